Source: an optimization exercise on an open RTL-to-GDS flow (aim: small area and few clock cycles). Production flows keep margins and buffers that such runs may drop.
In this exercise RTL edits were held to simulation tests only and were not proved equivalent to the original.
The runs stand in the order in which they began. Some may have run side by side, so a run need not build on the results above it, and the first need not be the original design.
The series may have gaps, and a smaller design here may also do less where the tests do not look.

===== design/flow/run.sh =====
#!/bin/bash
# synth_recipe.tcl (not shown) runs the flow's synth.tcl, then flattens the netlist and writes it again
# the make line also repeats each setting of config.mk as NAME=value (left out here)
make -C /OpenROAD-flow-scripts/flow DESIGN_CONFIG=/design/flow/config.mk WORK_HOME=/design/flow/orfs CLKGATE_MAP_FILE= SYNTH_SCRIPT=/design/flow/synth_recipe.tcl finish

===== design/flow/config.mk =====
export PLATFORM = sky130hd
export DESIGN_NAME = sphere_grid_triangle_index_generator
export DESIGN_NICKNAME = sphere_grid_triangle_index_generator
export VERILOG_FILES = /design/flow/design.v
export SDC_FILE = /design/flow/constraint.sdc
export NUM_CORES = 4
export LEC_CHECK = 0
export CAP_MARGIN = 20
export CORE_MARGIN = 2
export CORE_UTILIZATION = 40
export SLEW_MARGIN = 20

===== design/flow/constraint.sdc =====
create_clock -name core_clock -period 10.0 [get_ports {clk}]
set_input_delay 2.0000 -clock core_clock [delete_from_list [all_inputs] [get_ports {clk}]]
set_output_delay 2.0000 -clock core_clock [all_outputs]
set_load 0.01 [all_outputs]

===== design/flow/design.v =====
package sgti_pkg;
	localparam int IDX_W     = 20;
	localparam int ROW_W     = 10;
	localparam int REG_W     = 11;
	localparam int CFG_IDX_W = 2;
	localparam int IN_DATA_W  = 8;
	localparam int OUT_DATA_W = 64;
	localparam logic [CFG_IDX_W-1:0] REG_SLICE_COUNT = CFG_IDX_W'(0);
	localparam logic [CFG_IDX_W-1:0] REG_STACK_COUNT = CFG_IDX_W'(1);
	typedef enum logic [1:0] {
		REGION_TOP = 2'd0,
		REGION_MID = 2'd1,
		REGION_BOT = 2'd2
	} region_t;
	typedef struct packed {
		logic              last_triangle;
		region_t           region;
		logic [IDX_W-1:0]  vertex_c;
		logic [IDX_W-1:0]  vertex_b;
		logic [IDX_W-1:0]  vertex_a;
	} tri_t;
endpackage
import sgti_pkg::*;
module sphere_grid_triangle_index_generator #(
	parameter int MAX_SLICES = 1024,
	parameter int MAX_STACKS = 1024
) (
	input  logic                                clk,
	input  logic                                arst_n,
	input  logic                                s_axis_tvalid,
	output logic                                s_axis_tready,
	input  logic [sgti_pkg::IN_DATA_W-1:0]      s_axis_tdata,    
	output logic                                m_axis_tvalid,
	input  logic                                m_axis_tready,
	output logic [sgti_pkg::OUT_DATA_W-1:0]     m_axis_tdata,    
	output logic [1:0]                          m_axis_tuser,    
	output logic                                m_axis_tlast,    
	input  logic                                cfg_valid,
	output logic                                cfg_ready,
	input  logic [sgti_pkg::CFG_IDX_W-1:0]      cfg_index,
	input  logic [sgti_pkg::REG_W-1:0]          cfg_data
);
	localparam int SW = $clog2(MAX_SLICES + 1);
	localparam int TW = $clog2(MAX_STACKS + 1);
	localparam int PW = SW + TW;
	localparam int S_RST = (32 > MAX_SLICES) ? MAX_SLICES : 32;
	localparam int T_RST = (16 > MAX_STACKS) ? MAX_STACKS : 16;
	localparam int POLE_RST = (1 + (T_RST - 1) * S_RST) % (1 << IDX_W);
	typedef enum logic [1:0] {
		PH_TOP = 2'd0,
		PH_MID = 2'd1,
		PH_BOT = 2'd2
	} phase_t;
	logic [SW-1:0]    s_eff_q;
	logic [TW-1:0]    t_eff_q;
	logic [IDX_W-1:0] pole_q;
	phase_t           phase_q;
	logic [ROW_W-1:0] row_q;
	logic [SW-1:0]    col_q;
	logic             pair_q;
	logic [IDX_W-1:0] upper_q;
	logic [IDX_W-1:0] lower_q;
	sgti_pkg::tri_t             out_q;
	sgti_pkg::tri_t             skid_q;
	logic             out_valid_q;
	logic             skid_valid_q;
	logic             in_xfer;
	logic             out_xfer;
	logic             cfg_hit;
	logic [31:0]      cfg_raw;
	logic [31:0]      sat_s;
	logic [31:0]      sat_t;
	logic [SW-1:0]    new_s;
	logic [TW-1:0]    new_t;
	logic [PW-1:0]    new_prod;
	logic [IDX_W-1:0] new_pole;
	logic             do_rst;
	phase_t           st_phase;
	logic [SW-1:0]    st_col;
	logic             st_pair;
	logic [ROW_W-1:0] st_row;
	logic [IDX_W-1:0] st_upper;
	logic [IDX_W-1:0] st_lower;
	logic [IDX_W-1:0] lower_init;
	logic [SW-1:0]    s_m1;
	logic [SW-1:0]    col;
	logic             col_last;
	logic [SW-1:0]    col_nxt;
	logic [IDX_W-1:0] col_i;
	logic [IDX_W-1:0] nxt_i;
	logic             row_last;
	phase_t           n_phase;
	logic [ROW_W-1:0] n_row;
	logic [SW-1:0]    n_col;
	logic             n_pair;
	logic [IDX_W-1:0] n_upper;
	logic [IDX_W-1:0] n_lower;
	sgti_pkg::tri_t             n_tri;
	assign in_xfer  = s_axis_tvalid && s_axis_tready;
	assign out_xfer = out_valid_q && m_axis_tready;
	assign cfg_hit  = cfg_valid && ((cfg_index == REG_SLICE_COUNT) ||
		(cfg_index == REG_STACK_COUNT));
	always_comb begin
		cfg_raw = 32'(cfg_data);
		sat_s = cfg_raw;
		if (cfg_raw < 32'd3) sat_s = 32'd3;
		else if (cfg_raw > 32'(MAX_SLICES)) sat_s = 32'(MAX_SLICES);
		sat_t = cfg_raw;
		if (cfg_raw < 32'd2) sat_t = 32'd2;
		else if (cfg_raw > 32'(MAX_STACKS)) sat_t = 32'(MAX_STACKS);
		new_s = (cfg_valid && cfg_index == REG_SLICE_COUNT) ? SW'(sat_s) : s_eff_q;
		new_t = (cfg_valid && cfg_index == REG_STACK_COUNT) ? TW'(sat_t) : t_eff_q;
		new_prod = PW'(new_t - TW'(1)) * PW'(new_s);
		new_pole = IDX_W'(new_prod) + IDX_W'(1);
	end
	always_comb begin
		do_rst = s_axis_tdata[0] ||
			!((phase_q == PH_TOP) || (phase_q == PH_MID) || (phase_q == PH_BOT));
		lower_init = IDX_W'(s_eff_q) + IDX_W'(1);
		st_phase = do_rst ? PH_TOP : phase_q;
		st_col   = do_rst ? '0 : col_q;
		st_pair  = do_rst ? 1'b0 : pair_q;
		st_row   = do_rst ? '0 : row_q;
		st_upper = do_rst ? IDX_W'(1) : upper_q;
		st_lower = do_rst ? lower_init : lower_q;
		s_m1     = s_eff_q - SW'(1);
		col      = (st_col >= s_eff_q) ? s_m1 : st_col;
		col_last = (col == s_m1);
		col_nxt  = col_last ? '0 : col + SW'(1);
		col_i    = IDX_W'(col);
		nxt_i    = IDX_W'(col_nxt);
		row_last = (32'(st_row) + 32'd1) >= (32'(t_eff_q) - 32'd2);
		n_phase = st_phase;
		n_row   = st_row;
		n_col   = st_col;
		n_pair  = st_pair;
		n_upper = st_upper;
		n_lower = st_lower;
		n_tri   = '0;
		case (st_phase)
			PH_TOP: begin
				n_tri.region   = REGION_TOP;
				n_tri.vertex_a = '0;
				if (!col_last) begin
					n_tri.vertex_b = col_i + IDX_W'(1);
					n_tri.vertex_c = col_i + IDX_W'(2);
					n_col = col + SW'(1);
				end else begin
					n_tri.vertex_b = IDX_W'(s_eff_q);
					n_tri.vertex_c = IDX_W'(1);
					n_col = '0;
					n_phase = (32'(t_eff_q) > 32'd2) ? PH_MID : PH_BOT;
				end
			end
			PH_MID: begin
				n_tri.region   = REGION_MID;
				n_tri.vertex_a = st_lower + col_i;
				if (!st_pair) begin
					n_tri.vertex_b = st_lower + nxt_i;
					n_tri.vertex_c = st_upper + nxt_i;
					n_pair = 1'b1;
				end else begin
					n_tri.vertex_b = st_upper + nxt_i;
					n_tri.vertex_c = st_upper + col_i;
					n_pair = 1'b0;
					n_col = col_nxt;
					if (col_last) begin
						if (row_last) begin
							n_row = '0;
							n_phase = PH_BOT;
						end else begin
							n_row = st_row + ROW_W'(1);
							n_upper = st_lower;
							n_lower = st_lower + IDX_W'(s_eff_q);
						end
					end
				end
			end
			PH_BOT: begin
				n_tri.region   = REGION_BOT;
				n_tri.vertex_a = pole_q;
				if (!col_last) begin
					n_tri.vertex_b = pole_q - IDX_W'(1) - col_i;
					n_tri.vertex_c = pole_q - IDX_W'(2) - col_i;
					n_col = col + SW'(1);
				end else begin
					n_tri.vertex_b = pole_q - IDX_W'(s_eff_q);
					n_tri.vertex_c = pole_q - IDX_W'(1);
					n_tri.last_triangle = 1'b1;
					n_phase = PH_TOP;
					n_col   = '0;
					n_pair  = 1'b0;
					n_row   = '0;
					n_upper = IDX_W'(1);
					n_lower = lower_init;
				end
			end
			default: begin
				n_phase = PH_TOP;
			end
		endcase
	end
	always_ff @(posedge clk or negedge arst_n) begin
		if (!arst_n) begin
			s_eff_q <= SW'(S_RST);
			t_eff_q <= TW'(T_RST);
			pole_q  <= IDX_W'(POLE_RST);
			phase_q <= PH_TOP;
			row_q   <= '0;
			col_q   <= '0;
			pair_q  <= 1'b0;
			upper_q <= IDX_W'(1);
			lower_q <= IDX_W'(S_RST + 1);
		end else if (cfg_hit) begin
			s_eff_q <= new_s;
			t_eff_q <= new_t;
			pole_q  <= new_pole;
			phase_q <= PH_TOP;
			row_q   <= '0;
			col_q   <= '0;
			pair_q  <= 1'b0;
			upper_q <= IDX_W'(1);
			lower_q <= IDX_W'(new_s) + IDX_W'(1);
		end else if (in_xfer) begin
			phase_q <= n_phase;
			row_q   <= n_row;
			col_q   <= n_col;
			pair_q  <= n_pair;
			upper_q <= n_upper;
			lower_q <= n_lower;
		end
	end
	always_ff @(posedge clk or negedge arst_n) begin
		if (!arst_n) begin
			out_valid_q  <= 1'b0;
			skid_valid_q <= 1'b0;
		end else if (out_xfer || !out_valid_q) begin
			if (skid_valid_q) begin
				out_valid_q  <= 1'b1;
				skid_valid_q <= 1'b0;
			end else begin
				out_valid_q <= in_xfer;
			end
		end else if (in_xfer) begin
			skid_valid_q <= 1'b1;
		end
	end
	always_ff @(posedge clk) begin
		if (out_xfer || !out_valid_q) begin
			if (skid_valid_q) out_q <= skid_q;
			else if (in_xfer) out_q <= n_tri;
		end else if (in_xfer) begin
			skid_q <= n_tri;
		end
	end
	assign s_axis_tready = !skid_valid_q;
	assign cfg_ready     = 1'b1;
	assign m_axis_tvalid = out_valid_q;
	assign m_axis_tdata  = {(OUT_DATA_W - 3 * IDX_W)'(0), out_q.vertex_c, out_q.vertex_b,
		out_q.vertex_a};
	assign m_axis_tuser  = out_q.region;
	assign m_axis_tlast  = out_q.last_triangle;
endmodule

==> results.sh, run 1 <==
export IMPL_hold_ws_ps=501
export IMPL_tightestPinTransition_ps=1230
export IMPL_antenna_found_initial=2
export IMPL_start_util=0.405
export IMPL_core_mm2=0.0604
export IMPL_die_w_um=251
export IMPL_dr_wl_met3_um=6080
export IMPL_final_setup_skew_ps=10.2
export IMPL_setup_viol=0
export IMPL_io_buffer_count=83
export IMPL_io_pins=96
export IMPL_grt_max_degree=69
export IMPL_final_common_cell="nand2_1"
export IMPL_cts_tree="done"
export IMPL_routed_via_density=5.92
export IMPL_hold_path_depth=1
export IMPL_root_buffer="clkbuf_16"
export IMPL_hpwl_um=69700
export IMPL_grt_total_usage=0.279
export IMPL_max_slew_margin=0.178
export IMPL_rsz0062_at_grt="no"
export IMPL_wl_met2_um=40400
export IMPL_syn2layout_area_growth_pct=11.2
export IMPL_fin_nets=3254
export IMPL_antenna_cells=0
export IMPL_reg2reg_depth=25
export IMPL_final_hold_violation_count=0
export IMPL_end_kind="flip-flop"
export IMPL_crit_type="in2reg"
export IMPL_postSynthCellCount=2884
export IMPL_r2r_slack_ps=2220
export IMPL_vias=22121
export IMPL_cp_max_fo=14
export IMPL_synth_edf_count=126
export IMPL_postCtsResizedCells=0
export IMPL_routed_wl_um=88700
export IMPL_ys_flop_type="edfxtp_1"
export IMPL_clk_latency_ps=580
export IMPL_final_cell_mix="347 x nand2_1, 268 x inv_1, 224 x nor2_1"
export IMPL_synth_xor_area_frac=0.0727
export IMPL_async_reset_ff_frac=0.462
export IMPL_synth_distinct_cells=94
export IMPL_synth_seq_cells=234
export IMPL_outcome="no timing/DRC/antenna violations"
export IMPL_ctsHoldBuffers=0
export IMPL_drt_iter0_markers=1955
export IMPL_ys_warn_count=1
export IMPL_r2r_end="out_q[57]$_DFFE_PP_"
export IMPL_synthAdderAreaFrac=0.185
export IMPL_wl_per_cell_um=23.7
export IMPL_drc=0
export IMPL_max_cap_viol_count=0
export IMPL_start_kind="input pin"
export IMPL_cp_startpoint="s_axis_tdata[0]"
export IMPL_wirelength_met1_um=37600
export IMPL_fmax_mhz=110
export IMPL_hp_class="reg2reg"
export IMPL_ant_nets=0
export IMPL_cts_buffer_depth=3
export IMPL_postCtsSetupRepairBufs=0
export IMPL_finalWeightedCongestion=0.982
export IMPL_arrival_ps=9390
export IMPL_cts_htree_levels=1
export IMPL_worstPathRequired_ps=10330
export IMPL_numCtsBuffers=27
export IMPL_clkTransAtPathRegs_ps=60
export IMPL_synth_simple_area_share=0.179
export IMPL_grt_pass1_wl_um=135000
export IMPL_synth_comb_area_leader="compound AO/OA/AOI/OAI gates"
export IMPL_drive_above_1_share=0.0731
export IMPL_die_h_um=251
export IMPL_grt_remaining_overflow=0
export IMPL_top_layer_used="met4"
export IMPL_grt_pass1_vias=21928
export IMPL_post_route_period_util=0.906
export IMPL_syn_area_per_cell_um2=8.47
export IMPL_muxShareOfSynthArea=0.0333
export IMPL_cts_sinks=234
export IMPL_endpoint="out_q[57]$_DFFE_PP_"
export IMPL_ys_seq_area_frac=0.266
export IMPL_period_minus_slack_ps=9060
export IMPL_synth_compound_area_frac=0.196
export IMPL_num_rows=90
export IMPL_syn_area_mm2=0.0244
export IMPL_fin_setup_tns_ps=0
export IMPL_dieArea_mm2=0.0630
export IMPL_first_pass_iters=6
export IMPL_slew_violations=0
export IMPL_rr_startpoint="s_eff_q[6]$_DFFE_PN0P_"
[worst max-delay path, stage by stage]
cell and delay (ps):
clkdlybuf4s50_1 490, a21oi_4 430, and2_1 270, ha_1 270, a21oi_1 150, o21ai_0 90, a21oi_1 190, o21ai_0 220
a21oi_1 240, buf_4 290, nor2_1 60, a21oi_1 180, inv_1 250, ha_1 380, o21ai_0 190, nor3b_1 690
ha_1 320, o21ai_0 150, o21ai_0 440, nand3_1 290, nand2_1 350, nand2_1 130, o21ai_0 210, xnor2_1 180
nor4_1 70, or3_1 530, mux2_2 310
[cells by family after synthesis]
family,Yosys count
mux,76
simple gates,930
xor+xnor,202
fa+ha+maj,294
compound gates,727
flops,234
other cells,2
buf+inv,419
[synth_stat cells, drive strengths merged (20+ instances only)]
library cell  count  area share
nand3            69       0.015
xnor2           153       0.055
nand2           347       0.053
a31oi            42       0.011
clkbuf          111       0.017
nor2b            22      0.0056
buf              32      0.0078
a22o             28       0.010
a21o             43       0.013
nor2            229       0.036
nor4             22      0.0076
o22ai            32      0.0082
mux2             39       0.018
edfxtp          126        0.15
o21ai           193       0.040
nor3             61       0.014
o31ai            22      0.0073
and2             56       0.014
ha              183       0.094
nand2b           26      0.0067
dfrtp            98        0.10
o21a             24      0.0074
nand4            23      0.0059
a21oi           150       0.031
mux2i            37       0.015
inv             269       0.041
xor2             49       0.018
fa              111       0.091
a211oi           20      0.0061
[registers in the layout, summed over array words and instances, names as in the netlist]
name and count:
row_q 10, out_q 63, t_eff_q 11, skid_q 63
upper_q 20, skid_valid_q 1, pair_q 1, out_valid_q 1
lower_q 20, pole_q 20, phase_q 2, col_q 11
s_eff_q 11
[worst min-delay path by stage]
stage	slack [ps]	to	from
finish	500	upper_q[9]$_DFFE_PN0P_	upper_q[9]$_DFFE_PN0P_
global route	520	upper_q[9]$_DFFE_PN0P_	upper_q[9]$_DFFE_PN0P_
CTS	490	upper_q[9]$_DFFE_PN0P_	upper_q[9]$_DFFE_PN0P_
detailed placement	480	upper_q[9]$_DFFE_PN0P_	upper_q[9]$_DFFE_PN0P_
global placement	480	upper_q[8]$_DFFE_PN0P_	upper_q[8]$_DFFE_PN0P_
floorplan	450	col_q[8]$_DFFE_PN0P_	col_q[8]$_DFFE_PN0P_
[per-stage QoR]
| stage | instance area (um2) | utilization | cells | setup WS [ps] |
|---|---|---|---|---|
| 3_5_place_dp | 26300 | 0.435 | 3687 | 417 |
| 3_3_place_gp | 26200 | 0.435 | 3686 | 434 |
| 6_report | 27200 | 0.450 | 3735 | 939 |
| 2_1_floorplan | 24400 | - | 2887 | 1320 |
| 4_1_cts | 27200 | 0.450 | 3735 | 968 |
| 5_1_grt | 27200 | 0.450 | 3735 | 541 |
[layout make-up]
| class | count | area, um2 |
|---|---|---|
| Fill cell | 5855 | 33200 |
| Multi-Input combinational cell | 2234 | 16300 |
| Sequential cell | 234 | 6500 |
| Timing Repair Buffer | 161 | 1410 |
| Inverter | 276 | 1040 |
| Tap cell | 782 | 978 |
| Clock buffer | 30 | 687 |
| Clock inverter | 18 | 226 |
[layer usage]
metal / track usage / vias up
met5: 0 / -
met4: 0.127 / 0
met3: 0.0345 / 199
met2: 0.456 / 913
met1: 0.371 / 10781
li1: - / 10228
Testbench counts, summed over its fixed seeds: cycles 77,701.
Power of run 1 is not shown: the default activity estimate is doubtful for this run.
==> inputs of run 2 (changes only) <==
==> design/flow/design.v (replaced) <==
package sgti_pkg;
	localparam int IDX_W     = 20;
	localparam int ROW_W     = 10;
	localparam int REG_W     = 11;
	localparam int CFG_IDX_W = 2;
	localparam int IN_DATA_W  = 8;
	localparam int OUT_DATA_W = 64;
	localparam logic [CFG_IDX_W-1:0] REG_SLICE_COUNT = CFG_IDX_W'(0);
	localparam logic [CFG_IDX_W-1:0] REG_STACK_COUNT = CFG_IDX_W'(1);
	typedef enum logic [1:0] {
		REGION_TOP = 2'd0,
		REGION_MID = 2'd1,
		REGION_BOT = 2'd2
	} region_t;
	typedef struct packed {
		logic              last_triangle;
		region_t           region;
		logic [IDX_W-1:0]  vertex_c;
		logic [IDX_W-1:0]  vertex_b;
		logic [IDX_W-1:0]  vertex_a;
	} tri_t;
endpackage
import sgti_pkg::*;
module sphere_grid_triangle_index_generator #(
	parameter int MAX_SLICES = 1024,
	parameter int MAX_STACKS = 1024
) (
	input  logic                                clk,
	input  logic                                arst_n,
	input  logic                                s_axis_tvalid,
	output logic                                s_axis_tready,
	input  logic [sgti_pkg::IN_DATA_W-1:0]      s_axis_tdata,    
	output logic                                m_axis_tvalid,
	input  logic                                m_axis_tready,
	output logic [sgti_pkg::OUT_DATA_W-1:0]     m_axis_tdata,    
	output logic [1:0]                          m_axis_tuser,    
	output logic                                m_axis_tlast,    
	input  logic                                cfg_valid,
	output logic                                cfg_ready,
	input  logic [sgti_pkg::CFG_IDX_W-1:0]      cfg_index,
	input  logic [sgti_pkg::REG_W-1:0]          cfg_data
);
	localparam int CW = 10;
	typedef enum logic [1:0] {
		PH_TOP = 2'd0,
		PH_MID = 2'd1,
		PH_BOT = 2'd2
	} phase_t;
	logic [CW-1:0]    slices_q;
	logic [CW-1:0]    stacks_q;
	logic [1:0]       phase_q;
	logic [IDX_W-1:0] vtx_q;
	logic [IDX_W-1:0] aux_q;
	logic [CW-1:0]    col_q;
	logic             last_col_q;
	logic             pair_q;
	logic [CW-1:0]    row_q;
	logic             out_valid_q;
	logic             rewind_q;
	logic             cfg_s;
	logic             cfg_t;
	logic             cfg_hit;
	logic             restart;
	logic [CW-1:0]    sat_s;
	logic [CW-1:0]    sat_t;
	logic [IDX_W-1:0] vtx_p1;
	logic [IDX_W-1:0] vtx_m1;
	logic [IDX_W-1:0] aux_p1;
	logic [IDX_W-1:0] upper;
	logic [IDX_W-1:0] tri_a;
	logic [IDX_W-1:0] tri_b;
	logic [IDX_W-1:0] tri_c;
	logic [1:0]       tri_region;
	logic             tri_last;
	logic [CW-1:0]    col_p1;
	logic             col_hit;
	logic [1:0]       n_phase;
	logic [IDX_W-1:0] n_vtx;
	logic [IDX_W-1:0] n_aux;
	logic [CW-1:0]    n_col;
	logic             n_last_col;
	logic             n_pair;
	logic [CW-1:0]    n_row;
	logic             ld_first;
	logic             ld_next;
	assign cfg_s   = cfg_valid && (cfg_index == REG_SLICE_COUNT);
	assign cfg_t   = cfg_valid && (cfg_index == REG_STACK_COUNT);
	assign cfg_hit = cfg_s || cfg_t;
	assign restart = !out_valid_q && s_axis_tdata[0];
	always_comb begin
		if (cfg_data[10]) sat_s = '0;
		else if (cfg_data[9:0] < 10'd3) sat_s = 10'd3;
		else sat_s = cfg_data[9:0];
		if (cfg_data[10]) sat_t = '0;
		else if (cfg_data[9:0] < 10'd2) sat_t = 10'd2;
		else sat_t = cfg_data[9:0];
	end
	always_comb begin
		vtx_p1 = vtx_q + IDX_W'(1);
		vtx_m1 = vtx_q - IDX_W'(1);
		aux_p1 = aux_q + IDX_W'(1);
		upper  = aux_p1 - IDX_W'({(col_q == '0), col_q});
		tri_region = phase_q;
		tri_last   = 1'b0;
		case (phase_q)
			PH_TOP: begin
				tri_a = '0;
				tri_b = vtx_q;
				tri_c = last_col_q ? IDX_W'(1) : vtx_p1;
			end
			PH_MID: begin
				tri_a = vtx_q;
				if (!pair_q) begin
					tri_b = last_col_q ? aux_p1 : vtx_p1;
					tri_c = last_col_q ? upper : aux_p1;
				end else begin
					tri_b = last_col_q ? upper : aux_p1;
					tri_c = aux_q;
				end
			end
			default: begin
				tri_a = aux_p1;
				tri_b = vtx_q;
				tri_c = last_col_q ? aux_q : vtx_m1;
				tri_last = last_col_q;
			end
		endcase
		if (restart) begin
			tri_a = '0;
			tri_b = IDX_W'(1);
			tri_c = IDX_W'(2);
			tri_region = PH_TOP;
			tri_last = 1'b0;
		end
	end
	always_comb begin
		col_p1  = col_q + CW'(1);
		col_hit = (col_p1 == slices_q);
		n_phase    = phase_q;
		n_vtx      = vtx_q;
		n_aux      = aux_q;
		n_col      = col_p1;
		n_last_col = col_hit;
		n_pair     = 1'b0;
		n_row      = row_q;
		case (phase_q)
			PH_TOP: begin
				n_vtx = vtx_p1;
				if (last_col_q) begin
					n_col = CW'(1);
					n_last_col = 1'b0;
					if (stacks_q != CW'(2)) begin
						n_phase = PH_MID;
						n_aux   = IDX_W'(1);
						n_row   = stacks_q;
					end else begin
						n_phase = PH_BOT;
						n_vtx   = vtx_q;
						n_aux   = vtx_q;
					end
				end
			end
			PH_MID: begin
				if (!pair_q) begin
					n_pair     = 1'b1;
					n_col      = col_q;
					n_last_col = last_col_q;
				end else begin
					n_vtx = vtx_p1;
					n_aux = aux_p1;
					if (last_col_q) begin
						n_col = CW'(1);
						n_last_col = 1'b0;
						n_row = row_q - CW'(1);
						if (row_q == CW'(3)) begin
							n_phase = PH_BOT;
							n_vtx   = vtx_q;
							n_aux   = vtx_q;
						end
					end
				end
			end
			default: begin
				n_vtx = vtx_m1;
				if (last_col_q) begin
					n_phase = PH_TOP;
					n_vtx   = IDX_W'(1);
					n_col   = CW'(1);
					n_last_col = 1'b0;
				end
			end
		endcase
		if (restart) begin
			n_phase    = PH_TOP;
			n_vtx      = IDX_W'(2);
			n_aux      = aux_q;
			n_col      = CW'(2);
			n_last_col = 1'b0;
			n_pair     = 1'b0;
			n_row      = row_q;
		end
	end
	always_comb begin
		ld_first = 1'b0;
		ld_next  = 1'b0;
		if (!out_valid_q) begin
			if (s_axis_tvalid) begin
				if (m_axis_tready) begin
					ld_first = cfg_hit;
					ld_next  = !cfg_hit;
				end else begin
					ld_first = s_axis_tdata[0];
				end
			end else begin
				ld_first = cfg_hit;
			end
		end else if (m_axis_tready) begin
			if (s_axis_tvalid) begin
				ld_first = s_axis_tdata[0] || rewind_q;
				ld_next  = !(s_axis_tdata[0] || rewind_q);
			end else begin
				ld_first = cfg_hit || rewind_q;
				ld_next  = !(cfg_hit || rewind_q);
			end
		end
	end
	always_ff @(posedge clk or negedge arst_n) begin
		if (!arst_n) begin
			slices_q    <= CW'(32);
			stacks_q    <= CW'(16);
			out_valid_q <= 1'b0;
			rewind_q    <= 1'b0;
			phase_q     <= PH_TOP;
			vtx_q       <= IDX_W'(1);
			col_q       <= CW'(1);
			last_col_q  <= 1'b0;
			pair_q      <= 1'b0;
		end else begin
			if (cfg_s) slices_q <= sat_s;
			if (cfg_t) stacks_q <= sat_t;
			if (!out_valid_q) begin
				out_valid_q <= s_axis_tvalid && !m_axis_tready;
				rewind_q    <= s_axis_tvalid && !m_axis_tready && cfg_hit;
			end else if (m_axis_tready) begin
				out_valid_q <= s_axis_tvalid;
				rewind_q    <= s_axis_tvalid && cfg_hit;
			end else begin
				rewind_q    <= rewind_q || cfg_hit;
			end
			if (ld_first) begin
				phase_q    <= PH_TOP;
				vtx_q      <= IDX_W'(1);
				col_q      <= CW'(1);
				last_col_q <= 1'b0;
				pair_q     <= 1'b0;
			end else if (ld_next) begin
				phase_q    <= n_phase;
				vtx_q      <= n_vtx;
				col_q      <= n_col;
				last_col_q <= n_last_col;
				pair_q     <= n_pair;
			end
		end
	end
	always_ff @(posedge clk) begin
		if (ld_next) begin
			aux_q <= n_aux;
			row_q <= n_row;
		end
	end
	assign s_axis_tready = !out_valid_q || m_axis_tready;
	assign cfg_ready     = 1'b1;
	assign m_axis_tvalid = out_valid_q || s_axis_tvalid;
	assign m_axis_tdata  = {(OUT_DATA_W - 3 * IDX_W)'(0), tri_c, tri_b, tri_a};
	assign m_axis_tuser  = tri_region;
	assign m_axis_tlast  = tri_last;
endmodule
==> run 2 against run 1 <==
Cell area fell by 65%. Core utilization is 1.9 points higher. Critical path depth fell by 14. Register-to-register slack better by 4600 ps. Die area shrank 65%. Sequential cell count down 148. Routed wire length down 66%. Worst setup slack improved by 1800 ps. Critical endpoint is now m_axis_tdata[52].
==> results.sh, run 2 <==
export IMPL_outcome="no timing/DRC/antenna violations"
export IMPL_fillers=2086
export IMPL_dieArea_mm2=0.0220
export IMPL_io_pins=96
export IMPL_period_minus_slack_ps=7260
export IMPL_synth_simple_area_share=0.260
export IMPL_syn2layout_area_growth_pct=14.6
export IMPL_drive_above_1_share=0.0571
export IMPL_slew_violations=0
export IMPL_async_reset_ff_frac=0.651
export IMPL_hp_class="reg2reg"
export IMPL_fin_setup_tns_ps=0
export IMPL_synth_comb_area_leader="compound AO/OA/AOI/OAI gates"
export IMPL_max_slew_margin=0.353
export IMPL_cts_tree="done"
export IMPL_finalWeightedCongestion=0.978
export IMPL_first_pass_iters=6
export IMPL_synth_top_cells_by_count="156 x nand2_1, 131 x o21ai_0, 70 x nor2_1, 64 x clkbuf_1, 58 x a21oi_1"
export IMPL_rsz0062_at_grt="no"
export IMPL_postCtsResizedCells=0
export IMPL_routed_wl_um=30400
export IMPL_grt_pass1_wl_um=47600
export IMPL_layout_setup_ws_ps=2740
export IMPL_synth_compound_area_frac=0.265
export IMPL_die_w_um=148
export IMPL_synth_most_common_cell="nand2_1"
export IMPL_postCtsSetupRepairBufs=0
export IMPL_cts_sinks=86
export IMPL_synth_seq_cells=86
export IMPL_grt_total_usage=0.279
export IMPL_ctsHoldBuffers=0
export IMPL_cts_buffer_depth=2
export IMPL_hpwl_um=22100
export IMPL_core_mm2=0.0203
export IMPL_root_buffer="clkbuf_16"
export IMPL_synth_edf_count=30
export IMPL_clk_latency_ps=360
export IMPL_antenna_cells=0
export IMPL_io_buffer_count=83
export IMPL_wl_per_cell_um=21.6
export IMPL_synthAdderAreaFrac=0.0307
export IMPL_postSynthCellCount=1106
export IMPL_hold_path_depth=2
export IMPL_final_cell_mix="156 x nand2_1, 130 x o21ai_0, 82 x clkdlybuf4s50_1"
export IMPL_cts_htree_levels=3
export IMPL_netlist_area_leader_share=0.156
export IMPL_drc=0
export IMPL_die_h_um=148
export IMPL_start_util=0.410
export IMPL_grt_remaining_overflow=0
export IMPL_final_hold_violation_count=0
export IMPL_synth_xor_area_frac=0.0863
export IMPL_register_area_mm2=0.00231
export IMPL_yosys_top_cells_area="dfrtp_1 16%, edfxtp_1 11%, o21ai_0 7.9%"
export IMPL_top_regs="aux_q (20), vtx_q (20)"
export IMPL_syn_area_per_cell_um2=7.52
export IMPL_ys_seq_area_frac=0.277
export IMPL_cpPeakStageDelay_ps=770
export IMPL_setup_viol=0
export IMPL_ant_nets=0
export IMPL_antenna_found_initial=0
export IMPL_reg2reg_depth=8
export IMPL_routed_via_density=6.23
export IMPL_r2r_slack_ps=6800
export IMPL_synth_distinct_cells=85
export IMPL_dp_slack_ps=3070
export IMPL_final_common_cell="nand2_1"
export IMPL_grt_max_degree=74
export IMPL_drt_iter0_markers=987
export IMPL_numCtsBuffers=9
export IMPL_start_kind="flip-flop"
export IMPL_num_rows=52
export IMPL_multi_input_area_mm2=0.00549
export IMPL_ys_flop_type="dfrtp_1"
export IMPL_cp_slowest_cell="a2111oi_0"
export IMPL_muxShareOfSynthArea=0.0134
export IMPL_fmax_mhz=138
export IMPL_synth_area_leader_cell="dfrtp_1"
export IMPL_ys_warn_count=1
export IMPL_fin_nets=1179
export IMPL_end_kind="primary output"
export IMPL_clkTransAtPathRegs_ps=80
export IMPL_final_setup_skew_ps=6.60
export IMPL_arrival_ps=5260
export IMPL_max_cap_viol_count=0
export IMPL_post_route_period_util=0.726
export IMPL_vias=8782
export IMPL_crit_chain="ha_1, nand2_1, nor2_1, nand2_1, xor2_1, inv_1, ha_1, nand3_1, a211oi_1, nor3_1, xor2_1, a2111oi_0, clkdlybuf4s50_1"
export IMPL_tightestPinTransition_ps=963
export IMPL_cp_max_fo=13
export IMPL_crit_type="reg2out"
export IMPL_worstPathRequired_ps=8000
export IMPL_syn_area_mm2=0.00832
export IMPL_grt_pass1_vias=8181
-- run 2: cell types whose count changed after synthesis, moves of 37 or more --
cell	change
nand2_1	-191
xnor2_1	-101
o21ai_0	-55
inv_1	-235
ha_1	-165
mux2_2	-37
edfxtp_1	-96
dfrtp_1	-46
clkbuf_1	-47
a21oi_1	-91
and2_1	-51
fa_1	-110
nor2_1	-156
-- run 2: layout make-up --
| type | instances | share of cell area |
|---|---|---|
| timing repair buffer | 101 | 0.101 |
| multi-input combinational | 900 | 0.576 |
| clock buffer | 9 | 0.0236 |
| tap | 270 | 0.0354 |
| inverter | 36 | 0.0142 |
| clock inverter | 7 | 0.00774 |
| sequential | 86 | 0.242 |
-- run 2: worst paths after layout --
kind | end | start
worst min register to register | slices_q[5]$_DFFE_PN1P_ | slices_q[5]$_DFFE_PN1P_
max in group asynchronous | last_col_q$_DFFE_PN0P_ | arst_n
worst max-delay path | m_axis_tdata[52] | aux_q[0]$_DFFE_PP_
worst min-delay path | slices_q[5]$_DFFE_PN1P_ | slices_q[5]$_DFFE_PN1P_
min in group asynchronous | vtx_q[19]$_DFFE_PN0P_ | arst_n
worst max register to register | vtx_q[10]$_DFFE_PN0P_ | phase_q[0]$_DFFE_PN0P_
-- run 2: cells by family (layout without fill, tap and decap cells) --
family,after synthesis,after routing
xor gates and xnor gates,82,82
adders and majority gates,20,20
DFF,86,86
AOI/OAI and AO/OA,344,344
buffers and inverters,123,153
and+or+nand+nor,438,438
muxes,11,11
other,2,5
-- run 2: critical path, delay by kind of cell (launching register included) --
family          cells  cell delay [ps]
compound gates      2             1290
xor+xnor            2              580
fa+ha+maj           2              730
buf+inv             2              850
flops               1              660
simple gates        5              770
-- run 2: stage by stage --
stage | hold slack (ps) | instances | area [um2] | utilization
after detailed placement | 486 | 1393 | 9230 | 0.455
after global placement | 485 | 1393 | 9230 | 0.455
after global routing | 534 | 1409 | 9530 | 0.470
after floorplan | 462 | 1109 | 8330 | -
final | 496 | 1409 | 9530 | 0.470
after CTS | 498 | 1409 | 9530 | 0.470
-- run 2: per-layer routing --
| layer | wire length [um] | part of all wire | global-route usage | vias up |
|---|---|---|---|---|
| li1 | - | - | - | 4099 |
| met2 | 14100 | 0.46 | 0.459 | 438 |
| met3 | 2330 | 0.077 | 0.0371 | 87 |
| met5 | 0 | 0 | 0 | - |
| met4 | 1390 | 0.046 | 0.123 | 0 |
| met1 | 12600 | 0.41 | 0.367 | 4158 |
Testbench counts for the RTL of run 2, summed over its fixed seeds: cycles 77,619.
Power of run 2 is not shown: the default activity estimate is doubtful for this run.
==> inputs of run 3 (changes only) <==
--- a/design/flow/design.v
+++ b/design/flow/design.v
@@ -61,9 +61,8 @@
 	logic             cfg_t;
 	logic             cfg_hit;
-	logic             restart;
+	logic             restart;    
 	logic [CW-1:0]    sat_s;
 	logic [CW-1:0]    sat_t;
-	logic [IDX_W-1:0] vtx_p1;
-	logic [IDX_W-1:0] vtx_m1;
+	logic [IDX_W-1:0] vtx_k;
 	logic [IDX_W-1:0] aux_p1;
 	logic [IDX_W-1:0] upper;
@@ -87,5 +86,4 @@
 	assign cfg_t   = cfg_valid && (cfg_index == REG_STACK_COUNT);
 	assign cfg_hit = cfg_s || cfg_t;
-	assign restart = !out_valid_q && s_axis_tdata[0];
 	always_comb begin
 		if (cfg_data[10]) sat_s = '0;
@@ -97,8 +95,7 @@
 	end
 	always_comb begin
-		vtx_p1 = vtx_q + IDX_W'(1);
-		vtx_m1 = vtx_q - IDX_W'(1);
+		vtx_k  = vtx_q + ((phase_q == PH_BOT) ? '1 : IDX_W'(1));
 		aux_p1 = aux_q + IDX_W'(1);
-		upper  = aux_p1 - IDX_W'({(col_q == '0), col_q});
+		upper  = aux_p1 - (last_col_q ? IDX_W'({(col_q == '0), col_q}) : '0);
 		tri_region = phase_q;
 		tri_last   = 1'b0;
@@ -107,13 +104,13 @@
 				tri_a = '0;
 				tri_b = vtx_q;
-				tri_c = last_col_q ? IDX_W'(1) : vtx_p1;
+				tri_c = last_col_q ? IDX_W'(1) : vtx_k;
 			end
 			PH_MID: begin
 				tri_a = vtx_q;
 				if (!pair_q) begin
-					tri_b = last_col_q ? aux_p1 : vtx_p1;
-					tri_c = last_col_q ? upper : aux_p1;
+					tri_b = last_col_q ? aux_p1 : vtx_k;
+					tri_c = upper;
 				end else begin
-					tri_b = last_col_q ? upper : aux_p1;
+					tri_b = upper;
 					tri_c = aux_q;
 				end
@@ -122,15 +119,8 @@
 				tri_a = aux_p1;
 				tri_b = vtx_q;
-				tri_c = last_col_q ? aux_q : vtx_m1;
+				tri_c = last_col_q ? aux_q : vtx_k;
 				tri_last = last_col_q;
 			end
 		endcase
-		if (restart) begin
-			tri_a = '0;
-			tri_b = IDX_W'(1);
-			tri_c = IDX_W'(2);
-			tri_region = PH_TOP;
-			tri_last = 1'b0;
-		end
 	end
 	always_comb begin
@@ -146,5 +136,5 @@
 		case (phase_q)
 			PH_TOP: begin
-				n_vtx = vtx_p1;
+				n_vtx = vtx_k;
 				if (last_col_q) begin
 					n_col = CW'(1);
@@ -167,5 +157,5 @@
 					n_last_col = last_col_q;
 				end else begin
-					n_vtx = vtx_p1;
+					n_vtx = vtx_k;
 					n_aux = aux_p1;
 					if (last_col_q) begin
@@ -182,5 +172,5 @@
 			end
 			default: begin
-				n_vtx = vtx_m1;
+				n_vtx = vtx_k;
 				if (last_col_q) begin
 					n_phase = PH_TOP;
@@ -191,38 +181,8 @@
 			end
 		endcase
-		if (restart) begin
-			n_phase    = PH_TOP;
-			n_vtx      = IDX_W'(2);
-			n_aux      = aux_q;
-			n_col      = CW'(2);
-			n_last_col = 1'b0;
-			n_pair     = 1'b0;
-			n_row      = row_q;
-		end
-	end
-	always_comb begin
-		ld_first = 1'b0;
-		ld_next  = 1'b0;
-		if (!out_valid_q) begin
-			if (s_axis_tvalid) begin
-				if (m_axis_tready) begin
-					ld_first = cfg_hit;
-					ld_next  = !cfg_hit;
-				end else begin
-					ld_first = s_axis_tdata[0];
-				end
-			end else begin
-				ld_first = cfg_hit;
-			end
-		end else if (m_axis_tready) begin
-			if (s_axis_tvalid) begin
-				ld_first = s_axis_tdata[0] || rewind_q;
-				ld_next  = !(s_axis_tdata[0] || rewind_q);
-			end else begin
-				ld_first = cfg_hit || rewind_q;
-				ld_next  = !(cfg_hit || rewind_q);
-			end
-		end
-	end
+	end
+	assign restart  = s_axis_tvalid ? s_axis_tdata[0] : cfg_hit;
+	assign ld_first = out_valid_q ? (m_axis_tready && (restart || rewind_q)) : restart;
+	assign ld_next  = out_valid_q && m_axis_tready && !(restart || rewind_q);
 	always_ff @(posedge clk or negedge arst_n) begin
 		if (!arst_n) begin
@@ -239,8 +199,5 @@
 			if (cfg_s) slices_q <= sat_s;
 			if (cfg_t) stacks_q <= sat_t;
-			if (!out_valid_q) begin
-				out_valid_q <= s_axis_tvalid && !m_axis_tready;
-				rewind_q    <= s_axis_tvalid && !m_axis_tready && cfg_hit;
-			end else if (m_axis_tready) begin
+			if (!out_valid_q || m_axis_tready) begin
 				out_valid_q <= s_axis_tvalid;
 				rewind_q    <= s_axis_tvalid && cfg_hit;
@@ -271,5 +228,5 @@
 	assign s_axis_tready = !out_valid_q || m_axis_tready;
 	assign cfg_ready     = 1'b1;
-	assign m_axis_tvalid = out_valid_q || s_axis_tvalid;
+	assign m_axis_tvalid = out_valid_q;
 	assign m_axis_tdata  = {(OUT_DATA_W - 3 * IDX_W)'(0), tri_c, tri_b, tri_a};
 	assign m_axis_tuser  = tri_region;
==> design/flow/flow/run.sh (new file) <==
#!/bin/bash
set -euo pipefail
W=$(pwd)

# ORFS's synth.tcl with the ABC mapping script swapped
sed -e 's#log_cmd abc {\*}$abc_args#lset abc_args 1 $::env(AREA_ABC_SCRIPT); log_cmd abc {*}$abc_args#' \
	"$FLOW_HOME/scripts/synth.tcl" > "$W/synth_area_body.tcl"
grep -q 'AREA_ABC_SCRIPT' "$W/synth_area_body.tcl"
# The standard flow's synthesis script, sourcing that copy
sed -e "s#\$::env(SCRIPTS_DIR)/synth.tcl#$W/synth_area_body.tcl#" "$W/synth_recipe.tcl" > "$W/synth_area.tcl"
grep -q 'synth_area_body' "$W/synth_area.tcl"
# standard.sh's make line, with that synthesis script
sed -e "s#SYNTH_SCRIPT=[^ ]*#SYNTH_SCRIPT=$W/synth_area.tcl#" "$W/standard.sh" > "$W/standard_area.sh"

export AREA_ABC_SCRIPT="$W/flow/area.abc"
export BUFFER_PORTS_ARGS="-buffer_cell sky130_fd_sc_hd__buf_1"

bash "$W/standard_area.sh" synth > "$W/synth.log" 2>&1
bash "$W/standard.sh" > "$W/layout.log" 2>&1
==> design/flow/flow/area.abc (new file) <==
strash
dch -f
amap
strash
dch -f
amap
strash
dch -f
amap
strash
dch -f
amap
strash
dch -f
amap
strash
dch -f
amap
strash
dch -f
amap
strash
dch -f
amap
strash
dch -f
amap
strash
dch -f
amap
==> design/flow/standard.sh (new file) <==
#!/bin/bash
# synth_recipe.tcl (not shown) runs the flow's synth.tcl, then flattens the netlist and writes it again
# the make line also repeats each setting of config.mk as NAME=value (left out here)
make -C /OpenROAD-flow-scripts/flow DESIGN_CONFIG=/design/flow/config.mk WORK_HOME=/design/flow/orfs CLKGATE_MAP_FILE= SYNTH_SCRIPT=/design/flow/synth_recipe.tcl "${@:-finish}"
--- a/design/flow/config.mk
+++ b/design/flow/config.mk
@@ -9,3 +9,4 @@
 export CORE_MARGIN = 2
 export CORE_UTILIZATION = 40
+export CTS_BUF_LIST = sky130_fd_sc_hd__clkbuf_8
 export SLEW_MARGIN = 20
removed: design/flow/run.sh
==> run 3 against run 2 <==
Non-clock buffer count is 8 lower. Sequential share of layout area rose by 7.8 points. Synthesized cell count shrank 26%. Routed wire length down 34%. Clock-buffer cell count rose by 1. Maximum frequency fell by 11%. Worst hold slack got worse by 5.6 ps. Worst setup slack got worse by 880 ps. Cell count shrank 19%. Critical endpoint is now m_axis_tdata[38]. Highest routed layer unchanged.
==> results.sh, run 3 <==
export IMPL_first_pass_iters=5
export IMPL_fin_setup_tns_ps=0
export IMPL_io_pins=96
export IMPL_die_h_um=130
export IMPL_final_setup_skew_ps=20.2
export IMPL_cts_tree="done"
export IMPL_synth_area_leader_cell="dfrtp_1"
export IMPL_routed_via_density=5.65
export IMPL_final_cell_mix="133 x clkinv_1, 106 x nor2_1, 106 x o22ai_1"
export IMPL_grt_remaining_overflow=0
export IMPL_antenna_found_initial=0
export IMPL_cts_sinks=86
export IMPL_final_cells=1141
export IMPL_clk_latency_ps=390
export IMPL_cts_htree_levels=3
export IMPL_ys_flop_type="dfrtp_1"
export IMPL_postCtsResizedCells=0
export IMPL_final_hold_violation_count=0
export IMPL_core_mm2=0.0157
export IMPL_synth_most_common_cell="clkinv_1"
export IMPL_tightestPinTransition_ps=1050
export IMPL_wl_per_cell_um=17.5
export IMPL_ys_warn_count=1
export IMPL_critPathMostFrequentCell="nor2_1"
export IMPL_cp_slowest_cell="dfrtp_1"
export IMPL_crit_type="reg2out"
export IMPL_cts_buffer_depth=2
export IMPL_hold_ws_ps=490
export IMPL_path_delay_family="compound AO/OA/AOI/OAI gates"
export IMPL_grt_total_usage=0.240
export IMPL_dp_cells=1125
export IMPL_synth_seq_cells=86
export IMPL_syn2layout_area_growth_pct=12.9
export IMPL_vias=6445
export IMPL_netlist_area_leader_share=0.204
export IMPL_start_util=0.406
export IMPL_postCtsSetupRepairBufs=0
export IMPL_postSynthCellCount=818
export IMPL_slew_violations=0
export IMPL_cpPeakStageDelay_ps=520
export IMPL_fmax_mhz=123
export IMPL_synth_edf_count=30
export IMPL_dieArea_mm2=0.0170
export IMPL_outcome="no timing/DRC/antenna violations"
export IMPL_arrival_ps=6140
export IMPL_syn_area_per_cell_um2=7.79
export IMPL_finalWeightedCongestion=0.850
export IMPL_end_kind="primary output"
export IMPL_io_buffer_count=83
export IMPL_setup_viol=0
export IMPL_root_buffer="clkbuf_8"
export IMPL_drive_above_1_share=0.0303
export IMPL_worstPathRequired_ps=8000
export IMPL_final_common_cell="clkinv_1"
export IMPL_drt_iter0_markers=360
export IMPL_numCtsBuffers=9
export IMPL_yosys_top_cells_area="dfrtp_1 20%, edfxtp_1 14%, o22ai_1 10%"
export IMPL_num_rows=46
export IMPL_drc=0
export IMPL_cp_max_fo=9
export IMPL_fin_nets=982
export IMPL_ctsHoldBuffers=0
export IMPL_grt_max_degree=57
export IMPL_top_regs="aux_q (20), vtx_q (20)"
export IMPL_start_kind="flip-flop"
export IMPL_rsz0062_at_grt="no"
export IMPL_clkTransAtPathRegs_ps=90
export IMPL_hp_class="reg2reg"
export IMPL_grt_pass1_wl_um=31200
export IMPL_routed_wl_um=20000
export IMPL_post_route_period_util=0.814
export IMPL_grt_pass1_vias=6039
export IMPL_antenna_cells=0
export IMPL_die_w_um=130
export IMPL_max_slew_margin=0.298
export IMPL_async_reset_ff_frac=0.651
export IMPL_syn_area_mm2=0.00637
export IMPL_cp_buffers_inverters=6
export IMPL_synth_top_cells_by_count="133 x clkinv_1, 107 x nor2_1, 106 x o22ai_1, 67 x o21ai_0, 64 x a21oi_1"
export IMPL_ant_nets=0
export IMPL_ys_seq_area_frac=0.362
export IMPL_synth_distinct_cells=43
export IMPL_max_cap_viol_count=0
export IMPL_period_minus_slack_ps=8140
export IMPL_hpwl_um=13900
run 3: changes by cell type after synthesis, moves of 37 or more:
cell      change
nand2_1     -108
xnor2_1      -50
o22ai_1      +97
nor2_1       +37
clkinv_1    +131
clkbuf_1     -64
o21ai_0      -64
run 3: path summary, 6_finish.rpt:
| check | from | endpoint | slack [ps] | cells after the start |
|---|---|---|---|---|
| setup / recovery | phase_q[1]$_DFFE_PN0P_ | m_axis_tdata[38] | 1860 | 32 |
| hold / removal | stacks_q[4]$_DFFE_PN1P_ | stacks_q[4]$_DFFE_PN1P_ | 490 | 2 |
| setup reg to reg | phase_q[1]$_DFFE_PN0P_ | vtx_q[18]$_DFFE_PN0P_ | 4590 | 30 |
| hold reg to reg | stacks_q[4]$_DFFE_PN1P_ | stacks_q[4]$_DFFE_PN1P_ | 490 | 2 |
| max in group asynchronous | arst_n | vtx_q[12]$_DFFE_PN0P_ | 7710 | 2 |
| min in group asynchronous | arst_n | vtx_q[5]$_DFFE_PN0P_ | 1780 | 2 |
run 3: cells by family (layout without fill, tap and decap cells):
family / count (synthesis) / count (layout) / synth area share
compound gates: 324 / 324 / 0.319
simple gates: 231 / 231 / 0.160
buf+inv: 138 / 242 / 0.0842
flops: 86 / 86 / 0.362
fa+ha+maj: 36 / 36 / 0.0730
other cells: 2 / 5 / 0.00118
xor+xnor: 1 / 1 / 0.00137
run 3: routing by layer:
| metal | track usage | routed length [um] | vias to the layer above |
|---|---|---|---|
| li1 | - | - | 3202 |
| met1 | 0.314 | 8850 | 2958 |
| met2 | 0.395 | 9330 | 235 |
| met3 | 0.0349 | 1180 | 50 |
| met4 | 0.110 | 648 | 0 |
| met5 | 0 | 0 | - |
run 3: worst reg2reg max path, delay by kind of cell, from the launching register on:
family          cells  cell delay, ps
compound gates     10            2240
fa+ha+maj           1             350
buf+inv             5             380
flops               1             520
simple gates       14            1780
run 3: metrics by stage:
stage | instance area (um2) | setup slack [ps] | utilization
after floorplan | 6390 | 2130 | -
after global placement | 7010 | 2380 | 0.446
after CTS | 7200 | 1850 | 0.458
after global routing | 7200 | 1310 | 0.458
final | 7200 | 1860 | 0.458
after detailed placement | 7010 | 2290 | 0.446
run 3: area by class of cell:
| cell class | count | area (um2) |
|---|---|---|
| sequential | 86 | 2310 |
| fill | 1670 | 8520 |
| clock inverter | 6 | 50.0 |
| inverter | 133 | 499 |
| tap | 216 | 270 |
| clock buffer | 10 | 138 |
| multi-input combinational | 597 | 3540 |
| timing repair buffer | 93 | 388 |
Testbench counts for the RTL of run 3, summed over its fixed seeds: cycles 77,703.
Power of run 3 is not shown: the default activity estimate is doubtful for this run.
==> inputs of run 4 (changes only) <==
==> design/flow/run.sh (new file) <==
#!/bin/bash
# synth_recipe.tcl (not shown) runs the flow's synth.tcl, then flattens the netlist and writes it again
# the make line also repeats each setting of config.mk as NAME=value (left out here)
make -C /OpenROAD-flow-scripts/flow DESIGN_CONFIG=/design/flow/config.mk WORK_HOME=/design/flow/orfs CLKGATE_MAP_FILE= SYNTH_SCRIPT=/design/flow/synth_recipe.tcl finish
--- a/design/flow/config.mk
+++ b/design/flow/config.mk
@@ -9,4 +9,3 @@
 export CORE_MARGIN = 2
 export CORE_UTILIZATION = 40
-export CTS_BUF_LIST = sky130_fd_sc_hd__clkbuf_8
 export SLEW_MARGIN = 20
removed: design/flow/flow/run.sh
removed: design/flow/flow/area.abc
removed: design/flow/standard.sh
==> run 4 against run 3 <==
Core utilization rose by 2.3 points. Critical endpoint is now m_axis_tdata[37]. Register-to-register slack improved by 1800 ps. Clock skew fell by 11 ps. Maximum frequency rose by 20%. Sequential share of layout area fell by 5.2 points. Critical path depth fell by 18. Clock-buffer cell count did not move. Routed wire length rose by 20%. Non-clock buffer count rose by 6.
==> results.sh, run 4 <==
export IMPL_crit_chain="ha_1, nand4_1, nor2_1, nand2_1, xnor2_1, ha_1, a21oi_1, nand2_1, o21ai_1, and4_4, and3_4, a211oi_1, o21ai_1, clkdlybuf4s50_1"
export IMPL_grt_pass1_wl_um=37600
export IMPL_crit_type="reg2out"
export IMPL_synth_edf_count=30
export IMPL_arrival_ps=4800
export IMPL_netlist_area_leader_share=0.179
export IMPL_fmax_mhz=147
export IMPL_worstPathRequired_ps=8000
export IMPL_outcome="no timing/DRC/antenna violations"
export IMPL_dp_slack_ps=3610
export IMPL_yosys_top_cells_area="dfrtp_1 18%, edfxtp_1 12%, nand2_1 6.8%"
export IMPL_postCtsResizedCells=0
export IMPL_hpwl_um=17400
export IMPL_root_buffer="clkbuf_16"
export IMPL_start_kind="flip-flop"
export IMPL_finalWeightedCongestion=0.867
export IMPL_synth_seq_cells=86
export IMPL_drive_above_1_share=0.0782
export IMPL_fin_setup_tns_ps=0
export IMPL_vias=6854
export IMPL_routed_via_density=5.89
export IMPL_final_setup_skew_ps=9.66
export IMPL_antenna_cells=0
export IMPL_ys_flop_type="dfrtp_1"
export IMPL_slew_violations=0
export IMPL_max_slew_margin=0.399
export IMPL_async_reset_ff_frac=0.651
export IMPL_final_common_cell="nand2_1"
export IMPL_syn_area_mm2=0.00728
export IMPL_postCtsSetupRepairBufs=0
export IMPL_final_cell_mix="132 x nand2_1, 82 x clkdlybuf4s50_1, 80 x o21ai_0"
export IMPL_end_kind="primary output"
export IMPL_post_route_period_util=0.680
export IMPL_synth_distinct_cells=82
export IMPL_grt_max_degree=57
export IMPL_routed_wl_um=24000
export IMPL_cpPeakStageDelay_ps=580
export IMPL_cts_sinks=86
export IMPL_multi_input_area_mm2=0.00466
export IMPL_tightestPinTransition_ps=899
export IMPL_numCtsBuffers=9
export IMPL_cp_slowest_cell="clkdlybuf4s50_1"
export IMPL_io_buffer_count=83
export IMPL_drc=0
export IMPL_cts_tree="done"
export IMPL_synth_most_common_cell="nand2_1"
export IMPL_clk_latency_ps=360
export IMPL_hp_class="reg2reg"
export IMPL_top_regs="aux_q (20), vtx_q (20)"
export IMPL_register_area_mm2=0.00231
export IMPL_clkTransAtPathRegs_ps=70
export IMPL_io_pins=96
export IMPL_syn2layout_area_growth_pct=18.2
export IMPL_grt_pass1_vias=6528
export IMPL_rsz0062_at_grt="no"
export IMPL_ant_nets=0
export IMPL_syn_area_per_cell_um2=8.44
export IMPL_core_mm2=0.0179
export IMPL_setup_viol=0
export IMPL_grt_remaining_overflow=0
export IMPL_die_w_um=139
export IMPL_max_cap_viol_count=0
export IMPL_drt_iter0_markers=476
export IMPL_layout_setup_ws_ps=3200
export IMPL_final_hold_violation_count=0
export IMPL_postSynthCellCount=863
export IMPL_synth_top_cells_by_count="132 x nand2_1, 81 x o21ai_0, 59 x nor2_1, 52 x dfrtp_1, 45 x a22o_1"
export IMPL_num_rows=49
export IMPL_ys_seq_area_frac=0.317
export IMPL_fillers=1741
export IMPL_ctsHoldBuffers=0
export IMPL_die_h_um=139
export IMPL_antenna_found_initial=0
export IMPL_start_util=0.407
export IMPL_grt_total_usage=0.249
export IMPL_dieArea_mm2=0.0193
export IMPL_fin_nets=991
export IMPL_synth_area_leader_cell="dfrtp_1"
export IMPL_ys_warn_count=1
export IMPL_first_pass_iters=7
export IMPL_cts_htree_levels=3
export IMPL_cp_max_fo=8
export IMPL_period_minus_slack_ps=6800
export IMPL_cts_buffer_depth=2
export IMPL_wl_per_cell_um=20.6
-- run 4: cell types whose count changed in the layout (fill, tap and decap cells not counted), moves of 21 or more --
| cell | before | now |
|---|---|---|
| xnor2_1 | 1 | 38 |
| nor2_1 | 106 | 58 |
| o22ai_1 | 106 | 5 |
| nand2_1 | 48 | 132 |
| a22o_1 | 1 | 45 |
| clkinv_1 | 133 | 1 |
| buf_1 | 82 | 0 |
| clkdlybuf4s50_1 | 0 | 82 |
| a21oi_1 | 64 | 43 |
| xor2_1 | 0 | 32 |
-- run 4: critical path, delay by kind of cell (launching register included) --
family / cells / cell delay, ps
flip-flops: 1 / 560
XOR/XNOR: 1 / 370
buffers and inverters: 1 / 580
AND/OR/NAND/NOR: 6 / 1350
AO/OA/AOI/OAI: 4 / 850
adder cells (fa/ha/maj): 2 / 720
-- run 4: through the flow --
stage | hold WS, ps | cell area [um2] | util | std cells
floorplan | 442 | 7290 | - | 866
global placement | 463 | 8300 | 0.464 | 1147
detailed placement | 465 | 8300 | 0.464 | 1147
CTS | 479 | 8600 | 0.481 | 1163
global route | 523 | 8600 | 0.481 | 1163
finish | 476 | 8600 | 0.481 | 1163
-- run 4: final timing paths --
path / start / end / slack, ps / cells after the start
setup / recovery: aux_q[0]$_DFFE_PP_ / m_axis_tdata[37] / 3200 / 14
hold / removal: rewind_q$_DFF_PN0_ / rewind_q$_DFF_PN0_ / 480 / 2
setup reg to reg: phase_q[0]$_DFFE_PN0P_ / vtx_q[16]$_DFFE_PN0P_ / 6350 / 12
hold reg to reg: rewind_q$_DFF_PN0_ / rewind_q$_DFF_PN0_ / 480 / 2
max in group asynchronous: arst_n / vtx_q[11]$_DFFE_PN0P_ / 7690 / 2
min in group asynchronous: arst_n / col_q[4]$_DFFE_PN0P_ / 1800 / 2
-- run 4: cell families after synthesis --
| kind of cell | share of synthesized area |
|---|---|
| and+or+nand+nor | 0.206 |
| xor gates and xnor gates | 0.0969 |
| buffers and inverters | 0.0452 |
| muxes | 0.0196 |
| DFF | 0.317 |
| adders and majority gates | 0.0639 |
| other | 0.00103 |
| AOI/OAI and AO/OA | 0.251 |
-- run 4: area by class of cell --
type                       count  share of cell area
clock buffer                  10              0.0291
clock inverter                 6             0.00596
inverter                      26              0.0113
multi-input combinational    707               0.542
sequential                    86               0.268
tap                          229              0.0333
timing repair buffer          99               0.110
-- run 4: metal layers --
| layer | vias to the layer above | wire (um) | part of all wire | GRT usage |
|---|---|---|---|---|
| met2 | 284 | 11300 | 0.47 | 0.409 |
| met1 | 3245 | 10300 | 0.43 | 0.325 |
| met4 | 0 | 520 | 0.022 | 0.0856 |
| met3 | 36 | 1900 | 0.079 | 0.0549 |
| li1 | 3289 | - | - | - |
| met5 | - | 0 | 0 | 0 |
Power of run 4 is not shown: the default activity estimate is doubtful for this run.
==> inputs of run 5 (changes only) <==
--- a/design/flow/design.v
+++ b/design/flow/design.v
@@ -65,6 +65,12 @@
 	logic [CW-1:0]    sat_t;
 	logic [IDX_W-1:0] vtx_k;
+	logic             vstep;
+	logic             vcarry;
 	logic [IDX_W-1:0] aux_p1;
+	logic             acarry;
 	logic [IDX_W-1:0] upper;
+	logic [CW:0]      sub;
+	logic             sub_b;
+	logic             borrow;
 	logic [IDX_W-1:0] tri_a;
 	logic [IDX_W-1:0] tri_b;
@@ -73,4 +79,5 @@
 	logic             tri_last;
 	logic [CW-1:0]    col_p1;
+	logic             ccarry;
 	logic             col_hit;
 	logic [1:0]       n_phase;
@@ -95,7 +102,22 @@
 	end
 	always_comb begin
-		vtx_k  = vtx_q + ((phase_q == PH_BOT) ? '1 : IDX_W'(1));
-		aux_p1 = aux_q + IDX_W'(1);
-		upper  = aux_p1 - (last_col_q ? IDX_W'({(col_q == '0), col_q}) : '0);
+		vcarry = 1'b0;
+		for (int k = 0; k < IDX_W; k++) begin
+			vstep    = (k == 0) ? 1'b1 : (phase_q == PH_BOT);
+			vtx_k[k] = vtx_q[k] ^ vstep ^ vcarry;
+			vcarry   = (vtx_q[k] & vstep) | (vtx_q[k] & vcarry) | (vstep & vcarry);
+		end
+		acarry = 1'b1;
+		for (int k = 0; k < IDX_W; k++) begin
+			aux_p1[k] = aux_q[k] ^ acarry;
+			acarry    = aux_q[k] & acarry;
+		end
+		sub    = last_col_q ? {(col_q == '0), col_q} : '0;
+		borrow = 1'b1;
+		for (int k = 0; k < IDX_W; k++) begin
+			sub_b    = (k <= CW) ? !sub[k] : 1'b1;
+			upper[k] = aux_p1[k] ^ sub_b ^ borrow;
+			borrow   = (aux_p1[k] & sub_b) | (aux_p1[k] & borrow) | (sub_b & borrow);
+		end
 		tri_region = phase_q;
 		tri_last   = 1'b0;
@@ -125,5 +147,9 @@
 	end
 	always_comb begin
-		col_p1  = col_q + CW'(1);
+		ccarry = 1'b1;
+		for (int k = 0; k < CW; k++) begin
+			col_p1[k] = col_q[k] ^ ccarry;
+			ccarry    = col_q[k] & ccarry;
+		end
 		col_hit = (col_p1 == slices_q);
 		n_phase    = phase_q;
==> design/flow/flow/run.sh (new file) <==
#!/bin/bash
set -euo pipefail
W=$(pwd)

# ORFS's synth.tcl with the ABC mapping script swapped
sed -e 's#log_cmd abc {\*}$abc_args#lset abc_args 1 $::env(AREA_ABC_SCRIPT); log_cmd abc {*}$abc_args#' \
	"$FLOW_HOME/scripts/synth.tcl" > "$W/synth_area_body.tcl"
grep -q 'AREA_ABC_SCRIPT' "$W/synth_area_body.tcl"
# The standard flow's synthesis script, sourcing that copy
sed -e "s#\$::env(SCRIPTS_DIR)/synth.tcl#$W/synth_area_body.tcl#" "$W/synth_recipe.tcl" > "$W/synth_area.tcl"
grep -q 'synth_area_body' "$W/synth_area.tcl"
# standard.sh's make line, with that synthesis script
sed -e "s#SYNTH_SCRIPT=[^ ]*#SYNTH_SCRIPT=$W/synth_area.tcl#" "$W/standard.sh" > "$W/standard_area.sh"

export AREA_ABC_SCRIPT="$W/flow/area.abc"
export BUFFER_PORTS_ARGS="-buffer_cell sky130_fd_sc_hd__buf_1"
export CTS_ARGS="-sink_clustering_enable -repair_clock_nets -buf_list sky130_fd_sc_hd__clkbuf_8 -dont_use_dummy_load"

bash "$W/standard_area.sh" synth > "$W/synth.log" 2>&1
bash "$W/standard.sh" > "$W/layout.log" 2>&1
==> design/flow/flow/area.abc (new file) <==
strash
dch -f
amap
strash
dch -f
amap
strash
dch -f
amap
strash
dch -f
amap
strash
dch -f
amap
strash
dch -f
amap
strash
dch -f
amap
strash
dch -f
amap
strash
dch -f
amap
strash
dch -f
amap
==> design/flow/standard.sh (new file) <==
#!/bin/bash
# synth_recipe.tcl (not shown) runs the flow's synth.tcl, then flattens the netlist and writes it again
# the make line also repeats each setting of config.mk as NAME=value (left out here)
make -C /OpenROAD-flow-scripts/flow DESIGN_CONFIG=/design/flow/config.mk WORK_HOME=/design/flow/orfs CLKGATE_MAP_FILE= SYNTH_SCRIPT=/design/flow/synth_recipe.tcl "${@:-finish}"
--- a/design/flow/config.mk
+++ b/design/flow/config.mk
@@ -9,3 +9,4 @@
 export CORE_MARGIN = 2
 export CORE_UTILIZATION = 40
+export CTS_BUF_LIST = sky130_fd_sc_hd__clkbuf_8
 export SLEW_MARGIN = 20
removed: design/flow/run.sh
==> run 5 against run 4 <==
The layout now fails its checks (negative setup slack). Non-clock buffer count grew 6. Worst setup slack lost 3600 ps. Sequential cell count is the same. Core utilization shrank 1.1 points. Sequential share of layout area grew 7.4 points. Maximum frequency shrank 35%. Routed wire length shrank 29%. Critical endpoint is now m_axis_tdata[39].
==> results.sh, run 5 <==
export IMPL_final_cell_mix="94 x clkinv_1, 77 x buf_1, 71 x nor2_1"
export IMPL_outcome="finished with violations"
export IMPL_hpwl_um=11700
export IMPL_hp_class="reg2reg"
export IMPL_wl_per_cell_um=18.4
export IMPL_io_buffer_count=83
export IMPL_layout_setup_ws_ps=-433
export IMPL_setup_viol=4
export IMPL_syn2layout_area_growth_pct=15.9
export IMPL_cp_slowest_cell="dfrtp_2"
export IMPL_fmax_mhz=95.9
export IMPL_final_setup_skew_ps=32.4
export IMPL_finalWeightedCongestion=0.816
export IMPL_vias=5343
export IMPL_clk_latency_ps=380
export IMPL_die_h_um=125
export IMPL_routed_via_density=5.76
export IMPL_synth_area_leader_cell="dfrtp_1"
export IMPL_fin_nets=837
export IMPL_so_faults="negative setup slack"
export IMPL_cp_max_fo=2
export IMPL_rsz0062_at_grt="yes"
export IMPL_postSynthCellCount=631
export IMPL_die_w_um=125
export IMPL_syn_area_mm2=0.00582
export IMPL_drt_iter0_markers=304
export IMPL_arrival_ps=8430
export IMPL_period_minus_slack_ps=10430
export IMPL_top_regs="aux_q (20), vtx_q (20)"
export IMPL_grt_busiest_layer="met2"
export IMPL_grt_pass1_vias=5257
export IMPL_ys_seq_area_frac=0.396
export IMPL_slew_violations=0
export IMPL_final_common_cell="clkinv_1"
export IMPL_root_buffer="clkbuf_8"
export IMPL_grt_total_usage=0.222
export IMPL_drc=0
export IMPL_grt_max_degree=74
export IMPL_post_route_period_util=1.04
export IMPL_synth_most_common_cell="clkinv_1"
export IMPL_cts_sinks=86
export IMPL_yosys_top_cells_area="dfrtp_1 22%, edfxtp_1 15%, fa_1 9.6%"
export IMPL_ys_flop_type="dfrtp_1"
export IMPL_start_util=0.405
export IMPL_syn_area_per_cell_um2=9.22
export IMPL_cts_tree="done"
export IMPL_dieArea_mm2=0.0155
export IMPL_crit_type="reg2out"
export IMPL_io_pins=96
export IMPL_cts_buffer_depth=2
export IMPL_synth_edf_count=30
export IMPL_start_kind="flip-flop"
export IMPL_critPathMostFrequentCell="fa_2"
export IMPL_antenna_cells=0
export IMPL_worstPathRequired_ps=8000
export IMPL_global_route_usage_met3=0.0309
export IMPL_routed_wl_um=17100
export IMPL_grtUsageMet1=0.282
export IMPL_ant_nets=0
export IMPL_ys_warn_count=1
export IMPL_r2r_end="vtx_q[19]$_DFFE_PN0P_"
export IMPL_synth_distinct_cells=33
export IMPL_rr_startpoint="phase_q[1]$_DFFE_PN0P_"
export IMPL_final_hold_violation_count=0
export IMPL_antenna_found_initial=0
export IMPL_ctsHoldBuffers=0
export IMPL_num_rows=44
export IMPL_hold_ws_ps=481
export IMPL_reg2reg_depth=27
export IMPL_netlist_area_leader_share=0.224
export IMPL_grt_util_met2=0.390
export IMPL_cp_startpoint="phase_q[1]$_DFFE_PN0P_"
export IMPL_max_cap_viol_count=0
export IMPL_grt_pass1_wl_um=27300
export IMPL_clkTransAtPathRegs_ps=80
export IMPL_tightestPinTransition_ps=809
export IMPL_first_pass_iters=5
export IMPL_drive_above_1_share=0.0969
export IMPL_numCtsBuffers=9
export IMPL_async_reset_ff_frac=0.651
export IMPL_cpPeakStageDelay_ps=430
export IMPL_cts_htree_levels=3
export IMPL_synth_top_cells_by_count="97 x clkinv_1, 73 x nor2_1, 70 x o22ai_1, 64 x o21ai_0, 52 x dfrtp_1"
export IMPL_max_slew_margin=0.458
export IMPL_core_mm2=0.0144
export IMPL_hold_path_depth=2
export IMPL_synth_seq_cells=86
export IMPL_endpoint="m_axis_tdata[39]"
export IMPL_grt_remaining_overflow=0
export IMPL_r2r_slack_ps=2100
export IMPL_end_kind="primary output"
==> run 5: critical path, delay by kind of cell (launching register included) <==
family | cells | cell delay (ps)
buf+inv | 4 | 300
simple gates | 3 | 360
fa+ha+maj | 18 | 6670
compound gates | 3 | 300
flops | 1 | 430
==> run 5: timing repair <==
action / 4_1_cts / 5_1_grt
resized for setup: 8 / 4
pin swaps: 0 / 2
setup buffers: 0 / 2
setup endpoints to repair: 4 / 7
==> run 5: metrics by stage <==
stage	instances	worst slack, ps	area, um2	util	setup TNS, ps
floorplan	634	7.43	5900	-	0
global placement	915	-176	6560	0.456	-277
detailed placement	915	-174	6560	0.456	-274
CTS	924	-499	6690	0.465	-1620
global route	927	-723	6740	0.469	-2720
finish	927	-433	6740	0.469	-1350
==> run 5: kinds of logic (layout without fill, tap and decap cells) <==
kind of cell	count (synthesis)	in the layout	share of synthesized area
AOI/OAI and AO/OA	235	235	0.250
adders and majority gates	66	66	0.178
buffers and inverters	102	211	0.0690
DFF	86	86	0.396
other	2	5	0.00129
and+or+nand+nor	140	140	0.105
==> run 5: how the worst min path moves through the flow <==
stage | to | from | slack (ps)
final | slices_q[5]$_DFFE_PN1P_ | slices_q[5]$_DFFE_PN1P_ | 480
after global routing | slices_q[5]$_DFFE_PN1P_ | slices_q[5]$_DFFE_PN1P_ | 510
after CTS | slices_q[5]$_DFFE_PN1P_ | slices_q[5]$_DFFE_PN1P_ | 480
after detailed placement | slices_q[5]$_DFFE_PN1P_ | slices_q[5]$_DFFE_PN1P_ | 470
after global placement | slices_q[5]$_DFFE_PN1P_ | slices_q[5]$_DFFE_PN1P_ | 460
after floorplan | slices_q[5]$_DFFE_PN1P_ | slices_q[5]$_DFFE_PN1P_ | 450
==> run 5: layout make-up <==
type,instances,area (um2)
Fill cell,1399,7620
Tap cell,184,230
Timing Repair Buffer,105,504
Sequential cell,86,2310
Multi-Input combinational cell,446,3210
Clock buffer,9,124
Inverter,97,372
==> run 5: metal layers <==
layer,vias to the layer above,wire length (um)
met5,-,0
met4,0,301
met3,25,1050
met2,185,8580
met1,2597,7140
li1,2536,-
Testbench counts for the RTL of run 5, summed over its fixed seeds: cycles 77,703.
Power of run 5 is not shown: the default activity estimate is doubtful for this run.
==> inputs of run 6 (changes only) <==
--- a/design/flow/design.v
+++ b/design/flow/design.v
@@ -66,4 +66,7 @@
 	logic [IDX_W-1:0] vtx_k;
 	logic             vstep;
+	logic             vdown;
+	logic             vhi_step;
+	logic             vtx_hi;
 	logic             vcarry;
 	logic [IDX_W-1:0] aux_p1;
@@ -71,5 +74,4 @@
 	logic [IDX_W-1:0] upper;
 	logic [CW:0]      sub;
-	logic             sub_b;
 	logic             borrow;
 	logic [IDX_W-1:0] tri_a;
@@ -102,9 +104,18 @@
 	end
 	always_comb begin
+		vdown  = (phase_q == PH_BOT);
 		vcarry = 1'b0;
-		for (int k = 0; k < IDX_W; k++) begin
-			vstep    = (k == 0) ? 1'b1 : (phase_q == PH_BOT);
+		for (int k = 0; k < CW; k++) begin
+			vstep    = (k == 0) ? 1'b1 : vdown;
 			vtx_k[k] = vtx_q[k] ^ vstep ^ vcarry;
 			vcarry   = (vtx_q[k] & vstep) | (vtx_q[k] & vcarry) | (vstep & vcarry);
+		end
+		vhi_step = vcarry ^ vdown;
+		vcarry   = 1'b0;
+		for (int k = CW; k < IDX_W; k++) begin
+			vstep    = (k == CW) ? 1'b1 : vdown;
+			vtx_hi   = vtx_q[k] ^ vstep ^ vcarry;
+			vcarry   = (vtx_q[k] & vstep) | (vtx_q[k] & vcarry) | (vstep & vcarry);
+			vtx_k[k] = vhi_step ? vtx_hi : vtx_q[k];
 		end
 		acarry = 1'b1;
@@ -115,9 +126,9 @@
 		sub    = last_col_q ? {(col_q == '0), col_q} : '0;
 		borrow = 1'b1;
-		for (int k = 0; k < IDX_W; k++) begin
-			sub_b    = (k <= CW) ? !sub[k] : 1'b1;
-			upper[k] = aux_p1[k] ^ sub_b ^ borrow;
-			borrow   = (aux_p1[k] & sub_b) | (aux_p1[k] & borrow) | (sub_b & borrow);
-		end
+		for (int k = 0; k <= CW; k++) begin
+			upper[k] = aux_p1[k] ^ !sub[k] ^ borrow;
+			borrow   = (aux_p1[k] & !sub[k]) | (aux_p1[k] & borrow) | (!sub[k] & borrow);
+		end
+		upper[IDX_W-1:CW+1] = aux_p1[IDX_W-1:CW+1] - (IDX_W-CW-1)'(!borrow);
 		tri_region = phase_q;
 		tri_last   = 1'b0;
==> run 6 against run 5 <==
The run now finishes clean. Global-route usage up 0.52 points. Critical path type unchanged. Clock skew fell by 17 ps. Critical endpoint unchanged. Die area grew 2.0%.
==> results.sh, run 6 <==
export IMPL_synth_top_cells_by_count="112 x clkinv_1, 91 x o22ai_1, 88 x nor2_1, 55 x a21oi_1, 52 x dfrtp_1"
export IMPL_rsz0062_at_grt="no"
export IMPL_dp_cells=948
export IMPL_ys_seq_area_frac=0.389
export IMPL_synth_distinct_cells=38
export IMPL_stdcell_area_mm2=0.00670
export IMPL_die_h_um=126
export IMPL_ys_warn_count=1
export IMPL_first_pass_iters=5
export IMPL_io_buffer_count=83
export IMPL_drt_iter0_markers=535
export IMPL_wl_per_cell_um=18.5
export IMPL_yosys_top_cells_area="dfrtp_1 22%, edfxtp_1 15%, o22ai_1 9.6%"
export IMPL_final_common_cell="clkinv_1"
export IMPL_setup_viol=0
export IMPL_root_buffer="clkbuf_8"
export IMPL_fmax_mhz=109
export IMPL_cts_htree_levels=3
export IMPL_syn_area_mm2=0.00594
export IMPL_synth_area_leader_cell="dfrtp_1"
export IMPL_end_kind="primary output"
export IMPL_postSynthCellCount=671
export IMPL_routed_via_density=5.78
export IMPL_drive_above_1_share=0.0362
export IMPL_clk_latency_ps=380
export IMPL_netlist_area_leader_share=0.219
export IMPL_fin_util=0.461
export IMPL_cts_buffer_depth=2
export IMPL_grt_remaining_overflow=0
export IMPL_syn_area_per_cell_um2=8.85
export IMPL_synth_seq_cells=86
export IMPL_cp_slowest_cell="edfxtp_1"
export IMPL_grt_busiest_layer="met2"
export IMPL_postCtsResizedCells=0
export IMPL_core_mm2=0.0145
export IMPL_grt_pass1_wl_um=28400
export IMPL_routed_wl_um=17700
export IMPL_tightestPinTransition_ps=912
export IMPL_cts_tree="done"
export IMPL_antenna_cells=0
export IMPL_critPathMostFrequentCell="fa_1"
export IMPL_fin_nets=861
export IMPL_global_route_usage_met3=0.0497
export IMPL_cpPeakStageDelay_ps=500
export IMPL_final_hold_violation_count=0
export IMPL_drc=0
export IMPL_vias=5541
export IMPL_clkTransAtPathRegs_ps=80
export IMPL_fin_setup_tns_ps=0
export IMPL_period_minus_slack_ps=9140
export IMPL_grtUsageMet1=0.304
export IMPL_final_setup_skew_ps=15.3
export IMPL_cts_sinks=86
export IMPL_synth_most_common_cell="clkinv_1"
export IMPL_crit_type="reg2out"
export IMPL_grt_max_degree=61
export IMPL_max_cap_viol_count=0
export IMPL_fillers=1468
export IMPL_start_util=0.409
export IMPL_io_pins=96
export IMPL_post_route_period_util=0.914
export IMPL_antenna_found_initial=0
export IMPL_worstPathRequired_ps=8000
export IMPL_top_regs="aux_q (20), vtx_q (20)"
export IMPL_dpl_cell_area_mm2=0.00655
export IMPL_grt_util_met2=0.376
export IMPL_synth_edf_count=30
export IMPL_hpwl_um=12300
export IMPL_final_cell_mix="112 x clkinv_1, 91 x o22ai_1, 87 x nor2_1"
export IMPL_async_reset_ff_frac=0.651
export IMPL_cp_max_fo=5
export IMPL_syn2layout_area_growth_pct=12.8
export IMPL_ant_nets=0
export IMPL_slew_violations=0
export IMPL_ctsHoldBuffers=0
export IMPL_outcome="no timing/DRC/antenna violations"
export IMPL_dieArea_mm2=0.0158
export IMPL_ys_flop_type="dfrtp_1"
export IMPL_grt_pass1_vias=5464
export IMPL_final_cells=958
export IMPL_hp_class="reg2reg"
export IMPL_arrival_ps=7140
export IMPL_grt_total_usage=0.227
export IMPL_die_w_um=126
export IMPL_num_rows=44
export IMPL_max_slew_margin=0.392
export IMPL_finalWeightedCongestion=0.913
export IMPL_numCtsBuffers=9
export IMPL_start_kind="flip-flop"
export IMPL_postCtsSetupRepairBufs=0
==> run 6: per-layer routing <==
layer / vias to the layer above / wire length, um / part of all wire
met5: - / 0 / 0
met4: 0 / 200 / 0.011
met3: 17 / 1160 / 0.065
met2: 205 / 8580 / 0.48
met1: 2665 / 7770 / 0.44
li1: 2654 / - / -
==> run 6: critical path, delay by kind of cell, from the launching register on <==
family,cells,cell delay [ps]
flip-flops,1,500
AND/OR/NAND/NOR,4,240
AO/OA/AOI/OAI,3,440
adder cells (fa/ha/maj),13,4820
buffers and inverters,9,770
==> run 6: worst paths after layout <==
path,start,endpoint,slack (ps),depth (start not counted)
worst min register to register,slices_q[5]$_DFFE_PN1P_,slices_q[5]$_DFFE_PN1P_,480,2
worst min-delay path,slices_q[5]$_DFFE_PN1P_,slices_q[5]$_DFFE_PN1P_,480,2
worst max register to register,phase_q[1]$_DFFE_PN0P_,vtx_q[15]$_DFFE_PN0P_,3780,17
min in group asynchronous,arst_n,stacks_q[5]$_DFFE_PN0P_,1760,2
worst max-delay path,aux_q[0]$_DFFE_PP_,m_axis_tdata[39],860,29
max in group asynchronous,arst_n,vtx_q[5]$_DFFE_PN0P_,7720,2
==> run 6: logic make-up after synthesis <==
logic type	synth area share
AO/OA/AOI/OAI	0.257
AND/OR/NAND/NOR	0.117
buffers and inverters	0.0771
flip-flops	0.389
adder cells (fa/ha/maj)	0.158
other	0.00126
==> run 6: layout make-up <==
type | count | area, um2 | area share
Inverter | 112 | 420 | 0.0628
Sequential cell | 86 | 2310 | 0.344
Multi-Input combinational cell | 471 | 3190 | 0.476
Timing Repair Buffer | 96 | 430 | 0.0643
Tap cell | 184 | 230 | 0.0344
Clock buffer | 9 | 124 | 0.0185
==> run 6: stage by stage <==
stage          hold slack (ps)  setup WS, ps
3_3_place_gp               467          1310
6_report                   480           863
4_1_cts                    484           813
3_5_place_dp               473          1260
2_1_floorplan              447          1310
5_1_grt                    506           437
Testbench counts for the RTL of run 6, summed over its fixed seeds: cycles 77,703.
Power of run 6 is not shown: the default activity estimate is doubtful for this run.
==> inputs of run 7 (changes only) <==
--- a/design/flow/design.v
+++ b/design/flow/design.v
@@ -96,10 +96,8 @@
 	assign cfg_hit = cfg_s || cfg_t;
 	always_comb begin
-		if (cfg_data[10]) sat_s = '0;
-		else if (cfg_data[9:0] < 10'd3) sat_s = 10'd3;
-		else sat_s = cfg_data[9:0];
-		if (cfg_data[10]) sat_t = '0;
-		else if (cfg_data[9:0] < 10'd2) sat_t = 10'd2;
-		else sat_t = cfg_data[9:0];
+		sat_t = cfg_data[10] ? '0 : cfg_data[9:0];
+		if (cfg_data[10:1] == '0) sat_t[1:0] = 2'd2;
+		sat_s = sat_t;
+		if (sat_t == 10'd2) sat_s[0] = 1'b1;
 	end
 	always_comb begin
==> run 7 against run 6 <==
Clock-buffer cell count stayed put. Cell count is 0.73% lower. Routed wire length is 1.6% lower. First-iteration DRC count is 49% lower. Critical path depth stayed put. Sequential share of layout area is 0.44 points higher. Register-to-register slack worse by 30 ps. Maximum frequency is 0.60% lower. Core utilization is 0.23 points lower. Synthesized cell count is 0.60% lower. Sequential cell count stayed put. Global-route usage is 0.12 points lower.
==> results.sh, run 7 <==
export IMPL_drt_iter0_markers=272
export IMPL_core_mm2=0.0144
export IMPL_die_w_um=125
export IMPL_wl_per_cell_um=18.3
export IMPL_final_common_cell="clkinv_1"
export IMPL_fmax_mhz=109
export IMPL_dieArea_mm2=0.0157
export IMPL_grt_remaining_overflow=0
export IMPL_first_pass_iters=5
export IMPL_cts_tree="done"
export IMPL_max_slew_margin=0.304
export IMPL_clkTransAtPathRegs_ps=80
export IMPL_tightestPinTransition_ps=1040
export IMPL_cts_htree_levels=3
export IMPL_grtUsageMet1=0.299
export IMPL_num_rows=44
export IMPL_slew_violations=0
export IMPL_postCtsResizedCells=0
export IMPL_async_reset_ff_frac=0.651
export IMPL_cpPeakStageDelay_ps=490
export IMPL_antenna_cells=0
export IMPL_cts_sinks=86
export IMPL_setup_viol=0
export IMPL_antenna_found_initial=0
export IMPL_postSynthCellCount=667
export IMPL_reg2reg_depth=17
export IMPL_synth_most_common_cell="clkinv_1"
export IMPL_synth_top_cells_by_count="109 x clkinv_1, 95 x o22ai_1, 82 x nor2_1, 52 x dfrtp_1, 49 x a21oi_1"
export IMPL_synth_edf_count=30
export IMPL_hpwl_um=12100
export IMPL_grt_util_met2=0.365
export IMPL_drc=0
export IMPL_syn_area_mm2=0.00588
export IMPL_clk_latency_ps=380
export IMPL_grt_pass1_wl_um=28100
export IMPL_die_h_um=125
export IMPL_drive_above_1_share=0.0326
export IMPL_critPathMostFrequentCell="fa_1"
export IMPL_final_cell_mix="108 x clkinv_1, 95 x o22ai_1, 82 x nor2_1, 82 x buf_1, 52 x dfrtp_1"
export IMPL_ys_warn_count=1
export IMPL_ys_seq_area_frac=0.393
export IMPL_end_kind="primary output"
export IMPL_finalWeightedCongestion=0.835
export IMPL_start_kind="flip-flop"
export IMPL_root_buffer="clkbuf_8"
export IMPL_max_cap_viol_count=0
export IMPL_crit_type="reg2out"
export IMPL_grt_busiest_layer="met2"
export IMPL_rsz0062_at_grt="no"
export IMPL_routed_via_density=5.81
export IMPL_io_buffer_count=83
export IMPL_arrival_ps=7190
export IMPL_vias=5528
export IMPL_postCtsSetupRepairBufs=0
export IMPL_hp_class="reg2reg"
export IMPL_cp_max_fo=6
export IMPL_grt_pass1_vias=5582
export IMPL_synth_distinct_cells=34
export IMPL_grt_max_degree=65
export IMPL_final_setup_skew_ps=12.4
export IMPL_global_route_usage_met3=0.0355
export IMPL_netlist_area_leader_share=0.221
export IMPL_fin_nets=854
export IMPL_post_route_period_util=0.919
export IMPL_numCtsBuffers=9
export IMPL_top_regs="aux_q (20), vtx_q (20)"
export IMPL_ctsHoldBuffers=0
export IMPL_ys_flop_type="dfrtp_1"
export IMPL_syn2layout_area_growth_pct=12.5
export IMPL_grt_total_usage=0.226
export IMPL_fin_setup_tns_ps=0
export IMPL_start_util=0.408
export IMPL_worstPathRequired_ps=8000
export IMPL_io_pins=96
export IMPL_yosys_top_cells_area="dfrtp_1 22%, edfxtp_1 15%, o22ai_1 10%"
export IMPL_synth_seq_cells=86
export IMPL_hold_path_depth=2
export IMPL_ant_nets=0
export IMPL_cts_buffer_depth=2
export IMPL_period_minus_slack_ps=9190
export IMPL_synth_area_leader_cell="dfrtp_1"
export IMPL_routed_wl_um=17400
export IMPL_final_hold_violation_count=0
export IMPL_cp_slowest_cell="edfxtp_1"
export IMPL_outcome="no timing/DRC/antenna violations"
export IMPL_syn_area_per_cell_um2=8.81
## run 7: cell types whose count changed in the layout (fill, tap and decap cells not counted), sizes merged, moves of 4 or more
| cell | change |
|---|---|
| nor2 | -6 |
| nand2 | +14 |
| o221ai | +4 |
| o22ai | +4 |
| nor2b | -5 |
| a21oi | -6 |
| or4 | -4 |
| o22a | -6 |
## run 7: critical path: cells and delay by family, from the launching register on
kind | cells | cell delay (ps)
flip-flops | 1 | 490
adder cells (fa/ha/maj) | 13 | 4810
AO/OA/AOI/OAI | 3 | 470
AND/OR/NAND/NOR | 4 | 260
buffers and inverters | 9 | 800
## run 7: final cells by class
class                           instances  area (um2)
Inverter                              109         410
Fill cell                            1446        7810
Multi-Input combinational cell        470        3140
Tap cell                              184         230
Timing Repair Buffer                   93         408
Sequential cell                        86        2310
Clock buffer                            9         124
## run 7: worst paths after layout
check                                             start                       to  slack, ps
worst max register to register   phase_q[1]$_DFFE_PN0P_    vtx_q[18]$_DFFE_PN0P_       3750
max in group asynchronous                        arst_n     col_q[5]$_DFFE_PN0P_       7720
worst max-delay path                 aux_q[0]$_DFFE_PP_         m_axis_tdata[39]        810
worst min register to register  stacks_q[4]$_DFFE_PN1P_  stacks_q[4]$_DFFE_PN1P_        510
min in group asynchronous                        arst_n       rewind_q$_DFF_PN0_       1770
worst min-delay path            stacks_q[4]$_DFFE_PN1P_  stacks_q[4]$_DFFE_PN1P_        510
## run 7: kinds of logic after synthesis
family,synth area share
DFF,0.393
other,0.00128
and+or+nand+nor,0.120
AOI/OAI and AO/OA,0.250
adders and majority gates,0.160
buffers and inverters,0.0760
## run 7: layer usage
metal / vias to the layer above / share of wire / routed length [um]
li1: 2620 / - / -
met1: 2637 / 0.43 / 7460
met2: 231 / 0.48 / 8310
met3: 40 / 0.068 / 1180
met4: 0 / 0.028 / 480
met5: - / 0 / 0
## run 7: metrics by stage
step / setup slack, ps / instance area [um2] / hold WS [ps] / utilization / cells
after floorplan: 1360 / 5890 / 463 / - / 670
after global placement: 1250 / 6460 / 486 / 0.448 / 941
after detailed placement: 1210 / 6460 / 494 / 0.448 / 941
after CTS: 761 / 6590 / 507 / 0.457 / 950
after global routing: 345 / 6620 / 529 / 0.459 / 951
final: 808 / 6620 / 506 / 0.459 / 951
Testbench counts for the RTL of run 7, summed over its fixed seeds: cycles 77,703.
Power of run 7 is not shown: the default activity estimate is doubtful for this run.
==> inputs of run 8 (changes only) <==
--- a/design/flow/design.v
+++ b/design/flow/design.v
@@ -81,12 +81,19 @@
 	logic             tri_last;
 	logic [CW-1:0]    col_p1;
+	logic [CW-1:0]    row_m1;
+	logic             rborrow;
+	logic             in_top;
+	logic             col_step;
+	logic             band_end;
+	logic             to_mid;
+	logic             to_bot;
+	logic             to_top;
+	logic             vtx_step;
+	logic             aux_load;
+	logic             row_load;
 	logic             ccarry;
 	logic             col_hit;
 	logic [1:0]       n_phase;
-	logic [IDX_W-1:0] n_vtx;
 	logic [IDX_W-1:0] n_aux;
-	logic [CW-1:0]    n_col;
-	logic             n_last_col;
-	logic             n_pair;
 	logic [CW-1:0]    n_row;
 	logic             ld_first;
@@ -102,5 +109,5 @@
 	end
 	always_comb begin
-		vdown  = (phase_q == PH_BOT);
+		vdown  = phase_q[1];
 		vcarry = 1'b0;
 		for (int k = 0; k < CW; k++) begin
@@ -130,28 +137,14 @@
 		upper[IDX_W-1:CW+1] = aux_p1[IDX_W-1:CW+1] - (IDX_W-CW-1)'(!borrow);
 		tri_region = phase_q;
-		tri_last   = 1'b0;
-		case (phase_q)
-			PH_TOP: begin
-				tri_a = '0;
-				tri_b = vtx_q;
-				tri_c = last_col_q ? IDX_W'(1) : vtx_k;
-			end
-			PH_MID: begin
-				tri_a = vtx_q;
-				if (!pair_q) begin
-					tri_b = last_col_q ? aux_p1 : vtx_k;
-					tri_c = upper;
-				end else begin
-					tri_b = upper;
-					tri_c = aux_q;
-				end
-			end
-			default: begin
-				tri_a = aux_p1;
-				tri_b = vtx_q;
-				tri_c = last_col_q ? aux_q : vtx_k;
-				tri_last = last_col_q;
-			end
-		endcase
+		tri_last   = phase_q[1] & last_col_q;
+		tri_a = ({IDX_W{phase_q[0]}} & vtx_q) | ({IDX_W{phase_q[1]}} & aux_p1);
+		tri_b = ({IDX_W{!phase_q[0]}} & vtx_q) |
+			({IDX_W{phase_q[0] & !pair_q & !last_col_q}} & vtx_k) |
+			({IDX_W{phase_q[0] & !pair_q & last_col_q}} & aux_p1) |
+			({IDX_W{phase_q[0] & pair_q}} & upper);
+		tri_c = ({IDX_W{!phase_q[0] & !last_col_q}} & vtx_k) |
+			({IDX_W{phase_q[0] & !pair_q}} & upper) |
+			({IDX_W{(phase_q[0] & pair_q) | (phase_q[1] & last_col_q)}} & aux_q) |
+			IDX_W'(!phase_q[0] & !phase_q[1] & last_col_q);
 	end
 	always_comb begin
@@ -162,58 +155,24 @@
 		end
 		col_hit = (col_p1 == slices_q);
-		n_phase    = phase_q;
-		n_vtx      = vtx_q;
-		n_aux      = aux_q;
-		n_col      = col_p1;
-		n_last_col = col_hit;
-		n_pair     = 1'b0;
-		n_row      = row_q;
-		case (phase_q)
-			PH_TOP: begin
-				n_vtx = vtx_k;
-				if (last_col_q) begin
-					n_col = CW'(1);
-					n_last_col = 1'b0;
-					if (stacks_q != CW'(2)) begin
-						n_phase = PH_MID;
-						n_aux   = IDX_W'(1);
-						n_row   = stacks_q;
-					end else begin
-						n_phase = PH_BOT;
-						n_vtx   = vtx_q;
-						n_aux   = vtx_q;
-					end
-				end
-			end
-			PH_MID: begin
-				if (!pair_q) begin
-					n_pair     = 1'b1;
-					n_col      = col_q;
-					n_last_col = last_col_q;
-				end else begin
-					n_vtx = vtx_k;
-					n_aux = aux_p1;
-					if (last_col_q) begin
-						n_col = CW'(1);
-						n_last_col = 1'b0;
-						n_row = row_q - CW'(1);
-						if (row_q == CW'(3)) begin
-							n_phase = PH_BOT;
-							n_vtx   = vtx_q;
-							n_aux   = vtx_q;
-						end
-					end
-				end
-			end
-			default: begin
-				n_vtx = vtx_k;
-				if (last_col_q) begin
-					n_phase = PH_TOP;
-					n_vtx   = IDX_W'(1);
-					n_col   = CW'(1);
-					n_last_col = 1'b0;
-				end
-			end
-		endcase
+		rborrow = 1'b1;
+		for (int k = 0; k < CW; k++) begin
+			row_m1[k] = row_q[k] ^ rborrow;
+			rborrow   = !row_q[k] & rborrow;
+		end
+		in_top   = !phase_q[0] & !phase_q[1];
+		col_step = !phase_q[0] | pair_q;
+		band_end = phase_q[0] & pair_q & last_col_q;
+		to_mid   = in_top & last_col_q & (stacks_q != CW'(2));
+		to_bot   = (in_top & last_col_q & (stacks_q == CW'(2))) | (band_end & (row_q == CW'(3)));
+		to_top   = phase_q[1] & last_col_q;
+		if (to_mid) n_phase = PH_MID;
+		else if (to_bot) n_phase = PH_BOT;
+		else if (to_top) n_phase = PH_TOP;
+		else n_phase = phase_q;
+		vtx_step = col_step & !to_bot & !to_top;
+		aux_load = to_mid | to_bot | (phase_q[0] & pair_q);
+		n_aux    = to_mid ? IDX_W'(1) : to_bot ? vtx_q : aux_p1;
+		row_load = to_mid | band_end;
+		n_row    = to_mid ? stacks_q : row_m1;
 	end
 	assign restart  = s_axis_tvalid ? s_axis_tdata[0] : cfg_hit;
@@ -247,17 +206,18 @@
 				pair_q     <= 1'b0;
 			end else if (ld_next) begin
-				phase_q    <= n_phase;
-				vtx_q      <= n_vtx;
-				col_q      <= n_col;
-				last_col_q <= n_last_col;
-				pair_q     <= n_pair;
+				phase_q <= n_phase;
+				pair_q  <= phase_q[0] & !pair_q;
+				if (to_top) vtx_q <= IDX_W'(1);
+				else if (vtx_step) vtx_q <= vtx_k;
+				if (col_step) begin
+					col_q      <= last_col_q ? CW'(1) : col_p1;
+					last_col_q <= !last_col_q & col_hit;
+				end
 			end
 		end
 	end
 	always_ff @(posedge clk) begin
-		if (ld_next) begin
-			aux_q <= n_aux;
-			row_q <= n_row;
-		end
+		if (ld_next && aux_load) aux_q <= n_aux;
+		if (ld_next && row_load) row_q <= n_row;
 	end
 	assign s_axis_tready = !out_valid_q || m_axis_tready;
==> run 8 against run 7 <==
First-iteration DRC count up 59%. Non-clock buffer count down 2. Die area down 2.0%. Worst hold slack worse by 2.3 ps. Worst setup slack better by 180 ps. Sequential cell count unchanged. Routed wire length about the same. Via count down 4.5%. Global-route usage up 0.91 points. Synthesized area down 2.1%. Sequential share of layout area up 0.92 points. Cell count down 6.1%. Largest cell class unchanged.
==> results.sh, run 8 <==
export IMPL_outcome="no timing/DRC/antenna violations"
export IMPL_slew_violations=0
export IMPL_hp_class="reg2reg"
export IMPL_fin_setup_tns_ps=0
export IMPL_post_route_period_util=0.901
export IMPL_num_rows=43
export IMPL_max_slew_margin=0.279
export IMPL_numCtsBuffers=9
export IMPL_start_util=0.411
export IMPL_fmax_mhz=111
export IMPL_ctsHoldBuffers=0
export IMPL_fin_util=0.461
export IMPL_end_kind="primary output"
export IMPL_antenna_found_initial=0
export IMPL_cts_tree="done"
export IMPL_fin_nets=807
export IMPL_finalWeightedCongestion=0.902
export IMPL_async_reset_ff_frac=0.651
export IMPL_cp_max_fo=6
export IMPL_synth_distinct_cells=30
export IMPL_ant_nets=0
export IMPL_grt_total_usage=0.235
export IMPL_dieArea_mm2=0.0154
export IMPL_crit_type="reg2out"
export IMPL_yosys_top_cells_area="dfrtp_1 23%, edfxtp_1 16%, o22ai_1 13%"
export IMPL_core_mm2=0.0140
export IMPL_start_kind="flip-flop"
export IMPL_die_w_um=124
export IMPL_drive_above_1_share=0.0323
export IMPL_period_minus_slack_ps=9010
export IMPL_final_common_cell="o22ai_1"
export IMPL_tightestPinTransition_ps=1080
export IMPL_drt_iter0_markers=432
export IMPL_synth_most_common_cell="o22ai_1"
export IMPL_vias=5278
export IMPL_netlist_area_leader_share=0.226
export IMPL_rsz0062_at_grt="no"
export IMPL_die_h_um=124
export IMPL_ys_seq_area_frac=0.401
export IMPL_cts_htree_levels=3
export IMPL_setup_viol=0
export IMPL_cts_buffer_depth=2
export IMPL_syn_area_mm2=0.00576
export IMPL_ys_flop_type="dfrtp_1"
export IMPL_grt_pass1_wl_um=27300
export IMPL_routed_via_density=5.91
export IMPL_clk_latency_ps=380
export IMPL_syn_area_per_cell_um2=9.34
export IMPL_postSynthCellCount=616
export IMPL_hpwl_um=12000
export IMPL_synth_area_leader_cell="dfrtp_1"
export IMPL_worstPathRequired_ps=8000
export IMPL_routed_wl_um=17400
export IMPL_grt_remaining_overflow=0
export IMPL_grt_pass1_vias=5311
export IMPL_stdcell_area_mm2=0.00644
export IMPL_postCtsSetupRepairBufs=0
export IMPL_arrival_ps=7010
export IMPL_final_setup_skew_ps=21.3
export IMPL_io_pins=96
export IMPL_final_hold_violation_count=0
export IMPL_synth_seq_cells=86
export IMPL_cts_sinks=86
export IMPL_final_cell_mix="120 x o22ai_1, 115 x clkinv_1, 82 x buf_1"
export IMPL_synth_edf_count=30
export IMPL_root_buffer="clkbuf_8"
export IMPL_grt_max_degree=57
export IMPL_drc=0
export IMPL_top_regs="aux_q (20), vtx_q (20)"
export IMPL_fillers=1390
export IMPL_syn2layout_area_growth_pct=12.0
export IMPL_dpl_cell_area_mm2=0.00632
export IMPL_wl_per_cell_um=19.5
export IMPL_postCtsResizedCells=0
export IMPL_ys_warn_count=1
export IMPL_io_buffer_count=83
export IMPL_clkTransAtPathRegs_ps=90
export IMPL_synth_top_cells_by_count="120 x o22ai_1, 115 x clkinv_1, 52 x dfrtp_1, 44 x nor2_1, 42 x nand2_1"
export IMPL_max_cap_viol_count=0
export IMPL_first_pass_iters=5
export IMPL_antenna_cells=0
run 8: path summary, 6_finish.rpt:
check | startpoint | endpoint | slack (ps) | depth (start not counted)
min in group asynchronous | arst_n | slices_q[0]$_DFFE_PN0P_ | 1780 | 2
max | aux_q[0]$_SDFFCE_PP1P_ | m_axis_tdata[38] | 990 | 23
max in group asynchronous | arst_n | vtx_q[11]$_DFFE_PN0P_ | 7690 | 2
max reg2reg | phase_q[1]$_DFFE_PN0P_ | vtx_q[15]$_DFFE_PN0P_ | 4020 | 15
min reg2reg | slices_q[5]$_DFFE_PN1P_ | slices_q[5]$_DFFE_PN1P_ | 500 | 2
min | slices_q[5]$_DFFE_PN1P_ | slices_q[5]$_DFFE_PN1P_ | 500 | 2
run 8: metrics by stage:
| stage | cells | setup slack, ps | hold slack, ps |
|---|---|---|---|
| 2_1_floorplan | 619 | 1860 | 463 |
| 3_3_place_gp | 884 | 1550 | 487 |
| 3_5_place_dp | 884 | 1420 | 495 |
| 4_1_cts | 893 | 954 | 508 |
| 5_1_grt | 893 | 644 | 539 |
| 6_report | 893 | 990 | 504 |
run 8: final cells by class:
class | count | area, um2 | share of cell area
sequential | 86 | 2310 | 0.358
timing repair buffer | 91 | 373 | 0.0579
tap | 180 | 225 | 0.0349
clock buffer | 9 | 124 | 0.0192
multi-input combinational | 412 | 2980 | 0.463
inverter | 115 | 432 | 0.0670
run 8: cell families (layout without fill, tap and decap cells):
group           Yosys count  count (layout)  synth area share
other cells               2               5           0.00130
flops                    86              86             0.401
compound gates          219             219             0.245
simple gates            122             122            0.0926
fa+ha+maj                66              66             0.177
buf+inv                 121             215            0.0828
run 8: layer usage:
metal  GRT usage  share of wire  routed length (um)
met3      0.0476          0.062                1080
met5           0              0                   0
met4       0.105          0.032                 554
met2       0.399           0.49                8560
met1       0.289           0.41                7220
run 8: worst max-delay path: stages, from the launching register on:
cell and delay (ps):
edfxtp_1 500, ha_1 410, ha_1 170, a221oi_1 60, fa_1 480, fa_1 480
fa_1 460, fa_1 480, fa_1 490, fa_1 480, fa_1 470, fa_1 440
clkinv_1 70, fa_1 180, clkinv_1 100, ha_1 230, clkinv_1 60, nor3_1 60
nand2_1 130, nor4_1 90, a21oi_1 220, o22ai_1 120, a221o_1 300, buf_1 130
Testbench counts for the RTL of run 8, summed over its fixed seeds: cycles 77,703.
Power of run 8 is not shown: the default activity estimate is doubtful for this run.
==> inputs of run 9 (changes only) <==
==> design/flow/flow/area.abc (replaced) <==
strash
dc2
dch
amap
strash
dc2
dch
amap
==> run 9 against run 8 <==
Core utilization is essentially flat. Worst setup slack lost 57 ps. Die area shrank 0.15%. Still clean on timing, DRC and antenna. Sequential cell count is the same. Critical path type unchanged.
==> results.sh, run 9 <==
export IMPL_die_w_um=124
export IMPL_hp_class="reg2reg"
export IMPL_start_kind="flip-flop"
export IMPL_drc=0
export IMPL_critPathMostFrequentCell="fa_1"
export IMPL_cp_slowest_cell="edfxtp_1"
export IMPL_cts_tree="done"
export IMPL_drive_above_1_share=0.0282
export IMPL_async_reset_ff_frac=0.651
export IMPL_first_pass_iters=7
export IMPL_drt_iter0_markers=338
export IMPL_synth_distinct_cells=33
export IMPL_ys_seq_area_frac=0.401
export IMPL_synth_compound_area_frac=0.241
export IMPL_wl_per_cell_um=18.7
export IMPL_outcome="no timing/DRC/antenna violations"
export IMPL_crit_type="reg2out"
export IMPL_antenna_found_initial=0
export IMPL_layout_setup_ws_ps=933
export IMPL_cp_max_fo=6
export IMPL_final_setup_skew_ps=21.7
export IMPL_arrival_ps=7070
export IMPL_muxShareOfSynthArea=0
export IMPL_synth_simple_area_share=0.0993
export IMPL_cts_sinks=86
export IMPL_end_kind="primary output"
export IMPL_top_regs="aux_q (20), vtx_q (20)"
export IMPL_postCtsSetupRepairBufs=0
export IMPL_root_buffer="clkbuf_8"
export IMPL_numCtsBuffers=9
export IMPL_fmax_mhz=110
export IMPL_min_to="slices_q[5]$_DFFE_PN1P_"
export IMPL_netlist_area_leader_share=0.226
export IMPL_period_minus_slack_ps=9070
export IMPL_grt_total_usage=0.224
export IMPL_worstPathRequired_ps=8000
export IMPL_dpl_cell_area_mm2=0.00629
export IMPL_synth_seq_cells=86
export IMPL_synth_area_leader_cell="dfrtp_1"
export IMPL_hold_path_depth=2
export IMPL_final_common_cell="clkinv_1"
export IMPL_fin_nets=803
export IMPL_r2r_end="vtx_q[11]$_DFFE_PN0P_"
export IMPL_cts_htree_levels=3
export IMPL_antenna_cells=0
export IMPL_max_cap_viol_count=0
export IMPL_reg2reg_depth=15
export IMPL_yosys_top_cells_area="dfrtp_1 23%, edfxtp_1 16%, o22ai_1 11%"
export IMPL_ys_flop_type="dfrtp_1"
export IMPL_hpwl_um=11500
export IMPL_ys_warn_count=1
export IMPL_slew_violations=0
export IMPL_finalWeightedCongestion=0.865
export IMPL_routed_via_density=5.85
export IMPL_max_slew_margin=0.261
export IMPL_postSynthCellCount=615
export IMPL_synth_edf_count=30
export IMPL_final_cell_mix="109 x clkinv_1, 101 x o22ai_1, 82 x buf_1"
export IMPL_synthAdderAreaFrac=0.178
export IMPL_dp_slack_ps=1340
export IMPL_io_buffer_count=83
export IMPL_synth_comb_area_leader="compound AO/OA/AOI/OAI gates"
export IMPL_routed_wl_um=16600
export IMPL_grt_pass1_wl_um=26000
export IMPL_grt_remaining_overflow=0
export IMPL_fin_setup_tns_ps=0
export IMPL_tightestPinTransition_ps=1110
export IMPL_rsz0062_at_grt="no"
export IMPL_rr_startpoint="phase_q[1]$_DFFE_PN0P_"
export IMPL_core_mm2=0.0139
export IMPL_setup_viol=0
export IMPL_num_rows=43
export IMPL_syn2layout_area_growth_pct=11.7
export IMPL_syn_area_per_cell_um2=9.34
export IMPL_dieArea_mm2=0.0153
export IMPL_vias=5197
export IMPL_min_from="slices_q[5]$_DFFE_PN1P_"
export IMPL_grt_max_degree=57
export IMPL_postCtsResizedCells=0
export IMPL_final_hold_violation_count=0
export IMPL_synth_top_cells_by_count="109 x clkinv_1, 101 x o22ai_1, 56 x nand2_1, 54 x nor2_1, 52 x dfrtp_1"
export IMPL_ctsHoldBuffers=0
export IMPL_start_util=0.412
export IMPL_post_route_period_util=0.907
export IMPL_cp_buffers_inverters=5
export IMPL_syn_area_mm2=0.00575
export IMPL_ant_nets=0
export IMPL_io_pins=96
export IMPL_synth_most_common_cell="clkinv_1"
export IMPL_cts_buffer_depth=2
export IMPL_path_delay_family="adder cells"
export IMPL_r2r_slack_ps=4290
export IMPL_cpPeakStageDelay_ps=500
export IMPL_clkTransAtPathRegs_ps=80
export IMPL_clk_latency_ps=370
export IMPL_grt_pass1_vias=5084
export IMPL_die_h_um=124
export IMPL_stdcell_area_mm2=0.00642
export IMPL_synth_xor_area_frac=0
-- run 9: layout make-up --
type,count,area (um2)
timing repair buffer,88,350
inverter,109,409
sequential,86,2310
tap,180,225
fill,1390,7510
clock buffer,9,124
multi-input combinational,417,3000
-- run 9: routing by layer --
| layer | share of wire | GRT usage | routed length, um |
|---|---|---|---|
| met1 | 0.42 | 0.284 | 6960 |
| met3 | 0.062 | 0.0403 | 1030 |
| met2 | 0.50 | 0.381 | 8310 |
| met5 | 0 | 0 | 0 |
| met4 | 0.018 | 0.0874 | 297 |
-- run 9: worst max path at each step --
stage	start	depth (start not counted)	end	slack, ps
final	aux_q[0]$_SDFFCE_PP1P_	26	m_axis_tdata[59]	930
after global routing	last_col_q$_DFFE_PN0P_	28	m_axis_tdata[59]	600
after CTS	aux_q[0]$_SDFFCE_PP1P_	26	m_axis_tdata[59]	910
after detailed placement	aux_q[0]$_SDFFCE_PP1P_	26	m_axis_tdata[59]	1340
after global placement	last_col_q$_DFFE_PN0P_	28	m_axis_tdata[39]	1440
after floorplan	aux_q[0]$_SDFFCE_PP1P_	25	m_axis_tdata[39]	2010
-- run 9: tightest hold or removal path, stage by stage, from the launching register on --
cell and delay [ps]:
dfstp_2 380, nand2_1 50, o21ai_0 60
-- run 9: logic make-up after synthesis --
logic type                 after synthesis
buffers and inverters                  115
adders and majority gates               66
AOI/OAI and AO/OA                      210
other                                    2
and+or+nand+nor                        136
DFF                                     86
-- run 9: metrics by stage --
step                 util  std cells  hold slack (ps)
global route        0.461        889              554
detailed placement  0.451        880              489
floorplan               -        618              468
CTS                 0.460        889              501
global placement    0.451        880              481
finish              0.461        889              498
Power of run 9 is not shown: the default activity estimate is doubtful for this run.

==> port drivers added, routing unchanged <==
How much do the figures lean on ideal ports? The routed layouts below were timed once more, with nothing changed but the port constraints. Step 1 assumes that a clkbuf_16 drives the clock port and a buf_2 every other input. Step 2, shift: input delay + t, output delay - t, t = (earliest + latest rising clock arrival at the registers) / 2. This alone moves slack from input paths to output paths. a / b / c = ideal / step 1 / step 2; a / b = the first two.
run | t, ns | slack for setup (ns) | slew at the worst register clock pin (ns)
run 1 | 0.631 | 0.939 / 0.974 / 0.343 | 0.07 / 0.07
run 2 | 0.408 | 2.740 / 2.691 / 2.937 | 0.08 / 0.08
run 3 | 0.416 | 1.864 / 1.828 / 2.244 | 0.10 / 0.10
run 4 | 0.401 | 3.205 / 3.162 / 3.562 | 0.07 / 0.07
run 5 | 0.402 | -0.433 / -0.468 / -0.066 | 0.10 / 0.10
run 6 | 0.404 | 0.863 / 0.829 / 1.233 | 0.09 / 0.09
run 7 | 0.402 | 0.808 / 0.777 / 1.180 | 0.09 / 0.09
run 8 | 0.401 | 0.990 / 0.956 / 1.358 | 0.09 / 0.09
run 9 | 0.402 | 0.933 / 0.895 / 1.297 | 0.09 / 0.09
The setup slack of run 1, which loses most, moves by +0.035 ns with the drivers and by -0.596 ns with both steps.
